Context: an optimization exercise on an open-source flow, tuned for a short achievable clock period and few clock cycles. The choices shown serve that exercise and are no tape-out recipe. In this exercise RTL edits were held to simulation tests only and were not proved equivalent to the original. The runs stand in the order in which they began. Some may have run side by side, so a run need not build on the results above it, and the first need not be the original design. The series may have gaps, and a smaller design here may also do less where the tests do not look. Power figures rest on the tool's default switching activity, not on a simulated workload.

==> design.v <==
package rv_isa_pkg;
    typedef enum logic [6:0] {
        OP_LOAD   = 7'b0000011,
        OP_IMM    = 7'b0010011,
        OP_AUIPC  = 7'b0010111,
        OP_STORE  = 7'b0100011,
        OP_REG    = 7'b0110011,
        OP_LUI    = 7'b0110111,
        OP_BRANCH = 7'b1100011,
        OP_JALR   = 7'b1100111,
        OP_JAL    = 7'b1101111,
        OP_HALT   = 7'h7F         
    } opcode_e;
    typedef enum logic [3:0] {
        ADD      = 4'h0,
        SLL      = 4'h1,
        SLT      = 4'h2,
        SLTU     = 4'h3,
        XOR      = 4'h4,
        SRL      = 4'h5,
        OR       = 4'h6,
        AND      = 4'h7,
        SUB      = 4'h8,
        SRA      = 4'hD,
        PASS_IMM = 4'hF           
    } alu_op_e;
    typedef enum logic [2:0] {
        NONE = 3'd0,
        EQ   = 3'd1,
        NE   = 3'd2,
        LT   = 3'd3,
        GE   = 3'd4,
        LTU  = 3'd5,
        GEU  = 3'd6,
        JUMP = 3'd7               
    } br_cond_e;
    typedef enum logic [1:0] {
        BYTE = 2'd0,              
        HALF = 2'd1,
        WORD = 2'd2
    } mem_size_e;
endpackage
package core_pipe_pkg;
    typedef logic [$clog2(32)-1:0] reg_idx_t;
    typedef struct packed {
        logic [32-1:0] pc;
        logic [31:0]      inst;
    } fetch_pkt_t;
    typedef struct packed {
        logic [32-1:0] pc;
        reg_idx_t         rs1;
        reg_idx_t         rs2;
        reg_idx_t         rd;
        logic             reg_we;
        logic [3:0]       alu_op;
        logic [2:0]       br_cond;
        logic [1:0]       mem_size;
        logic             load;
        logic             store;
        logic             load_unsigned;
        logic             use_imm;        
        logic             jalr;
        logic             halt;
        logic [32-1:0] rs1_val;        
        logic [32-1:0] rs2_val;
        logic [32-1:0] imm;
        logic [32-1:0] alu_imm;        
    } dec_pkt_t;
    typedef struct packed {
        logic [32-1:0] pc;
        reg_idx_t         rd;
        logic             reg_we;
        logic [32-1:0] alu_res;
        logic             load;
        logic [1:0]       mem_size;
        logic             load_unsigned;
        logic [1:0]       byte_off;
        logic             halt;
    } exe_pkt_t;
    typedef struct packed {
        logic             valid;
        reg_idx_t         rd;
        logic [32-1:0] data;
    } wb_t;
    typedef struct packed {
        logic             valid;
        logic [32-1:0] target;
    } redirect_t;
    typedef struct packed {
        logic [32-1:0] addr;
        logic [32-1:0] wdata;
        logic [3:0]       mask;           
        logic             re;
    } dmem_req_t;
    typedef struct packed {
        logic             valid;
        logic [32-1:0] pc;
    } retire_t;
endpackage
`timescale 1ns/10ps
module stage_reg #(
    parameter int W = 1                  
) (
    input  logic         CLK,
    input  logic         rst_n,
    input  logic         flush,
    input  logic         freeze,
    input  logic         in_valid,
    input  logic [W-1:0] in_data,
    output logic         out_valid,
    output logic [W-1:0] out_data
);
    always_ff @(posedge CLK) begin
        if (!rst_n) begin
            out_valid <= 1'b0;
        end else if (flush) begin
            out_valid <= 1'b0;           
        end else if (!freeze) begin
            out_valid <= in_valid;
        end
    end
    always_ff @(posedge CLK) begin
        if (!freeze) begin
            out_data <= in_data;         
        end
    end
endmodule
`timescale 1ns/10ps
import rv_isa_pkg::*;
import core_pipe_pkg::*;
module inst_decode (
    input  logic       CLK,
    input  logic       rst_n,
    input  logic       in_valid,
    input  core_pipe_pkg::fetch_pkt_t in_pkt,
    input  core_pipe_pkg::wb_t        wb,
    output core_pipe_pkg::dec_pkt_t   out_pkt
);
    logic [31:0]      inst;
    logic [6:0]       opcode;
    logic [2:0]       funct3;
    core_pipe_pkg::reg_idx_t rs1;
    core_pipe_pkg::reg_idx_t rs2;
    logic [32-1:0] imm_i;
    logic [32-1:0] imm_s;
    logic [32-1:0] imm_b;
    logic [32-1:0] imm_u;
    logic [32-1:0] imm_j;
    logic [32-1:0] rs1_val;
    logic [32-1:0] rs2_val;
    logic [32-1:0] regs [32];
    assign inst   = in_pkt.inst;
    assign opcode = inst[6:0];
    assign funct3 = inst[14:12];
    assign rs1    = inst[19:15];
    assign rs2    = inst[24:20];
    assign imm_i = {{(32-12){inst[31]}}, inst[31:20]};
    assign imm_s = {{(32-12){inst[31]}}, inst[31:25], inst[11:7]};
    assign imm_b = {{(32-13){inst[31]}}, inst[31], inst[7], inst[30:25], inst[11:8], 1'b0};
    assign imm_u = {inst[31:12], 12'b0};
    assign imm_j = {{(32-21){inst[31]}}, inst[31], inst[19:12], inst[20], inst[30:21], 1'b0};
    always_ff @(posedge CLK) begin
        if (rst_n && wb.valid) begin
            regs[wb.rd] <= wb.data;      
        end
    end
    assign rs1_val = (rs1 == '0) ? '0 : (wb.valid && wb.rd == rs1) ? wb.data : regs[rs1];
    assign rs2_val = (rs2 == '0) ? '0 : (wb.valid && wb.rd == rs2) ? wb.data : regs[rs2];
    always_comb begin
        out_pkt               = '0;
        out_pkt.pc            = in_pkt.pc;
        out_pkt.rs1           = rs1;
        out_pkt.rs2           = rs2;
        out_pkt.rd            = inst[11:7];
        out_pkt.alu_op        = ADD;
        out_pkt.br_cond       = NONE;
        out_pkt.mem_size      = funct3[1:0];
        out_pkt.load_unsigned = funct3[2];
        out_pkt.rs1_val       = rs1_val;
        out_pkt.rs2_val       = rs2_val;
        case (opcode)
            OP_LUI: begin
                out_pkt.reg_we  = 1'b1;
                out_pkt.alu_op  = PASS_IMM;
                out_pkt.imm     = imm_u;
                out_pkt.alu_imm = imm_u;
            end
            OP_AUIPC: begin
                out_pkt.reg_we  = 1'b1;
                out_pkt.alu_op  = PASS_IMM;
                out_pkt.imm     = imm_u;
                out_pkt.alu_imm = in_pkt.pc + imm_u;
            end
            OP_JAL, OP_JALR: begin
                out_pkt.reg_we  = 1'b1;
                out_pkt.alu_op  = PASS_IMM;
                out_pkt.br_cond = JUMP;
                out_pkt.jalr    = (opcode == OP_JALR);
                out_pkt.imm     = (opcode == OP_JALR) ? imm_i : imm_j;
                out_pkt.alu_imm = in_pkt.pc + 'd4;      
            end
            OP_BRANCH: begin
                out_pkt.imm = imm_b;
                case (funct3)
                    3'b000:  out_pkt.br_cond = EQ;
                    3'b001:  out_pkt.br_cond = NE;
                    3'b100:  out_pkt.br_cond = LT;
                    3'b101:  out_pkt.br_cond = GE;
                    3'b110:  out_pkt.br_cond = LTU;
                    3'b111:  out_pkt.br_cond = GEU;
                    default: out_pkt.br_cond = NONE;
                endcase
            end
            OP_LOAD: begin
                out_pkt.reg_we  = 1'b1;
                out_pkt.load    = 1'b1;
                out_pkt.use_imm = 1'b1;
                out_pkt.imm     = imm_i;
            end
            OP_STORE: begin
                out_pkt.store   = 1'b1;
                out_pkt.use_imm = 1'b1;
                out_pkt.imm     = imm_s;
            end
            OP_IMM: begin
                out_pkt.reg_we  = 1'b1;
                out_pkt.use_imm = 1'b1;
                out_pkt.imm     = imm_i;
                out_pkt.alu_op  = {(funct3 == 3'b101) & inst[30], funct3};
            end
            OP_REG: begin
                out_pkt.reg_we = 1'b1;
                out_pkt.alu_op = {inst[30], funct3};
            end
            OP_HALT: out_pkt.halt = 1'b1;
            default: ;
        endcase
        if (!in_valid) begin             
            out_pkt.reg_we  = 1'b0;
            out_pkt.load    = 1'b0;
            out_pkt.store   = 1'b0;
            out_pkt.halt    = 1'b0;
            out_pkt.br_cond = NONE;
        end
    end
endmodule
`timescale 1ns/10ps
import rv_isa_pkg::*;
import core_pipe_pkg::*;
module inst_execute (
    input  logic      in_valid,
    input  core_pipe_pkg::dec_pkt_t  in_pkt,
    input  core_pipe_pkg::wb_t       fwd,
    output core_pipe_pkg::exe_pkt_t  out_pkt,
    output core_pipe_pkg::dmem_req_t dmem_req,
    output core_pipe_pkg::redirect_t redirect
);
    logic [32-1:0] op_a;
    logic [32-1:0] rs2_val;
    logic [32-1:0] op_b;
    logic [32-1:0] alu_res;
    logic [32-1:0] mem_addr;
    logic [32-1:0] jump_target;
    logic [32-1:0] store_data;
    logic [3:0]       base_mask;
    logic [1:0]       mask_shift;
    logic             taken;
    logic             cmp_eq;
    logic             cmp_lt;
    logic             cmp_ltu;
    assign op_a    = (fwd.valid && fwd.rd == in_pkt.rs1) ? fwd.data : in_pkt.rs1_val;
    assign rs2_val = (fwd.valid && fwd.rd == in_pkt.rs2) ? fwd.data : in_pkt.rs2_val;
    assign op_b    = in_pkt.use_imm ? in_pkt.imm : rs2_val;
    always_comb begin
        case (in_pkt.alu_op)
            ADD:      alu_res = op_a + op_b;
            SUB:      alu_res = op_a - op_b;
            SLL:      alu_res = op_a << op_b[4:0];
            SLT:      alu_res = {{(32-1){1'b0}}, $signed(op_a) < $signed(op_b)};
            SLTU:     alu_res = {{(32-1){1'b0}}, op_a < op_b};
            XOR:      alu_res = op_a ^ op_b;
            SRL:      alu_res = op_a >> op_b[4:0];
            SRA:      alu_res = $signed(op_a) >>> op_b[4:0];
            OR:       alu_res = op_a | op_b;
            AND:      alu_res = op_a & op_b;
            PASS_IMM: alu_res = in_pkt.alu_imm;
            default:  alu_res = '0;
        endcase
    end
    assign cmp_eq  = (op_a == rs2_val);
    assign cmp_lt  = ($signed(op_a) < $signed(rs2_val));
    assign cmp_ltu = (op_a < rs2_val);
    always_comb begin
        case (in_pkt.br_cond)
            EQ:      taken = cmp_eq;
            NE:      taken = !cmp_eq;
            LT:      taken = cmp_lt;
            GE:      taken = !cmp_lt;
            LTU:     taken = cmp_ltu;
            GEU:     taken = !cmp_ltu;
            JUMP:    taken = 1'b1;
            default: taken = 1'b0;
        endcase
    end
    assign jump_target = in_pkt.jalr ? ((op_a + in_pkt.imm) & {{(32-1){1'b1}}, 1'b0})
                                     : (in_pkt.pc + in_pkt.imm);
    assign redirect.valid  = in_valid && (taken || in_pkt.halt);
    assign redirect.target = in_pkt.halt ? in_pkt.pc : jump_target;
    assign mem_addr = op_a + in_pkt.imm;
    always_comb begin
        case (in_pkt.mem_size)
            BYTE: begin
                store_data = {4{rs2_val[7:0]}};
                base_mask  = 4'b0001;
                mask_shift = mem_addr[1:0];
            end
            HALF: begin
                store_data = {2{rs2_val[15:0]}};
                base_mask  = 4'b0011;
                mask_shift = {mem_addr[1], 1'b0};    
            end
            default: begin
                store_data = rs2_val;
                base_mask  = 4'b1111;
                mask_shift = 2'b00;
            end
        endcase
    end
    assign dmem_req.addr  = mem_addr;
    assign dmem_req.wdata = store_data;
    assign dmem_req.mask  = (in_valid && in_pkt.store) ? (base_mask << mask_shift) : 4'b0000;
    assign dmem_req.re    = in_valid && in_pkt.load;
    always_comb begin
        out_pkt               = '0;
        out_pkt.pc            = in_pkt.pc;
        out_pkt.rd            = in_pkt.rd;
        out_pkt.reg_we        = in_pkt.reg_we;
        out_pkt.alu_res       = alu_res;
        out_pkt.load          = in_pkt.load;
        out_pkt.mem_size      = in_pkt.mem_size;
        out_pkt.load_unsigned = in_pkt.load_unsigned;
        out_pkt.byte_off      = mem_addr[1:0];       
        out_pkt.halt          = in_pkt.halt;
    end
endmodule
`timescale 1ns/10ps
import rv_isa_pkg::*;
import core_pipe_pkg::*;
module inst_result (
    input  logic             CLK,
    input  logic             rst_n,
    input  logic             in_valid,
    input  core_pipe_pkg::exe_pkt_t         in_pkt,
    input  logic [32-1:0] dmem_rdata,
    output core_pipe_pkg::wb_t              wb,
    output core_pipe_pkg::retire_t          retire,
    output logic             halt
);
    logic             halt_q;
    logic             live;
    logic [7:0]       byte_val;
    logic [15:0]      half_val;
    logic [32-1:0] load_val;
    assign live = in_valid && !halt_q;   
    assign byte_val = dmem_rdata[{in_pkt.byte_off, 3'b000} +: 8];
    assign half_val = in_pkt.byte_off[1] ? dmem_rdata[31:16] : dmem_rdata[15:0];
    always_comb begin
        case (in_pkt.mem_size)
            BYTE:    load_val = {{(32-8){byte_val[7] & !in_pkt.load_unsigned}}, byte_val};
            HALF:    load_val = {{(32-16){half_val[15] & !in_pkt.load_unsigned}}, half_val};
            default: load_val = dmem_rdata;
        endcase
    end
    assign wb.valid = live && in_pkt.reg_we && (in_pkt.rd != '0);
    assign wb.rd    = in_pkt.rd;
    assign wb.data  = in_pkt.load ? load_val : in_pkt.alu_res;
    assign retire.valid = live;
    assign retire.pc    = in_pkt.pc;
    always_ff @(posedge CLK) begin
        if (!rst_n) begin
            halt_q <= 1'b0;
        end else if (live && in_pkt.halt) begin
            halt_q <= 1'b1;              
        end
    end
    assign halt = halt_q;
endmodule
`timescale 1ns/10ps
module rv_core (
    input  logic             CLK,
    input  logic             rst_n,
    output logic [32-1:0] imem_addr,
    input  logic [32-1:0] imem_data,
    output logic [32-1:0] dmem_addr,
    output logic [32-1:0] dmem_wdata,
    output logic [3:0]       dmem_mask,
    output logic             dmem_re,
    input  logic [32-1:0] dmem_rdata,
    output logic             retire_valid,
    output logic [32-1:0] retire_pc,
    output logic             halt
);
    localparam int NB = 4;               
    logic [31:0]   pc_f;
    logic [NB-1:0] btb_v;
    logic [29:0]   btb_tag [NB];
    logic [31:0]   btb_tgt [NB];
    logic [1:0]    btb_rr;
    logic          bu_ins, bu_inv;            
    logic [1:0]    bu_idx;
    logic [29:0]   bu_tag;
    logic [31:0]   bu_tgt;
    logic          d_valid;
    logic [31:0]   pc_d;
    logic          d_bhit;                    
    logic [31:0]   d_ptgt;
    logic [1:0]    d_pidx;
    logic          d_use_hold;
    logic [31:0]   d_hold;
    logic          de_valid;
    logic [31:0]   de_pc, de_pc4;
    logic [31:0]   de_r1, de_r2, de_imm;
    logic [31:0]   de_k1, de_k2;              
    logic          de_kok;
    logic          de_a_m, de_a_ml, de_a_wl;  
    logic          de_b_m, de_b_ml, de_b_wl;
    logic [4:0]    de_rd;
    logic          de_we;
    logic          de_load, de_store, de_brj, de_jalr, de_halt;
    logic          de_rt, de_rf;              
    logic [2:0]    de_f3;
    logic          de_sub, de_sra;
    logic          de_s_rr, de_s_mr, de_s_rma, de_s_rms, de_s_mma;    
    logic [10:0]   de_op;                     
    logic [6:0]    de_bc;                     
    logic          de_bhit;
    logic [1:0]    de_pidx;
    logic          em_valid;
    logic [31:0]   em_pc;
    logic          em_we;
    logic [4:0]    em_rd;
    logic [31:0]   em_res;
    logic          em_load;
    logic [2:0]    em_f3;
    logic [1:0]    em_boff;
    logic [31:0]   dq_addr, dq_wdata;
    logic [3:0]    dq_mask;
    logic          dq_re;
    logic          mw_we;
    logic [4:0]    mw_rd;
    logic [31:0]   mw_res;
    logic          mw_load;
    logic [2:0]    mw_f3;
    logic [1:0]    mw_boff;
    logic          halt_q;
    logic [31:0]   regs [1:31];
    assign imem_addr    = pc_f;
    assign dmem_addr    = dq_addr;
    assign dmem_wdata   = dq_wdata;
    assign dmem_mask    = dq_mask;
    assign dmem_re      = dq_re;
    assign retire_valid = em_valid;
    assign retire_pc    = em_pc;
    assign halt         = halt_q;
    logic [31:0] w_val, ld_val;
    logic [7:0]  w_byte;
    logic [15:0] w_half;
    assign w_byte = dmem_rdata[{mw_boff, 3'b000} +: 8];
    assign w_half = mw_boff[1] ? dmem_rdata[31:16] : dmem_rdata[15:0];
    always_comb begin
        case (mw_f3)
            3'd0:    ld_val = {{24{w_byte[7]}}, w_byte};
            3'd1:    ld_val = {{16{w_half[15]}}, w_half};
            3'd4:    ld_val = {24'b0, w_byte};
            3'd5:    ld_val = {16'b0, w_half};
            default: ld_val = dmem_rdata;
        endcase
    end
    assign w_val = mw_load ? ld_val : mw_res;
    always_ff @(posedge CLK) begin
        if (!rst_n) begin
            mw_we <= 1'b0;
        end else begin
            mw_we <= em_valid & em_we;
        end
        mw_rd   <= em_rd;
        mw_res  <= em_res;
        mw_load <= em_load;
        mw_f3   <= em_f3;
        mw_boff <= em_boff;
        if (mw_we) regs[mw_rd] <= w_val;
    end
    logic          stall;
    logic          e_go;
    logic [31:0]   a, b, sum, agu, alu, pct;
    logic          lt, ltu, eq, cond, jr_ok, e_redirect, e_halt, taken;
    logic [31:0]   redir_tgt;
    assign stall = de_valid & (de_a_ml | de_a_wl | de_b_ml | de_b_wl);
    assign e_go  = de_valid & ~(de_a_ml | de_a_wl | de_b_ml | de_b_wl);
    assign a = de_a_m ? em_res : de_r1;
    assign b = de_b_m ? em_res : de_r2;
    function automatic logic [31:0] ks_add(input logic [31:0] x, input logic [31:0] y,
                                           input logic ci);
        logic [31:0] g, p, h;
        g = x & y;
        p = x ^ y;
        h = p;
        g[0] = g[0] | (p[0] & ci);
        for (int d = 1; d < 32; d = d * 2) begin
            for (int i = 31; i >= d; i--) begin
                g[i] = g[i] | (p[i] & g[i-d]);
                p[i] = p[i] & p[i-d];
            end
        end
        ks_add = h ^ {g[30:0], ci};
    endfunction
    function automatic logic [2:0] cmp3(input logic [31:0] x, input logic [31:0] y);
        logic [30:0] l, e;
        logic        se;
        l = ~x[30:0] & y[30:0];
        e = ~(x[30:0] ^ y[30:0]);
        for (int d = 1; d < 31; d = d * 2) begin
            for (int i = 30; i >= d; i--) begin
                l[i] = l[i] | (e[i] & l[i-d]);
                e[i] = e[i] & e[i-d];
            end
        end
        se = ~(x[31] ^ y[31]);
        cmp3 = {se & e[30], (x[31] & ~y[31]) | (se & l[30]), (~x[31] & y[31]) | (se & l[30])};
    endfunction
    logic [31:0] s_rr, s_mr, s_rma, s_rms, s_mma, agu_r, agu_m;
    logic [2:0]  c_rr, c_mr, c_rm, c_mm, cmpv;
    logic        ok_r, ok_m;
    assign s_rr  = ks_add(de_r1, de_r2, de_sub);
    assign s_mr  = ks_add(em_res, de_r2, de_sub);
    assign s_rma = ks_add(de_r1, em_res, 1'b0);
    assign s_rms = ks_add(de_r1, ~em_res, 1'b1);
    assign s_mma = ks_add(em_res, em_res, 1'b0);
    assign c_rr  = cmp3(de_r1, de_r2);
    assign c_mr  = cmp3(em_res, de_r2);
    assign c_rm  = cmp3(de_r1, em_res);
    assign c_mm  = cmp3(em_res, em_res);
    assign agu_r = ks_add(de_r1, de_imm, 1'b0);
    assign agu_m = ks_add(em_res, de_imm, 1'b0);
    assign ok_r  = (de_r1 == de_k1) | (de_r1 == de_k2);
    assign ok_m  = (em_res == de_k1) | (em_res == de_k2);
    always_comb begin
        case ({de_a_m, de_b_m})
            2'b00:   cmpv = c_rr;
            2'b10:   cmpv = c_mr;
            2'b01:   cmpv = c_rm;
            default: cmpv = c_mm;
        endcase
    end
    assign sum = ({32{de_s_rr}} & s_rr) | ({32{de_s_mr}} & s_mr) | ({32{de_s_rma}} & s_rma) |
                 ({32{de_s_rms}} & s_rms) | ({32{de_s_mma}} & s_mma);
    assign eq  = cmpv[2];
    assign lt  = cmpv[1];
    assign ltu = cmpv[0];
    assign agu = de_a_m ? agu_m : agu_r;
    assign pct = de_pc + de_imm;
    logic signed [31:0] a_s, sra;
    assign a_s = a;
    assign sra = a_s >>> b[4:0];
    assign alu = sum |
                 ({32{de_op[1]}} & (a << b[4:0])) |
                 ({32{de_op[2]}} & {31'b0, lt}) |
                 ({32{de_op[3]}} & {31'b0, ltu}) |
                 ({32{de_op[4]}} & (a ^ b)) |
                 ({32{de_op[5]}} & (de_sra ? sra : (a >> b[4:0]))) |
                 ({32{de_op[6]}} & (a | b)) |
                 ({32{de_op[7]}} & (a & b)) |
                 ({32{de_op[8]}} & de_imm) |
                 ({32{de_op[9]}} & pct) |
                 ({32{de_op[10]}} & de_pc4);
    assign cond = (de_bc[0] & eq) | (de_bc[1] & ~eq) | (de_bc[2] & lt) | (de_bc[3] & ~lt) |
                  (de_bc[4] & ltu) | (de_bc[5] & ~ltu) | de_bc[6];
    assign jr_ok = de_bhit & de_kok & (de_a_m ? ok_m : ok_r);
    assign e_redirect = e_go & ((de_brj & (cond ? de_rt : de_rf)) | (de_jalr & ~jr_ok));
    assign e_halt     = e_go & de_halt;
    assign taken      = (de_brj & cond) | de_jalr;
    logic [31:0] st_data;
    logic [3:0]  st_mask;
    always_comb begin
        case (de_f3[1:0])
            2'd0: begin st_data = {4{b[7:0]}};  st_mask = 4'b0001 << agu[1:0]; end
            2'd1: begin st_data = {2{b[15:0]}}; st_mask = 4'b0011 << {agu[1], 1'b0}; end
            default: begin st_data = b; st_mask = 4'b1111; end
        endcase
    end
    always_ff @(posedge CLK) begin
        if (!rst_n) begin
            em_valid <= 1'b0;
            dq_re    <= 1'b0;
            dq_mask  <= 4'b0000;
            halt_q   <= 1'b0;
        end else begin
            em_valid <= e_go;
            dq_re    <= e_go & de_load;
            dq_mask  <= (e_go & de_store) ? st_mask : 4'b0000;
            if (e_halt) halt_q <= 1'b1;
        end
        dq_addr  <= agu;
        dq_wdata <= st_data;
        em_pc    <= de_pc;
        em_we    <= de_we;
        em_rd    <= de_rd;
        em_res   <= alu;
        em_load  <= de_load;
        em_f3    <= de_f3;
        em_boff  <= agu[1:0];
    end
    logic [NB-1:0] f_hitv;
    logic          f_hit;
    logic [31:0]   f_tgt;
    logic [1:0]    f_idx;
    logic          d_redirect;
    logic [31:0]   d_tgt;
    always_comb begin
        f_tgt = '0;
        for (int i = 0; i < NB; i++) begin
            f_hitv[i] = btb_v[i] && (btb_tag[i] == pc_f[31:2]);
            f_tgt = f_tgt | ({32{f_hitv[i]}} & btb_tgt[i]);
        end
    end
    assign f_hit = |f_hitv;
    assign f_idx = {f_hitv[2] | f_hitv[3], f_hitv[1] | f_hitv[3]};
    logic [31:0] pc_nrm, pc_ct, pc_cf, pc_jr, pc_next;
    assign pc_nrm  = d_redirect ? d_tgt : stall ? pc_f : f_hit ? f_tgt : pc_f + 32'd4;
    assign pc_ct   = (e_go & de_brj & de_rt) ? pct : pc_nrm;
    assign pc_cf   = (e_go & de_brj & de_rf) ? de_pc4 : pc_nrm;
    assign pc_jr   = jr_ok ? pc_nrm : {agu[31:1], 1'b0};
    assign pc_next = (e_go & de_jalr) ? pc_jr : cond ? pc_ct : pc_cf;
    always_ff @(posedge CLK) begin
        if (!rst_n) begin
            pc_f <= 32'h0000_0000;
        end else begin
            pc_f <= pc_next;
        end
    end
    always_ff @(posedge CLK) begin
        if (!rst_n) begin
            bu_ins <= 1'b0;
            bu_inv <= 1'b0;
        end else begin
            bu_ins <= e_go & taken & ~de_bhit;
            bu_inv <= e_go & de_bhit & (de_jalr ? ~jr_ok : ~cond);
        end
        bu_idx <= de_pidx;
        bu_tag <= de_pc[31:2];
        bu_tgt <= de_jalr ? {agu[31:1], 1'b0} : pct;
    end
    always_ff @(posedge CLK) begin
        if (!rst_n) begin
            btb_v  <= '0;
            btb_rr <= '0;
        end else begin
            if (bu_inv) btb_v[bu_idx] <= 1'b0;
            if (bu_ins) begin
                btb_v[btb_rr] <= 1'b1;
                btb_rr        <= btb_rr + 2'd1;
            end
        end
        if (bu_ins) begin
            btb_tag[btb_rr] <= bu_tag;
            btb_tgt[btb_rr] <= bu_tgt;
        end
    end
    logic [31:0] inst;
    logic [6:0]  opc;
    logic [2:0]  f3;
    logic [4:0]  rs1, rs2, rd;
    logic [31:0] imm_i, imm_s, imm_b, imm_u, imm_j, d_imm;
    logic        o_lui, o_auipc, o_jal, o_jalr, o_br, o_ld, o_st, o_imm, o_reg, o_halt;
    logic        use1, use2, d_we, tnext, d_sub, d_add;
    logic        m1, w1, x1, m2, w2, x2;
    logic [31:0] r1, r2, rf1, rf2, d_pc4;
    assign inst = d_use_hold ? d_hold : imem_data;
    assign opc  = inst[6:0];
    assign f3   = inst[14:12];
    assign rs1  = inst[19:15];
    assign rs2  = inst[24:20];
    assign rd   = inst[11:7];
    assign imm_i = {{20{inst[31]}}, inst[31:20]};
    assign imm_s = {{20{inst[31]}}, inst[31:25], inst[11:7]};
    assign imm_b = {{19{inst[31]}}, inst[31], inst[7], inst[30:25], inst[11:8], 1'b0};
    assign imm_u = {inst[31:12], 12'b0};
    assign imm_j = {{11{inst[31]}}, inst[31], inst[19:12], inst[20], inst[30:21], 1'b0};
    assign o_lui   = opc == 7'b0110111;
    assign o_auipc = opc == 7'b0010111;
    assign o_jal   = opc == 7'b1101111;
    assign o_jalr  = opc == 7'b1100111;
    assign o_br    = opc == 7'b1100011;
    assign o_ld    = opc == 7'b0000011;
    assign o_st    = opc == 7'b0100011;
    assign o_imm   = opc == 7'b0010011;
    assign o_reg   = opc == 7'b0110011;
    assign o_halt  = opc == 7'h7F;
    always_comb begin
        d_imm = imm_i;
        if (o_st) d_imm = imm_s;
        if (o_br) d_imm = imm_b;
        if (o_lui | o_auipc) d_imm = imm_u;
        if (o_jal) d_imm = imm_j;
    end
    assign d_pc4 = pc_d + 32'd4;
    assign tnext = (o_br & imm_b == 32'd4) | (o_jal & imm_j == 32'd4);
    logic [31:0] f_off;
    logic        fjal, fbbr;
    assign fjal  = imem_data[6:0] == 7'b1101111;
    assign fbbr  = imem_data[6:0] == 7'b1100011 && imem_data[31];
    assign f_off = imem_data[2] ? {{11{imem_data[31]}}, imem_data[31], imem_data[19:12],
                                   imem_data[20], imem_data[30:21], 1'b0}
                                : {{19{imem_data[31]}}, imem_data[31], imem_data[7],
                                   imem_data[30:25], imem_data[11:8], 1'b0};
    assign d_redirect = d_valid & ~d_use_hold & ~stall & ~d_bhit & (fjal | fbbr) &
                        ~(fjal & imem_data[31:12] == 20'h00400);
    assign d_tgt      = pc_d + f_off;
    assign d_sub = o_reg & f3 == 3'd0 & inst[30];
    assign d_add = (o_reg | o_imm) & f3 == 3'd0;
    assign use1 = o_jalr | o_br | o_ld | o_st | o_imm | o_reg;
    assign use2 = o_br | o_st | o_reg;
    assign d_we = (o_lui | o_auipc | o_jal | o_jalr | o_ld | o_imm | o_reg) & (rd != 5'd0);
    assign m1 = use1 & de_valid & de_we & (de_rd == rs1);
    assign w1 = use1 & em_valid & em_we & (em_rd == rs1);
    assign x1 = use1 & mw_we & (mw_rd == rs1);
    assign m2 = use2 & de_valid & de_we & (de_rd == rs2);
    assign w2 = use2 & em_valid & em_we & (em_rd == rs2);
    assign x2 = use2 & mw_we & (mw_rd == rs2);
    assign rf1 = (rs1 == 5'd0) ? 32'd0 : regs[rs1];
    assign rf2 = (rs2 == 5'd0) ? 32'd0 : regs[rs2];
    assign r1  = w1 ? em_res : x1 ? w_val : rf1;
    assign r2  = ~use2 ? d_imm : (w2 ? em_res : x2 ? w_val : rf2) ^ {32{d_sub}};
    always_ff @(posedge CLK) begin
        if (!rst_n) begin
            d_valid    <= 1'b0;
            d_use_hold <= 1'b0;
        end else begin
            d_use_hold <= stall;
            if (e_redirect | e_halt | halt_q | d_redirect) d_valid <= 1'b0;
            else if (!stall) d_valid <= 1'b1;
        end
        if (stall) d_hold <= inst;
        if (!stall) begin
            pc_d   <= pc_f;
            d_bhit <= f_hit;
            d_ptgt <= f_tgt;
            d_pidx <= f_idx;
        end
    end
    always_ff @(posedge CLK) begin
        if (!rst_n) begin
            de_valid <= 1'b0;
        end else if (e_redirect | e_halt | halt_q) begin
            de_valid <= 1'b0;
        end else if (!stall) begin
            de_valid <= d_valid;
        end
        if (stall) begin
            if (de_a_m)  de_r1 <= em_res;
            if (de_a_wl) de_r1 <= w_val;
            de_a_m  <= 1'b0;
            de_a_wl <= de_a_ml;
            de_a_ml <= 1'b0;
            if (de_b_m)  de_r2 <= em_res ^ {32{de_sub}};
            if (de_b_wl) de_r2 <= w_val ^ {32{de_sub}};
            de_s_rr  <= de_s_rr | de_s_mr | de_s_rma | de_s_rms | de_s_mma | (de_sub & de_a_m & de_b_m);
            de_s_mr  <= 1'b0;
            de_s_rma <= 1'b0;
            de_s_rms <= 1'b0;
            de_s_mma <= 1'b0;
            de_b_m  <= 1'b0;
            de_b_wl <= de_b_ml;
            de_b_ml <= 1'b0;
        end else begin
            de_pc    <= pc_d;
            de_pc4   <= d_pc4;
            de_r1    <= r1;
            de_r2    <= r2;
            de_imm   <= d_imm;
            de_k1    <= d_ptgt - {{20{imem_data[31]}}, imem_data[31:20]};
            de_k2    <= {d_ptgt[31:1], 1'b1} - {{20{imem_data[31]}}, imem_data[31:20]};
            de_kok   <= ~d_use_hold;
            de_a_m   <= m1 & ~de_load;
            de_a_ml  <= m1 & de_load;
            de_a_wl  <= ~m1 & w1 & em_load;
            de_b_m   <= m2 & ~de_load;
            de_b_ml  <= m2 & de_load;
            de_b_wl  <= ~m2 & w2 & em_load;
            de_rd    <= rd;
            de_we    <= d_we;
            de_load  <= o_ld;
            de_store <= o_st;
            de_brj   <= (o_br | o_jal) & ~tnext;
            de_jalr  <= o_jalr;
            de_halt  <= o_halt;
            de_rt    <= ~d_bhit & ~d_redirect;
            de_rf    <= d_bhit | d_redirect;
            de_f3    <= f3;
            de_sub   <= d_sub;
            de_sra   <= (o_reg | o_imm) & f3 == 3'd5 & inst[30];
            de_s_rr  <= d_add & ~(m1 & ~de_load) & ~(m2 & ~de_load);
            de_s_mr  <= d_add & (m1 & ~de_load) & ~(m2 & ~de_load);
            de_s_rma <= d_add & ~d_sub & ~(m1 & ~de_load) & (m2 & ~de_load);
            de_s_rms <= d_add & d_sub & ~(m1 & ~de_load) & (m2 & ~de_load);
            de_s_mma <= d_add & ~d_sub & (m1 & ~de_load) & (m2 & ~de_load);
            de_op[0] <= (o_reg | o_imm) & f3 == 3'd0;
            de_op[1] <= (o_reg | o_imm) & f3 == 3'd1;
            de_op[2] <= (o_reg | o_imm) & f3 == 3'd2;
            de_op[3] <= (o_reg | o_imm) & f3 == 3'd3;
            de_op[4] <= (o_reg | o_imm) & f3 == 3'd4;
            de_op[5] <= (o_reg | o_imm) & f3 == 3'd5;
            de_op[6] <= (o_reg | o_imm) & f3 == 3'd6;
            de_op[7] <= (o_reg | o_imm) & f3 == 3'd7;
            de_op[8] <= o_lui;
            de_op[9] <= o_auipc;
            de_op[10] <= o_jal | o_jalr;
            de_bc[0] <= o_br & f3 == 3'd0;
            de_bc[1] <= o_br & f3 == 3'd1;
            de_bc[2] <= o_br & f3 == 3'd4;
            de_bc[3] <= o_br & f3 == 3'd5;
            de_bc[4] <= o_br & f3 == 3'd6;
            de_bc[5] <= o_br & f3 == 3'd7;
            de_bc[6] <= o_jal;
            de_bhit  <= d_bhit;
            de_pidx  <= d_pidx;
        end
    end
endmodule
==> flow/run.sh <==
#!/bin/bash
set -euo pipefail
REPAIR_MARGIN=6.0
export BUFFER_PORTS_ARGS="-buffer_cell sky130_fd_sc_hd__buf_4"
here=$(pwd)
# standard synthesis, unchanged
bash standard.sh synth > "$here/log_synth.txt" 2>&1
# the rest of the standard layout with a different repair target
sed -E "s/SETUP_SLACK_MARGIN=[-0-9.]+/SETUP_SLACK_MARGIN=${REPAIR_MARGIN}/" standard.sh > flow_std.sh
grep -q "SETUP_SLACK_MARGIN=${REPAIR_MARGIN}" flow_std.sh
for step in floorplan place cts route finish; do
  bash flow_std.sh $step > "$here/log_$step.txt" 2>&1
done
test -f out/final.def
==> standard.sh <==
#!/bin/bash
# synth_recipe.tcl (not shown) runs the flow's synth.tcl, then flattens the netlist and writes it again
# the make line also repeats each setting of config.mk as NAME=value (left out here)
make -C /OpenROAD-flow-scripts/flow DESIGN_CONFIG=/design/flow/config.mk WORK_HOME=/design/flow/orfs CLKGATE_MAP_FILE= SYNTH_SCRIPT=/design/flow/synth_recipe.tcl "${@:-finish}"
==> config.mk <==
export PLATFORM = sky130hd
export DESIGN_NAME = rv_core
export DESIGN_NICKNAME = rv_core
export VERILOG_FILES = /design/flow/design.v
export SDC_FILE = /design/flow/constraint.sdc
export NUM_CORES = 4
export LEC_CHECK = 0
export CAP_MARGIN = 20
export CORE_MARGIN = 2
export CORE_UTILIZATION = 40
export SETUP_SLACK_MARGIN = 5
export SLEW_MARGIN = 20
==> constraint.sdc <==
create_clock -name core_clock -period 9.0 [get_ports {CLK}]
set_input_delay 1.8000 -clock core_clock [delete_from_list [all_inputs] [get_ports {CLK}]]
set_output_delay 1.8000 -clock core_clock [all_outputs]
set_load 0.01 [all_outputs]
==> results of run 1 <==
final timing paths:
path / slack [ns] / end
hold / removal: 0.33 / mw_f3[0]$_DFF_P_
setup / recovery: 4.66 / de_r2[25]$_DFFE_PP_
setup reg to reg: 4.71 / pc_f[0]$_SDFF_PN0_
hold reg to reg: 0.33 / mw_f3[0]$_DFF_P_
routing by layer:
metal | track usage [%] | routed length (um) | vias up
met5 | 0.294 | 378 | -
met3 | 11.5 | 83500 | 2873
li1 | - | - | 45100
met1 | 50.5 | 209000 | 54000
met4 | 35.4 | 67700 | 37
met2 | 61.2 | 256000 | 9804
worst max-delay path: stages:
cell and delay (ns):
buf_16 0.13, mux2i_4 0.22, buf_12 0.15, buf_6 0.10, buf_12 0.11, buf_12 0.12
buf_16 0.15, buf_16 0.14, nand2_1 0.05, and3_1 0.18, a311oi_2 0.31, a311oi_2 0.11
a211oi_2 0.28, o21ai_4 0.15, o211ai_1 0.13, o21ai_1 0.13, mux2i_1 0.22, a21oi_2 0.08
o21ai_4 0.36
synthesized netlist by cell type, drive strengths merged (176+ instances only):
| cell type | n | area [um^2] |
|---|---|---|
| a21oi | 588 | 2940 |
| a311oi | 368 | 3220 |
| buf | 176 | 754 |
| clkbuf | 658 | 2470 |
| dfxtp | 309 | 6190 |
| edfxtp | 1568 | 47100 |
| ha | 451 | 5640 |
| inv | 368 | 1380 |
| mux2i | 184 | 1840 |
| nand2 | 2523 | 9470 |
| nand3 | 954 | 4770 |
| nor2 | 631 | 2370 |
| o21ai | 508 | 2540 |
| xnor2 | 442 | 3870 |
power breakdown:
part           internal (uW)  switching, uW  leakage (uW)
clock                   5270           3970       0.00349
sequential              9770            236        0.0177
combinational           3020           4760        0.0370
timing repair:
item | in CTS | in global routing
hold buffers | 0 | 0
endpoints found under the setup margin | 1439 | 1361
setup buffers | 733 | 343
pin swaps | 682 | 574
resized for setup | 2599 | 937
cloned | 189 | 32
cells by family after synthesis:
logic type               Yosys count
AND/OR/NAND/NOR                 4818
buffers and inverters           1208
flip-flops                      1877
XOR/XNOR                         603
AO/OA/AOI/OAI                   2498
adder cells (fa/ha/maj)          463
multiplexers                     247
area by class of cell:
cell class / instances / area, um^2 / share of cell area [%]
sequential: 1877 / 53600 / 35.1
clock inverter: 119 / 1400 / 0.917
timing repair buffer: 1727 / 21600 / 14.2
inverter: 374 / 1710 / 1.12
antenna: 17 / 42.5 / 0.0279
timing repair inverter: 54 / 464 / 0.304
clock buffer: 275 / 5840 / 3.83
multi-input combinational: 8635 / 63400 / 41.6
tap: 3589 / 4490 / 2.94
placed cells by master (no fill, tap or decap), types with 50 or more instances in the layout:
cell	instances
buf_4	898
o21ai_1	124
nand2b_1	54
nand4_1	111
o21ai_0	212
nand2_2	81
buf_16	138
clkinvlp_4	100
nor2_4	66
o21ai_4	73
clkbuf_16	243
nor3_1	70
a31oi_1	76
buf_12	205
nand3_1	905
mux2i_1	133
a21oi_4	86
inv_1	290
dfxtp_1	161
dfxtp_2	85
buf_8	51
a21oi_2	149
a211oi_2	61
ha_1	319
and3_1	141
a21o_1	100
nor2_1	527
buf_6	363
xor2_1	145
xnor2_1	388
o211ai_1	156
a311oi_1	111
xnor2_2	50
nand2_1	2407
ha_4	95
a21oi_1	353
a311oi_2	249
edfxtp_1	1568
o21ai_2	100
dfxtp_4	63
per-stage QoR:
stage                     instance area (um^2)  instances  power, uW
after floorplan                         111000      11700      12900
after global placement                  116000      15000      15100
after detailed placement                116000      15000      15100
after CTS                               145000      16300      26000
after global routing                    153000      16700      27500
final                                   153000      16700      27000
==> impl_metrics.ini, run 1 <==
[synth]
synthFlopType = edfxtp_1
synth-xor-area-share_pct = 4.82
synth_cells = 11700
async_reset_ff_share_pct = 0
synth_fa_ha_area_share_pct = 5.37
muxShareOfSynthArea_pct = 2.34
syn_area_um2 = 110000
synth_cell_types = 90
synth_edf_count = 1568
synth_comb_area_leader = simple AND/OR/NAND/NOR gates
synth_compound_area_share_pct = 15.4
yosys.area_share.simple_pct = 19.2
yosys_warnings = 1
ys_seq_elements = 1877
avgSynthCellArea_um2 = 9.35
yosysSeqAreaShare_pct = 48.6

[drt]
drt_pass1_iterations = 7
drcViolationCount = 0
post_drt_wl_per_cell_um = 37.0
vias = 112000
antenna_left = 0
via_per_inst = 6.71
drt_iter0_markers = 19000
routed_wl_um = 616000

[cells_and_area]
regMostFlops = regs
fin_nets = 13400
syn_to_final_growth_pct = 39.3
drive_above_1_share_pct = 31.2
final_util_pct = 55.9
fillers = 22700
largest_register_ffs = 992
reg.largest.list = regs (992), btb_tgt (128), btb_tag (120)

[sta]
period_minus_slack_ns = 4.34
maxSlewHeadroom_pct = 14.1
tightestPinTransition_ns = 1.27
finClkSkew_ns = 0.116
fmax_mhz = 231
final_max_slew_viol_count = 0
finalCritPeriodShare_pct = 48.2
timing.hold.ws_ns = 0.328
setup_viol = 0
hold_viol = 0
rsz0062_at_grt = true
fin_ws_ns = 4.66
tns_ns = 0

[cts]
cts_sinks = 1877
clk_pin_slew_worst_paths_ns = 0.06
clock_path_buffers = 4
cts_tree = built
root_buffer = clkbuf_16
clkLatencyLatePin_ns = 1.00
cts_made_buffers = 215
htree_levels = 4

[grt]
grt_usage_pct = 41.7
grt_max_degree = 131
grt_pass1_wl_um = 818000
grt_overflow = 0
antenna_found_initial = 56
first_global_vias = 102000

[run_status]
status = timing/DRC/antenna clean

[placed_design]
dp_hpwl_um = 349000
pre_cts_slack_ns = 2.01
numPortBuffers = 200
gp_congestion = 1.06

[die]
rows = 192
die-area_um2 = 278000
core_um2 = 273000
die-height_um = 527
die_w_um = 527
start_util_pct = 40.1
io_pins = 201

[worst_setup_path]
cp.required_ns = 9.66
worstSetupPathType = input pin to flop
r2r_start = de_r2[0]$_DFFE_PP_
arrival_ns = 4.99
startpoint_type = input pin
crit_path_start = imem_data[20]
reg2regPathDepth = 19
crit_path_end_kind = flop
critPathMaxFanout = 6

[power_and_ir_drop]
p_leak_uw = 0.0582
vdd_ir_drop_max_mv = 0.185
powerDensity_nw_per_um2 = 177

[hold_path]
worstHoldPathType = flop to flop
worstHoldStart = em_f3[0]$_DFF_P_
whs_path_depth = 0

[job]
drv_cap = 0
Testbench counts, summed over its fixed seeds: cycles 18,505.
==> run 2: changes to the inputs <==
--- a/design.v
+++ b/design.v
@@ -407,11 +407,13 @@
     logic [31:0]   btb_tgt [NB];
     logic [1:0]    btb_rr;
     logic          bu_ins, bu_inv;            
+    logic          bq_go, bq_taken0, bq_bhit, bq_jalr, bq_cond, bq_jrok;
     logic [1:0]    bu_idx;
     logic [29:0]   bu_tag;
     logic [31:0]   bu_tgt;
     logic          d_valid;
     logic [31:0]   pc_d;
+    logic [31:13]  d_hb_p1, d_hb_m1;         
     logic          d_bhit;                    
     logic [31:0]   d_ptgt;
     logic [1:0]    d_pidx;
@@ -421,7 +423,8 @@
     logic [31:0]   de_pc, de_pc4;
     logic [31:0]   de_r1, de_r2, de_imm;
     logic [31:0]   de_k1, de_k2;              
-    logic          de_kok;
+    logic          de_kok, de_jp;
+    logic [31:12]  de_av_hi;                  
     logic          de_a_m, de_a_ml, de_a_wl;  
     logic          de_b_m, de_b_ml, de_b_wl;
     logic [4:0]    de_rd;
@@ -430,7 +433,8 @@
     logic          de_rt, de_rf;              
     logic [2:0]    de_f3;
     logic          de_sub, de_sra;
-    logic          de_s_rr, de_s_mr, de_s_rma, de_s_rms, de_s_mma;    
+    logic          de_s_rra, de_s_rrs, de_s_mra, de_s_mrs;              
+    logic          de_s_rma, de_s_rms, de_s_mma;
     logic [10:0]   de_op;                     
     logic [6:0]    de_bc;                     
     logic          de_bhit;
@@ -501,18 +505,27 @@
     assign b = de_b_m ? em_res : de_r2;
     function automatic logic [31:0] ks_add(input logic [31:0] x, input logic [31:0] y,
                                            input logic ci);
-        logic [31:0] g, p, h;
+        logic [31:0] g, t, p, h, tt, r;
         g = x & y;
+        t = x | y;
         p = x ^ y;
-        h = p;
         g[0] = g[0] | (p[0] & ci);
-        for (int d = 1; d < 32; d = d * 2) begin
+        t[0] = t[0] | ci;
+        h[0]  = g[0];
+        tt[0] = 1'b1;
+        for (int i = 1; i < 32; i++) begin
+            h[i]  = g[i] | g[i-1];
+            tt[i] = t[i-1] & ((i >= 2) ? t[i-2] : 1'b1);
+        end
+        for (int d = 2; d < 32; d = d * 2) begin
             for (int i = 31; i >= d; i--) begin
-                g[i] = g[i] | (p[i] & g[i-d]);
-                p[i] = p[i] & p[i-d];
+                h[i]  = h[i] | (tt[i] & h[i-d]);
+                tt[i] = tt[i] & tt[i-d];
             end
         end
-        ks_add = h ^ {g[30:0], ci};
+        r[0] = p[0] ^ ci;
+        for (int i = 1; i < 32; i++) r[i] = p[i] ^ (t[i-1] & h[i-1]);
+        ks_add = r;
     endfunction
     function automatic logic [2:0] cmp3(input logic [31:0] x, input logic [31:0] y);
         logic [30:0] l, e;
@@ -528,11 +541,13 @@
         se = ~(x[31] ^ y[31]);
         cmp3 = {se & e[30], (x[31] & ~y[31]) | (se & l[30]), (~x[31] & y[31]) | (se & l[30])};
     endfunction
-    logic [31:0] s_rr, s_mr, s_rma, s_rms, s_mma, agu_r, agu_m;
+    logic [31:0] s_rra, s_rrs, s_mra, s_mrs, s_rma, s_rms, s_mma, agu_r, agu_m;
     logic [2:0]  c_rr, c_mr, c_rm, c_mm, cmpv;
     logic        ok_r, ok_m;
-    assign s_rr  = ks_add(de_r1, de_r2, de_sub);
-    assign s_mr  = ks_add(em_res, de_r2, de_sub);
+    assign s_rra = ks_add(de_r1, de_r2, 1'b0);
+    assign s_rrs = ks_add(de_r1, ~de_r2, 1'b1);
+    assign s_mra = ks_add(em_res, de_r2, 1'b0);
+    assign s_mrs = ks_add(em_res, ~de_r2, 1'b1);
     assign s_rma = ks_add(de_r1, em_res, 1'b0);
     assign s_rms = ks_add(de_r1, ~em_res, 1'b1);
     assign s_mma = ks_add(em_res, em_res, 1'b0);
@@ -552,8 +567,9 @@
             default: cmpv = c_mm;
         endcase
     end
-    assign sum = ({32{de_s_rr}} & s_rr) | ({32{de_s_mr}} & s_mr) | ({32{de_s_rma}} & s_rma) |
-                 ({32{de_s_rms}} & s_rms) | ({32{de_s_mma}} & s_mma);
+    assign sum = ({32{de_s_rra}} & s_rra) | ({32{de_s_rrs}} & s_rrs) |
+                 ({32{de_s_mra}} & s_mra) | ({32{de_s_mrs}} & s_mrs) |
+                 ({32{de_s_rma}} & s_rma) | ({32{de_s_rms}} & s_rms) | ({32{de_s_mma}} & s_mma);
     assign eq  = cmpv[2];
     assign lt  = cmpv[1];
     assign ltu = cmpv[0];
@@ -573,9 +589,24 @@
                  ({32{de_op[8]}} & de_imm) |
                  ({32{de_op[9]}} & pct) |
                  ({32{de_op[10]}} & de_pc4);
-    assign cond = (de_bc[0] & eq) | (de_bc[1] & ~eq) | (de_bc[2] & lt) | (de_bc[3] & ~lt) |
-                  (de_bc[4] & ltu) | (de_bc[5] & ~ltu) | de_bc[6];
-    assign jr_ok = de_bhit & de_kok & (de_a_m ? ok_m : ok_r);
+    function automatic logic bcond(input logic [6:0] bc, input logic [2:0] c);
+        bcond = (bc[0] & c[2]) | (bc[1] & ~c[2]) | (bc[2] & c[1]) | (bc[3] & ~c[1]) |
+                (bc[4] & c[0]) | (bc[5] & ~c[0]) | bc[6];
+    endfunction
+    logic cd_rr, cd_mr, cd_rm, cd_mm;
+    assign cd_rr = bcond(de_bc, c_rr);
+    assign cd_mr = bcond(de_bc, c_mr);
+    assign cd_rm = bcond(de_bc, c_rm);
+    assign cd_mm = bcond(de_bc, c_mm);
+    always_comb begin
+        case ({de_a_m, de_b_m})
+            2'b00:   cond = cd_rr;
+            2'b10:   cond = cd_mr;
+            2'b01:   cond = cd_rm;
+            default: cond = cd_mm;
+        endcase
+    end
+    assign jr_ok = (de_bhit | de_jp) & de_kok & (de_a_m ? ok_m : ok_r);
     assign e_redirect = e_go & ((de_brj & (cond ? de_rt : de_rf)) | (de_jalr & ~jr_ok));
     assign e_halt     = e_go & de_halt;
     assign taken      = (de_brj & cond) | de_jalr;
@@ -627,10 +658,10 @@
     assign f_idx = {f_hitv[2] | f_hitv[3], f_hitv[1] | f_hitv[3]};
     logic [31:0] pc_nrm, pc_ct, pc_cf, pc_jr, pc_next;
     assign pc_nrm  = d_redirect ? d_tgt : stall ? pc_f : f_hit ? f_tgt : pc_f + 32'd4;
-    assign pc_ct   = (e_go & de_brj & de_rt) ? pct : pc_nrm;
-    assign pc_cf   = (e_go & de_brj & de_rf) ? de_pc4 : pc_nrm;
     assign pc_jr   = jr_ok ? pc_nrm : {agu[31:1], 1'b0};
-    assign pc_next = (e_go & de_jalr) ? pc_jr : cond ? pc_ct : pc_cf;
+    assign pc_ct   = (e_go & de_jalr) ? pc_jr : (e_go & de_brj & de_rt) ? pct : pc_nrm;
+    assign pc_cf   = (e_go & de_jalr) ? pc_jr : (e_go & de_brj & de_rf) ? de_pc4 : pc_nrm;
+    assign pc_next = cond ? pc_ct : pc_cf;
     always_ff @(posedge CLK) begin
         if (!rst_n) begin
             pc_f <= 32'h0000_0000;
@@ -640,16 +671,21 @@
     end
     always_ff @(posedge CLK) begin
         if (!rst_n) begin
-            bu_ins <= 1'b0;
-            bu_inv <= 1'b0;
+            bq_go <= 1'b0;
         end else begin
-            bu_ins <= e_go & taken & ~de_bhit;
-            bu_inv <= e_go & de_bhit & (de_jalr ? ~jr_ok : ~cond);
+            bq_go <= e_go;
         end
+        bq_taken0 <= de_brj;
+        bq_bhit   <= de_bhit;
+        bq_jalr   <= de_jalr;
+        bq_cond   <= cond;
+        bq_jrok   <= jr_ok;
         bu_idx <= de_pidx;
         bu_tag <= de_pc[31:2];
         bu_tgt <= de_jalr ? {agu[31:1], 1'b0} : pct;
     end
+    assign bu_ins = bq_go & ((bq_taken0 & bq_cond) | bq_jalr) & ~bq_bhit;
+    assign bu_inv = bq_go & bq_bhit & (bq_jalr ? ~bq_jrok : ~bq_cond);
     always_ff @(posedge CLK) begin
         if (!rst_n) begin
             btb_v  <= '0;
@@ -705,17 +741,24 @@
     end
     assign d_pc4 = pc_d + 32'd4;
     assign tnext = (o_br & imm_b == 32'd4) | (o_jal & imm_j == 32'd4);
-    logic [31:0] f_off;
-    logic        fjal, fbbr;
-    assign fjal  = imem_data[6:0] == 7'b1101111;
+    logic        fjal, fbbr, cb;
+    logic [12:0] f_off, tb_lo;
+    assign fjal  = imem_data[6:0] == 7'b1101111 && imem_data[19:12] == {8{imem_data[31]}};
     assign fbbr  = imem_data[6:0] == 7'b1100011 && imem_data[31];
-    assign f_off = imem_data[2] ? {{11{imem_data[31]}}, imem_data[31], imem_data[19:12],
-                                   imem_data[20], imem_data[30:21], 1'b0}
-                                : {{19{imem_data[31]}}, imem_data[31], imem_data[7],
-                                   imem_data[30:25], imem_data[11:8], 1'b0};
-    assign d_redirect = d_valid & ~d_use_hold & ~stall & ~d_bhit & (fjal | fbbr) &
-                        ~(fjal & imem_data[31:12] == 20'h00400);
-    assign d_tgt      = pc_d + f_off;
+    assign f_off = imem_data[2] ? {imem_data[31], imem_data[20], imem_data[30:21], 1'b0}
+                                : {imem_data[31], imem_data[7], imem_data[30:25], imem_data[11:8], 1'b0};
+    assign {cb, tb_lo} = {1'b0, pc_d[12:0]} + {1'b0, f_off};
+    logic        fjalr, cjr, d_jpred;
+    logic [11:0] tjr_lo;
+    assign fjalr = imem_data[6:0] == 7'b1100111 && imem_data[19:15] == de_rd && de_we &&
+                   de_valid && de_op[9];
+    assign {cjr, tjr_lo} = {1'b0, de_pc[11:0]} + {1'b0, imem_data[31:20]};
+    assign d_jpred = d_valid & ~d_use_hold & ~stall & ~d_bhit & fjalr & (cjr == imem_data[31]);
+    assign d_redirect = (d_valid & ~d_use_hold & ~stall & ~d_bhit & (fjal | fbbr) &
+                         ~(fjal & imem_data[31:12] == 20'h00400)) | d_jpred;
+    assign d_tgt      = (imem_data[2] & ~imem_data[3]) ? {de_av_hi, tjr_lo[11:1], 1'b0}
+                                     : {imem_data[31] ? (cb ? pc_d[31:13] : d_hb_m1)
+                                                      : (cb ? d_hb_p1 : pc_d[31:13]), tb_lo};
     assign d_sub = o_reg & f3 == 3'd0 & inst[30];
     assign d_add = (o_reg | o_imm) & f3 == 3'd0;
     assign use1 = o_jalr | o_br | o_ld | o_st | o_imm | o_reg;
@@ -730,7 +773,7 @@
     assign rf1 = (rs1 == 5'd0) ? 32'd0 : regs[rs1];
     assign rf2 = (rs2 == 5'd0) ? 32'd0 : regs[rs2];
     assign r1  = w1 ? em_res : x1 ? w_val : rf1;
-    assign r2  = ~use2 ? d_imm : (w2 ? em_res : x2 ? w_val : rf2) ^ {32{d_sub}};
+    assign r2  = ~use2 ? d_imm : w2 ? em_res : x2 ? w_val : rf2;
     always_ff @(posedge CLK) begin
         if (!rst_n) begin
             d_valid    <= 1'b0;
@@ -742,7 +785,9 @@
         end
         if (stall) d_hold <= inst;
         if (!stall) begin
-            pc_d   <= pc_f;
+            pc_d    <= pc_f;
+            d_hb_p1 <= pc_f[31:13] + 19'd1;
+            d_hb_m1 <= pc_f[31:13] - 19'd1;
             d_bhit <= f_hit;
             d_ptgt <= f_tgt;
             d_pidx <= f_idx;
@@ -762,10 +807,12 @@
             de_a_m  <= 1'b0;
             de_a_wl <= de_a_ml;
             de_a_ml <= 1'b0;
-            if (de_b_m)  de_r2 <= em_res ^ {32{de_sub}};
-            if (de_b_wl) de_r2 <= w_val ^ {32{de_sub}};
-            de_s_rr  <= de_s_rr | de_s_mr | de_s_rma | de_s_rms | de_s_mma | (de_sub & de_a_m & de_b_m);
-            de_s_mr  <= 1'b0;
+            if (de_b_m)  de_r2 <= em_res;
+            if (de_b_wl) de_r2 <= w_val;
+            de_s_rra <= de_s_rra | de_s_mra | de_s_rma | de_s_mma;
+            de_s_rrs <= de_s_rrs | de_s_mrs | de_s_rms | (de_sub & de_a_m & de_b_m);
+            de_s_mra <= 1'b0;
+            de_s_mrs <= 1'b0;
             de_s_rma <= 1'b0;
             de_s_rms <= 1'b0;
             de_s_mma <= 1'b0;
@@ -778,8 +825,12 @@
             de_r1    <= r1;
             de_r2    <= r2;
             de_imm   <= d_imm;
-            de_k1    <= d_ptgt - {{20{imem_data[31]}}, imem_data[31:20]};
-            de_k2    <= {d_ptgt[31:1], 1'b1} - {{20{imem_data[31]}}, imem_data[31:20]};
+            de_k1    <= d_jpred ? {de_av_hi, de_pc[11:0]}
+                                : d_ptgt - {{20{imem_data[31]}}, imem_data[31:20]};
+            de_k2    <= d_jpred ? {de_av_hi, de_pc[11:0]}
+                                : {d_ptgt[31:1], 1'b1} - {{20{imem_data[31]}}, imem_data[31:20]};
+            de_av_hi <= pc_d[31:12] + inst[31:12];
+            de_jp    <= d_jpred;
             de_kok   <= ~d_use_hold;
             de_a_m   <= m1 & ~de_load;
             de_a_ml  <= m1 & de_load;
@@ -799,8 +850,10 @@
             de_f3    <= f3;
             de_sub   <= d_sub;
             de_sra   <= (o_reg | o_imm) & f3 == 3'd5 & inst[30];
-            de_s_rr  <= d_add & ~(m1 & ~de_load) & ~(m2 & ~de_load);
-            de_s_mr  <= d_add & (m1 & ~de_load) & ~(m2 & ~de_load);
+            de_s_rra <= d_add & ~d_sub & ~(m1 & ~de_load) & ~(m2 & ~de_load);
+            de_s_rrs <= d_add & d_sub & ~(m1 & ~de_load) & ~(m2 & ~de_load);
+            de_s_mra <= d_add & ~d_sub & (m1 & ~de_load) & ~(m2 & ~de_load);
+            de_s_mrs <= d_add & d_sub & (m1 & ~de_load) & ~(m2 & ~de_load);
             de_s_rma <= d_add & ~d_sub & ~(m1 & ~de_load) & (m2 & ~de_load);
             de_s_rms <= d_add & d_sub & ~(m1 & ~de_load) & (m2 & ~de_load);
             de_s_mma <= d_add & ~d_sub & (m1 & ~de_load) & (m2 & ~de_load);
==> run 2 against run 1 <==
  * Utilization grew 0.26 points
  * Highest routed layer unchanged
  * Critical endpoint is now pc_f[13]$_SDFF_PN0_
  * Count of clock-buffer cells in the layout grew 18
  * Still clean on timing, DRC and antenna
  * Largest cell class unchanged
  * Area after synthesis grew 7.6%
==> impl_metrics.ini, run 2 <==
[power_and_ir_drop]
p_leak_uw = 0.0626
powerDensity_nw_per_um2 = 173
totalPowerFinal_uw = 28600
vdd_ir_drop_max_mv = 0.219

[sta]
tns_ns = 0
fmax_mhz = 230
period_minus_slack_ns = 4.34
finalCritPeriodShare_pct = 48.3
fin_ws_ns = 4.66
final_max_slew_viol_count = 0
hold_viol = 0
tightestPinTransition_ns = 1.34
maxSlewHeadroom_pct = 10.5
setup_viol = 0
finClkSkew_ns = 0.125
rsz0062_at_grt = true

[worst_setup_path]
slowest_delay_ns = 0.54
crit_path_end_kind = flop
crit_slowest_cell = a211oi_2
worstSetupPathType = flop to flop
critPathTopFamily = compound AO/OA/AOI/OAI gates
startpoint_type = flop
cp_cell_sequence = buf_6 > inv_1 > ha_2 > nor2b_1 > o21ai_0 > a31oi_1 > a211oi_2 > o21ai_4 > nor2_2 > nand2_1 > a211o_2 > buf_12 > buf_12 > nand2_8 > nand3_4 > or3_1 > o221ai_1
cp.required_ns = 9.82
crit_top_cell = buf_12
critPathMaxFanout = 14
path_buf_inv = 4
arrival_ns = 5.16

[die]
die_w_um = 547
core_um2 = 294000
die-height_um = 547
rows = 199
die-area_um2 = 299000
start_util_pct = 40.2
io_pins = 201

[drt]
via_per_inst = 6.76
post_drt_wl_per_cell_um = 37.8
vias = 124000
drcViolationCount = 0
drt_pass1_iterations = 12
routed_wl_um = 691000
drt_iter0_markers = 21000
antenna_left = 0

[placed_design]
dp_hpwl_um = 393000
place_area_um2 = 125000
gp_congestion = 1.09
pre_cts_slack_ns = 2.81
numPortBuffers = 200

[cells_and_area]
final_util_pct = 56.2
largest_register_ffs = 992
regMostFlops = regs
reg.largest.list = regs (992), btb_tgt (128), btb_tag (120)
drive_above_1_share_pct = 30.7
fillers = 24500
final_common_cell = nand2_1
mostFrequentLayoutCells = nand2_1, edfxtp_1, nand3_1, buf_4, nor2_1
seq_area_um2 = 55100
fin_nets = 14900
fin_area_um2 = 165000
multi_input_area_um2 = 70400
syn_to_final_growth_pct = 39.9

[synth]
avgSynthCellArea_um2 = 9.28
ys_seq_elements = 1940
synth_top_area_share_pct = 40.6
async_reset_ff_share_pct = 0
yosysMostFrequentCell = nand2_1
synth_cell_types = 102
synthTopCellsByCount = nand2_1, edfxtp_1, nand3_1
yosys_warnings = 1
syn_area_um2 = 118000
synth_cells = 12700
ys_top_cells_by_area = edfxtp_1, nand2_1, ha_1
yosysSeqAreaShare_pct = 46.5
synth_area_leader_cell = edfxtp_1
synthFlopType = edfxtp_1
synth_edf_count = 1594

[cts]
clk_pin_slew_worst_paths_ns = 0.06
cts_sinks = 1940
cts_tree = built
clkLatencyLatePin_ns = 0.99
htree_levels = 4
clock_path_buffers = 4
cts_made_buffers = 217
hold_buffers = 0
root_buffer = clkbuf_16

[run_status]
status = timing/DRC/antenna clean

[hold_path]
worstHoldPathType = flop to flop

[grt]
grt_overflow = 0
grt_usage_pct = 42.7
antenna_found_initial = 71
first_global_vias = 111000
grt_max_degree = 80
grt_pass1_wl_um = 896000

[job]
drv_cap = 0
-- run 2: area by class of cell --
class                   instances  area share, %
clock inverters               104          0.563
inverters                     390           1.25
well taps                    3919           2.97
flip-flops and latches       1940           33.4
multi-input cells            9531           42.7
diodes                         42         0.0637
repair inverters               57          0.316
repair buffers               1988           15.1
clock buffers                 293           3.61
-- run 2: final timing paths --
path / start / endpoint / slack, ns / cells past startpoint
setup / recovery: em_res[18]$_DFF_P_ / pc_f[13]$_SDFF_PN0_ / 4.66 / 17
hold / removal: em_f3[1]$_DFF_P_ / mw_f3[1]$_DFF_P_ / 0.33 / 0
setup reg to reg: em_res[18]$_DFF_P_ / pc_f[13]$_SDFF_PN0_ / 4.66 / 17
hold reg to reg: em_f3[1]$_DFF_P_ / mw_f3[1]$_DFF_P_ / 0.33 / 0
-- run 2: routing by layer --
layer | routed length [um] | GRT usage (%) | vias to the layer above | part of all wire [%]
met5 | 272 | 0.269 | - | 0.039
li1 | - | - | 49400 | -
met3 | 108000 | 16.1 | 3736 | 16
met2 | 275000 | 60.3 | 11500 | 40
met1 | 226000 | 50.3 | 58900 | 33
met4 | 82700 | 38.0 | 36 | 12
-- run 2: cell families (layout without fill, tap and decap cells) --
logic type	count (synthesis)	count (layout)	share of synthesized area (%)
buffers and inverters	1234	2832	4.01
adders and majority gates	698	698	7.48
other	0	42	0
muxes	249	249	2.20
and+or+nand+nor	5300	5307	19.9
xor gates and xnor gates	645	645	4.79
DFF	1940	1940	46.5
AOI/OAI and AO/OA	2629	2632	15.1
-- run 2: timing repair --
| action | CTS | global route |
|---|---|---|
| setup buffers | 817 | 428 |
| cloned | 190 | 57 |
| setup endpoints to repair | 1708 | 1413 |
| pin swaps | 604 | 591 |
| gates resized for setup | 2741 | 1111 |
-- run 2: report_power, final --
part / internal [uW] / switching [uW] / leakage [uW] / total, uW
combinational: 3470 / 5730 / 0.0410 / 9200
sequential: 10100 / 262 / 0.0182 / 10400
clock: 4960 / 4020 / 0.00338 / 8980
total: 18600 / 10000 / 0.0626 / 28600
-- run 2: through the flow --
stage	instances	hold WS, ns
after detailed placement	16300	0.314
after CTS	17700	0.322
final	18300	0.326
after global routing	18200	0.328
after global placement	16300	0.310
after floorplan	12700	0.310
Testbench counts for the RTL of run 2, summed over its fixed seeds: cycles 18,349.
==> run 3: changes to the inputs <==
--- a/design.v
+++ b/design.v
@@ -401,7 +401,9 @@
     output logic             halt
 );
     localparam int NB = 4;               
-    logic [31:0]   pc_f;
+    logic [31:0]   pc_f;                      
+    logic [31:0]   pc_a, pc_b;
+    logic          pc_sel, pc_seln;
     logic [NB-1:0] btb_v;
     logic [29:0]   btb_tag [NB];
     logic [31:0]   btb_tgt [NB];
@@ -458,7 +460,7 @@
     logic [1:0]    mw_boff;
     logic          halt_q;
     logic [31:0]   regs [1:31];
-    assign imem_addr    = pc_f;
+    assign imem_addr    = {pc_a[31:12], pc_seln ? pc_b[11:2] : pc_a[11:2], 2'b00};
     assign dmem_addr    = dq_addr;
     assign dmem_wdata   = dq_wdata;
     assign dmem_mask    = dq_mask;
@@ -656,17 +658,23 @@
     end
     assign f_hit = |f_hitv;
     assign f_idx = {f_hitv[2] | f_hitv[3], f_hitv[1] | f_hitv[3]};
-    logic [31:0] pc_nrm, pc_ct, pc_cf, pc_jr, pc_next;
+    logic [31:0] pc_nrm, pc_ct, pc_cf, pc_jr;
     assign pc_nrm  = d_redirect ? d_tgt : stall ? pc_f : f_hit ? f_tgt : pc_f + 32'd4;
     assign pc_jr   = jr_ok ? pc_nrm : {agu[31:1], 1'b0};
     assign pc_ct   = (e_go & de_jalr) ? pc_jr : (e_go & de_brj & de_rt) ? pct : pc_nrm;
     assign pc_cf   = (e_go & de_jalr) ? pc_jr : (e_go & de_brj & de_rf) ? de_pc4 : pc_nrm;
-    assign pc_next = cond ? pc_ct : pc_cf;
+    assign pc_f = pc_sel ? pc_a : pc_b;
     always_ff @(posedge CLK) begin
         if (!rst_n) begin
-            pc_f <= 32'h0000_0000;
+            pc_a   <= 32'h0000_0000;
+            pc_b   <= 32'h0000_0000;
+            pc_sel  <= 1'b0;
+            pc_seln <= 1'b1;
         end else begin
-            pc_f <= pc_next;
+            pc_seln <= ~cond;
+            pc_a   <= pc_ct;
+            pc_b   <= pc_cf;
+            pc_sel <= cond;
         end
     end
     always_ff @(posedge CLK) begin
--- a/config.mk
+++ b/config.mk
@@ -5,8 +5,8 @@
 export SDC_FILE = /design/flow/constraint.sdc
 export NUM_CORES = 4
 export LEC_CHECK = 0
-export CAP_MARGIN = 20
+export CAP_MARGIN = 30
 export CORE_MARGIN = 2
 export CORE_UTILIZATION = 40
 export SETUP_SLACK_MARGIN = 5
-export SLEW_MARGIN = 20
+export SLEW_MARGIN = 30
==> run 3 against run 2 <==
  * Combinational power decreased by about 30%
  * Still clean
  * Critical path depth decreased by 5
  * Flip-flop and latch count increased by 34
  * Die area increased by 0.93%
  * Sequential power about the same
  * Setup slack got worse by 0.40 ns
  * Critical endpoint is now d_valid$_SDFFE_PP0N_
  * Synthesized cell count decreased by 0.17%
  * Worst hold slack improved by 0.0055 ns
  * Design area increased by 1.3%
  * First-iteration DRC count increased by 7.0%
  * Maximum frequency decreased by 8.4%
  * Count of clock-buffer cells in the layout increased by 2
==> impl_metrics.ini, run 3 <==
[run_status]
status = timing/DRC/antenna clean

[synth]
synth_top_area_share_pct = 40.2
async_reset_ff_share_pct = 0
synthFlopType = edfxtp_1
yosysMostFrequentCell = nand2_1
synthTopCellsByCount = nand2_1, edfxtp_1, nand3_1
synth_cell_types = 110
avgSynthCellArea_um2 = 9.39
ys_seq_elements = 1974
synth_cells = 12700
syn_area_um2 = 119000
ys_top_cells_by_area = edfxtp_1, nand2_1, ha_1
yosys_warnings = 1
synth_edf_count = 1594
yosysSeqAreaShare_pct = 46.6
synth_area_leader_cell = edfxtp_1

[hold_path]
whs_path_depth = 0
hold_end = mw_f3[1]$_DFF_P_
worstHoldStart = em_f3[1]$_DFF_P_
worstHoldPathType = flop to flop

[power_and_ir_drop]
vdd_ir_drop_max_mv = 0.202
powerDensity_nw_per_um2 = 155
p_leak_uw = 0.0645

[worst_setup_path]
worstSetupPathType = flop to flop
r2r_start = de_r2[5]$_DFF_P_
crit_top_cell = nor4_4
crit_path_end_kind = flop
r2r_setup_slack_ns = 4.26
cp_cell_sequence = inv_1 > ha_4 > nor4_4 > nand4_1 > nor4_4 > mux2i_1 > nand3_1 > a21oi_2 > a2111oi_2 > or4b_4 > mux2i_2 > nor4_1
startpoint_type = flop
slowest_delay_ns = 0.93
path_buf_inv = 1
arrival_ns = 5.60
critPathMaxFanout = 6
cp.required_ns = 9.85
crit_slowest_cell = nor4_4
reg2regPathDepth = 12
r2r-end = d_valid$_SDFFE_PP0N_
critPathTopFamily = simple AND/OR/NAND/NOR gates

[placed_design]
numPortBuffers = 198
placed_cells = 16300
gp_congestion = 1.08
dp_hpwl_um = 380000

[grt]
grt_usage_pct = 42.9
grt_overflow = 0
grt_max_degree = 77
grt_pass1_wl_um = 905000
antenna_found_initial = 69
first_global_vias = 112000

[cts]
cts_made_buffers = 217
htree_levels = 4
cts_tree = built
clkLatencyLatePin_ns = 1.01
cts_sinks = 1974
clock_path_buffers = 4
root_buffer = clkbuf_16
clk_pin_slew_worst_paths_ns = 0.06

[cells_and_area]
reg.largest.list = regs (992), btb_tgt (128), btb_tag (120)
fin_nets = 14900
syn_to_final_growth_pct = 40.5
final_cells = 18300
regMostFlops = regs
final_common_cell = nand2_1
final_util_pct = 56.4
drive_above_1_share_pct = 31.4
mostFrequentLayoutCells = nand2_1, edfxtp_1, buf_4, nand3_1, nor2_1
largest_register_ffs = 992

[drt]
via_per_inst = 6.79
antenna_left = 0
top_layer_used = met5
routed_wl_um = 687000
drt_pass1_iterations = 12
drt_iter0_markers = 22500
met2_length_um = 273000
post_drt_wl_per_cell_um = 37.5
wl_met3_um = 111000
wl_met1_um = 218000
drcViolationCount = 0
vias = 124000

[sta]
timing.hold.ws_ns = 0.332
finalCritPeriodShare_pct = 52.7
final_max_slew_viol_count = 0
setup_viol = 0
period_minus_slack_ns = 4.74
rsz0062_at_grt = true
tns_ns = 0
finClkSkew_ns = 0.150
hold_viol = 0
maxSlewHeadroom_pct = 16.0
tightestPinTransition_ns = 1.25
fmax_mhz = 211

[die]
die_w_um = 549
die-height_um = 549
core_um2 = 296000
rows = 200
io_pins = 201
die-area_um2 = 302000
start_util_pct = 40.2

[job]
drv_cap = 0
-- run 3: cell count changes after synthesis, sizes merged, moves of 26 or more --
cell | previous run | this run
nand2 | 2596 | 2496
a21oi | 500 | 569
nand4 | 113 | 87
mux2i | 177 | 243
a211oi | 82 | 120
nor2 | 740 | 777
nand3 | 1042 | 1001
o221ai | 78 | 44
o21ai | 591 | 516
xnor2 | 494 | 538
dfxtp | 346 | 380
inv | 386 | 432
a311oi | 341 | 383
-- run 3: timing repair --
item,4_1_cts,5_1_grt
endpoints found under the setup margin,1691,1257
setup buffers,903,358
resized for setup,2765,1115
pin swaps,719,642
hold buffers,0,0
cloned,201,35
-- run 3: cells by family (layout without fill, tap and decap cells) --
logic type | after synthesis | in the layout | share of synthesized area (%)
AOI/OAI and AO/OA | 2625 | 2625 | 15.0
other | 1 | 54 | 0.00315
DFF | 1974 | 1974 | 46.6
buffers and inverters | 1260 | 2864 | 4.15
muxes | 299 | 299 | 2.75
and+or+nand+nor | 5143 | 5165 | 19.1
adders and majority gates | 693 | 693 | 7.36
xor gates and xnor gates | 679 | 679 | 5.02
-- run 3: layout make-up --
type                    instances  area, um^2
diodes                         52         130
clock buffers                 295        6100
clock inverters               106        1030
fillers                     24500      129000
inverters                     442        2230
multi-input cells            9463       71300
flip-flops and latches       1974       55900
well taps                    3939        4930
repair buffers               1999       25200
repair inverters               22         269
-- run 3: per-stage QoR --
stage          setup slack, ns  total power, uW  cell area, um^2
2_1_floorplan             4.03            12600           120000
3_3_place_gp              2.95            14300           126000
3_5_place_dp              3.06            14300           126000
4_1_cts                   4.74            24900           158000
5_1_grt                   4.33            26300           167000
6_report                  4.26            26000           167000
-- run 3: report_power, final --
part	internal [uW]	switching (uW)
Combinational	2550	3920
Clock	5140	4130
Sequential	9990	253
-- run 3: worst reg2reg max path, delay by kind of cell (launching register included) --
family          cells  cell delay, ns
compound gates      2            0.23
fa+ha+maj           1            0.31
buf+inv             1            0.27
flops               1            0.54
mux                 2            0.53
simple gates        6            2.77
-- run 3: layer usage --
| layer | global-route usage [%] | vias up |
|---|---|---|
| met3 | 18.7 | 4046 |
| li1 | - | 49300 |
| met1 | 48.6 | 59000 |
| met2 | 60.0 | 11900 |
| met5 | 0.649 | - |
| met4 | 40.2 | 32 |
-- run 3: worst max-delay path by stage --
stage,from,endpoint,slack [ns],cells after the start
after global placement,imem_data[20],de_r2[0]$_DFF_P_,2.95,13
after detailed placement,imem_data[20],de_r2[18]$_DFF_P_,3.06,13
after CTS,em_res[4]$_DFF_P_,pc_a[31]$_SDFF_PN0_,4.74,16
after global routing,de_r2[24]$_DFF_P_,d_valid$_SDFFE_PP0N_,4.33,14
after floorplan,imem_data[2],pc_b[28]$_SDFF_PN0_,4.03,18
final,de_r2[5]$_DFF_P_,d_valid$_SDFFE_PP0N_,4.26,12
Testbench counts for the RTL of run 3, summed over its fixed seeds: cycles 18,349.
==> run 4: changes to the inputs <==
--- a/design.v
+++ b/design.v
@@ -401,9 +401,7 @@
     output logic             halt
 );
     localparam int NB = 4;               
-    logic [31:0]   pc_f;                      
-    logic [31:0]   pc_a, pc_b;
-    logic          pc_sel, pc_seln;
+    logic [31:0]   pc_f;
     logic [NB-1:0] btb_v;
     logic [29:0]   btb_tag [NB];
     logic [31:0]   btb_tgt [NB];
@@ -412,7 +410,7 @@
     logic          bq_go, bq_taken0, bq_bhit, bq_jalr, bq_cond, bq_jrok;
     logic [1:0]    bu_idx;
     logic [29:0]   bu_tag;
-    logic [31:0]   bu_tgt;
+    logic [31:0]   bu_tgt, pct_q;
     logic          d_valid;
     logic [31:0]   pc_d;
     logic [31:13]  d_hb_p1, d_hb_m1;         
@@ -460,7 +458,7 @@
     logic [1:0]    mw_boff;
     logic          halt_q;
     logic [31:0]   regs [1:31];
-    assign imem_addr    = {pc_a[31:12], pc_seln ? pc_b[11:2] : pc_a[11:2], 2'b00};
+    assign imem_addr    = pc_f;
     assign dmem_addr    = dq_addr;
     assign dmem_wdata   = dq_wdata;
     assign dmem_mask    = dq_mask;
@@ -658,23 +656,17 @@
     end
     assign f_hit = |f_hitv;
     assign f_idx = {f_hitv[2] | f_hitv[3], f_hitv[1] | f_hitv[3]};
-    logic [31:0] pc_nrm, pc_ct, pc_cf, pc_jr;
+    logic [31:0] pc_nrm, pc_ct, pc_cf, pc_jr, pc_next;
     assign pc_nrm  = d_redirect ? d_tgt : stall ? pc_f : f_hit ? f_tgt : pc_f + 32'd4;
     assign pc_jr   = jr_ok ? pc_nrm : {agu[31:1], 1'b0};
     assign pc_ct   = (e_go & de_jalr) ? pc_jr : (e_go & de_brj & de_rt) ? pct : pc_nrm;
     assign pc_cf   = (e_go & de_jalr) ? pc_jr : (e_go & de_brj & de_rf) ? de_pc4 : pc_nrm;
-    assign pc_f = pc_sel ? pc_a : pc_b;
+    assign pc_next = cond ? pc_ct : pc_cf;
     always_ff @(posedge CLK) begin
         if (!rst_n) begin
-            pc_a   <= 32'h0000_0000;
-            pc_b   <= 32'h0000_0000;
-            pc_sel  <= 1'b0;
-            pc_seln <= 1'b1;
+            pc_f <= 32'h0000_0000;
         end else begin
-            pc_seln <= ~cond;
-            pc_a   <= pc_ct;
-            pc_b   <= pc_cf;
-            pc_sel <= cond;
+            pc_f <= pc_next;
         end
     end
     always_ff @(posedge CLK) begin
@@ -690,8 +682,9 @@
         bq_jrok   <= jr_ok;
         bu_idx <= de_pidx;
         bu_tag <= de_pc[31:2];
-        bu_tgt <= de_jalr ? {agu[31:1], 1'b0} : pct;
+        pct_q  <= pct;
     end
+    assign bu_tgt = bq_jalr ? {dq_addr[31:1], 1'b0} : pct_q;
     assign bu_ins = bq_go & ((bq_taken0 & bq_cond) | bq_jalr) & ~bq_bhit;
     assign bu_inv = bq_go & bq_bhit & (bq_jalr ? ~bq_jrok : ~bq_cond);
     always_ff @(posedge CLK) begin
@@ -749,13 +742,16 @@
     end
     assign d_pc4 = pc_d + 32'd4;
     assign tnext = (o_br & imm_b == 32'd4) | (o_jal & imm_j == 32'd4);
-    logic        fjal, fbbr, cb;
-    logic [12:0] f_off, tb_lo;
+    logic        fjal, fbbr, cb, cbb, cbj;
+    logic [12:0] tb_lo, tbb_lo, tbj_lo;
     assign fjal  = imem_data[6:0] == 7'b1101111 && imem_data[19:12] == {8{imem_data[31]}};
     assign fbbr  = imem_data[6:0] == 7'b1100011 && imem_data[31];
-    assign f_off = imem_data[2] ? {imem_data[31], imem_data[20], imem_data[30:21], 1'b0}
-                                : {imem_data[31], imem_data[7], imem_data[30:25], imem_data[11:8], 1'b0};
-    assign {cb, tb_lo} = {1'b0, pc_d[12:0]} + {1'b0, f_off};
+    assign {cbj, tbj_lo} = {1'b0, pc_d[12:0]} +
+                           {1'b0, imem_data[31], imem_data[20], imem_data[30:21], 1'b0};
+    assign {cbb, tbb_lo} = {1'b0, pc_d[12:0]} +
+                           {1'b0, imem_data[31], imem_data[7], imem_data[30:25], imem_data[11:8], 1'b0};
+    assign cb    = imem_data[2] ? cbj : cbb;
+    assign tb_lo = imem_data[2] ? tbj_lo : tbb_lo;
     logic        fjalr, cjr, d_jpred;
     logic [11:0] tjr_lo;
     assign fjalr = imem_data[6:0] == 7'b1100111 && imem_data[19:15] == de_rd && de_we &&
==> run 4 against run 3 <==
  * Total power is 20% higher
  * Still clean on timing, DRC and antenna
  * Critical path type unchanged
  * Synthesized cell count shrank 0.51%
  * Global-route usage down 0.32 points
  * Highest routed layer unchanged
  * Design area is 2.4% lower
  * Via count decreased by 2.2%
==> impl_metrics.ini, run 4 <==
[run_status]
status = timing/DRC/antenna clean

[sta]
fmax_mhz = 223
finalCritPeriodShare_pct = 49.8
tightestPinTransition_ns = 1.16
hold_viol = 0
finClkSkew_ns = 0.113
maxSlewHeadroom_pct = 21.6
final_max_slew_viol_count = 0
tns_ns = 0
rsz0062_at_grt = true
period_minus_slack_ns = 4.48
setup_viol = 0

[cells_and_area]
drive_above_1_share_pct = 29.7
final_common_cell = nand2_1
fin_nets = 14700
multi_input_area_um2 = 69300
seq_area_um2 = 55200
fillers = 24500
mostFrequentLayoutCells = nand2_1, edfxtp_1, nand3_1, buf_4, nor2_1
regMostFlops = regs
reg.largest.list = regs (992), btb_tgt (128), btb_tag (120)
largest_register_ffs = 992
syn_to_final_growth_pct = 38.8
final_cells = 18100

[drt]
drt_iter0_markers = 22600
antenna_left = 0
drcViolationCount = 0
drt_pass1_iterations = 9
post_drt_wl_per_cell_um = 37.7
routed_wl_um = 681000
vias = 122000
via_per_inst = 6.72

[synth]
ys_top_cells_by_area = edfxtp_1, nand2_1, ha_1
async_reset_ff_share_pct = 0
avgSynthCellArea_um2 = 9.32
yosysMostFrequentCell = nand2_1
ys_seq_elements = 1940
synth_top_area_share_pct = 40.7
synth_area_leader_cell = edfxtp_1
synth_cells = 12600
synthTopCellsByCount = nand2_1, edfxtp_1, nand3_1
yosys_warnings = 1
synth_edf_count = 1594
syn_area_um2 = 118000
synth_cell_types = 110
yosysSeqAreaShare_pct = 46.6
synthFlopType = edfxtp_1

[worst_setup_path]
startpoint_type = flop
cp.required_ns = 9.84
worstSetupPathType = flop to flop
r2r_setup_slack_ns = 4.52
crit_slowest_cell = or4_4
slowest_delay_ns = 0.57
cp_cell_sequence = inv_1 > ha_2 > or4_4 > a311oi_4 > o31ai_4 > o211ai_1 > a21oi_2 > o41a_1 > o31ai_4 > a21oi_2 > xnor2_1 > a221oi_1 > o21ai_1 > a2111o_1
path_buf_inv = 1
crit_path_end_kind = flop
critPathMaxFanout = 8
critPathTopFamily = compound AO/OA/AOI/OAI gates
arrival_ns = 5.32

[power_and_ir_drop]
powerDensity_nw_per_um2 = 191
vdd_ir_drop_max_mv = 0.162
p_leak_uw = 0.0624

[die]
start_util_pct = 40.1
io_pins = 201
core_um2 = 293000
die-area_um2 = 298000
rows = 199
die_w_um = 546
die-height_um = 546

[cts]
root_buffer = clkbuf_16
cts_sinks = 1940
htree_levels = 4
clkLatencyLatePin_ns = 0.97
cts_made_buffers = 215
clk_pin_slew_worst_paths_ns = 0.07
cts_tree = built
clock_path_buffers = 4
hold_buffers = 0

[grt]
grt_max_degree = 76
grt_usage_pct = 42.5
first_global_vias = 109000
grt_overflow = 0
antenna_found_initial = 64
grt_pass1_wl_um = 890000

[placed_design]
dp_hpwl_um = 388000
placed_cells = 16300
gp_congestion = 1.08
numPortBuffers = 200

[job]
drv_cap = 0

[hold_path]
worstHoldPathType = flop to flop
==> run 4: cell types whose count changed after synthesis, moves of 42 or more <==
cell,before,now
a21oi_1,566,622
a22oi_1,114,53
a311oi_1,383,336
buf_2,23,65
mux2i_1,217,159
nor2_1,772,831
xnor2_1,538,464
xor2_1,139,191
==> run 4: per-stage QoR <==
stage	power (uW)	cell area, um^2	setup WS (ns)	utilization [%]	hold slack, ns
after floorplan	14900	118000	4.22	-	0.310
final	31200	163000	4.52	55.7	0.332
after global placement	18200	125000	2.19	42.6	0.312
after CTS	29400	154000	4.48	52.7	0.329
after global routing	31600	163000	4.44	55.6	0.332
after detailed placement	18300	125000	2.57	42.7	0.313
==> run 4: cell type report <==
cell class              instances  area share, %
diodes                         44         0.0675
clock buffers                 280           3.64
clock inverters               116          0.655
inverters                     425           1.25
multi-input cells            9433           42.5
flip-flops and latches       1940           33.8
well taps                    3919           3.01
repair buffers               1901           14.9
repair inverters               28          0.193
==> run 4: routing by layer <==
metal	vias up	global-route usage, %	wire, um
li1	48700	-	-
met1	58400	51.7	228000
met2	11200	60.1	272000
met3	3258	15.4	107000
met4	46	35.1	73200
met5	-	0	361
==> run 4: power by group <==
part	total, uW	switching, uW	internal, uW
Clock	9020	4020	5010
Combinational	11000	6670	4320
Sequential	11100	670	10500
==> run 4: repair_timing <==
| item | CTS | global route |
|---|---|---|
| resized for setup | 2601 | 945 |
| setup endpoints to repair | 1598 | 1277 |
| cloned | 180 | 52 |
| setup buffers | 768 | 364 |
| pin swaps | 633 | 517 |
==> run 4: worst paths after layout <==
check                                          end  depth (start not counted)        startpoint
worst max-delay path            em_res[30]$_DFF_P_                         14  de_r2[3]$_DFF_P_
worst min-delay path              mw_f3[0]$_DFF_P_                          0  em_f3[0]$_DFF_P_
worst max register to register  em_res[30]$_DFF_P_                         14  de_r2[3]$_DFF_P_
worst min register to register    mw_f3[0]$_DFF_P_                          0  em_f3[0]$_DFF_P_
==> run 4: cell families after synthesis <==
group | Yosys count | synth area share (%)
DFF | 1940 | 46.6
AOI/OAI and AO/OA | 2618 | 15.3
buffers and inverters | 1248 | 4.09
and+or+nand+nor | 5215 | 19.5
xor gates and xnor gates | 655 | 4.88
muxes | 229 | 2.04
adders and majority gates | 704 | 7.57
Testbench counts for the RTL of run 4, summed over its fixed seeds: cycles 18,349.

[what the ideal ports hide]
No port has a modelled driver above. Below, the same layouts with a new extraction and two added sets of constraints. Step 1: set_driving_cell puts a clkbuf_16 on CLK and a buf_2 on each other input, an assumption about the parent block. Step 2 also shifts input and output timing later by t, the mid clock arrival at the registers, as if the neighbouring blocks saw the same clock. Three values: ideal, step 1, step 2; two values: the first two.
run | t (ns) | setup WS [ns] | worst setup path at the end | worst slew at a driven data input, ns
run 1 | 1.054 | 4.663 / 4.615 / 3.561 | input to register | 0.25
run 2 | 1.035 | 4.657 / 4.657 / 3.686 | input to register | 0.29
run 3 | 1.042 | 4.258 / 4.258 / 3.673 | input to register | 0.10
run 4 | 1.026 | 4.521 / 4.521 / 3.809 | input to register | 0.30
After both steps every run listed still meets setup and hold. For run 1, which loses most, drivers alone change the setup slack by -0.048 ns; drivers and shift together by -1.102 ns.
